From an optimization exercise on the open Yosys and OpenROAD flow, aimed at small area and a short achievable clock period; shortcuts taken in it are not production practice. RTL that was checked went through simulation tests only; none was proved equivalent to the original. Runs are listed by start time; runs that overlapped did not see each other's results, and the first one shown may already differ from the original design. Not every run is shown, and edits may drop behaviour that the tests do not exercise. The RTL of runs 3 to 6 and 10 was laid out without a check of its function. Power is estimated from default activity; no workload was simulated. No driver is modelled on the clock port, so clocking that relies on it looks cheaper here than on a real chip.

==> flow/config.mk <==
export PLATFORM = sky130hd
export DESIGN_NAME = spi_wrapper
export DESIGN_NICKNAME = spi_wrapper
export VERILOG_FILES = /design/flow/design.v
export SDC_FILE = /design/flow/constraint.sdc
export NUM_CORES = 4
export LEC_CHECK = 0
export CAP_MARGIN = 20
export CORE_MARGIN = 2
export CORE_UTILIZATION = 40
export SLEW_MARGIN = 20
==> flow/constraint.sdc <==
create_clock -name core_clock -period 4.5 [get_ports {clk}]
set_input_delay 0.9000 -clock core_clock [delete_from_list [all_inputs] [get_ports {clk}]]
set_output_delay 0.9000 -clock core_clock [all_outputs]
set_load 0.01 [all_outputs]
==> flow/run.sh <==
#!/bin/bash
# synth_recipe.tcl (not shown) runs the flow's synth.tcl, then flattens the netlist and writes it again
# the make line also repeats each setting of config.mk as NAME=value (left out here)
make -C /OpenROAD-flow-scripts/flow DESIGN_CONFIG=/design/flow/config.mk WORK_HOME=/design/flow/orfs CLKGATE_MAP_FILE= SYNTH_SCRIPT=/design/flow/synth_recipe.tcl finish
==> flow/design.v <==
package spi_pkg;
    typedef enum logic [2:0] {
        IDLE,
        CHK_CMD,
        WRITE,
        READ_ADD,
        READ_DATA
    } spi_state_e;
    localparam logic [1:0] CMD_WR_ADDR = 2'b00;
    localparam logic [1:0] CMD_WR_DATA = 2'b01;
    localparam logic [1:0] CMD_RD_ADDR = 2'b10;
    localparam logic [1:0] CMD_RD_DATA = 2'b11;
    localparam logic [3:0] FRAME_BITS = 4'd10;
endpackage
module spi_ram
#(
    parameter int MEM_DEPTH = 256,
    parameter int ADD_SIZE  = 8
) (
    input  logic       clk,
    input  logic       arst,
    input  logic [9:0] din,
    input  logic       rx_valid,
    output logic [7:0] dout,
    output logic       tx_valid
);
    localparam logic [ADD_SIZE:0] MEM_LIMIT = (ADD_SIZE + 1)'(MEM_DEPTH);
    logic [7:0] mem [MEM_DEPTH];
    logic [ADD_SIZE-1:0] wr_addr_q, wr_addr_d;
    logic [ADD_SIZE-1:0] rd_addr_q, rd_addr_d;
    logic [7:0]          dout_q, dout_d;
    logic                tx_valid_q, tx_valid_d;
    logic                wr_en;
    logic                wr_ok;
    logic                rd_ok;
    logic [1:0]          cmd;
    assign cmd   = din[9:8];
    assign wr_ok = ({1'b0, wr_addr_q} < MEM_LIMIT);
    assign rd_ok = ({1'b0, rd_addr_q} < MEM_LIMIT);
    always_comb begin
        wr_addr_d  = wr_addr_q;
        rd_addr_d  = rd_addr_q;
        dout_d     = dout_q;
        tx_valid_d = 1'b0;
        wr_en      = 1'b0;
        if (rx_valid) begin
            unique case (cmd)
                spi_pkg::CMD_WR_ADDR: wr_addr_d = din[ADD_SIZE-1:0];
                spi_pkg::CMD_WR_DATA: wr_en = wr_ok;
                spi_pkg::CMD_RD_ADDR: rd_addr_d = din[ADD_SIZE-1:0];
                spi_pkg::CMD_RD_DATA: begin
                    dout_d     = rd_ok ? mem[rd_addr_q] : 8'h00;
                    tx_valid_d = 1'b1;
                end
                default: ;
            endcase
        end
    end
    always_ff @(posedge clk or posedge arst) begin
        if (arst) begin
            wr_addr_q  <= '0;
            rd_addr_q  <= '0;
            dout_q     <= '0;
            tx_valid_q <= 1'b0;
        end else begin
            wr_addr_q  <= wr_addr_d;
            rd_addr_q  <= rd_addr_d;
            dout_q     <= dout_d;
            tx_valid_q <= tx_valid_d;
        end
    end
    always_ff @(posedge clk) begin
        if (wr_en) begin
            mem[wr_addr_q] <= din[7:0];
        end
    end
    assign dout     = dout_q;
    assign tx_valid = tx_valid_q;
endmodule
module spi_wrapper
#(
    parameter int MEM_DEPTH = 256,
    parameter int ADD_SIZE  = 8
) (
    input  logic clk,
    input  logic arst,
    input  logic SS_n,
    input  logic MOSI,
    output logic MISO
);
    spi_pkg::spi_state_e state_q, state_d;
    logic [3:0] bit_cnt_q, bit_cnt_d;
    logic [9:0] din_q, din_d;
    logic       rx_valid_q, rx_valid_d;
    logic       rd_flag_q, rd_flag_d;
    logic [7:0] tx_shift_q, tx_shift_d;
    logic [2:0] tx_cnt_q, tx_cnt_d;
    logic       tx_busy_q, tx_busy_d;
    logic       miso_q, miso_d;
    logic [7:0] ram_dout;
    logic       ram_tx_valid;
    spi_ram #(
        .MEM_DEPTH(MEM_DEPTH),
        .ADD_SIZE (ADD_SIZE)
    ) RAM (
        .clk     (clk),
        .arst    (arst),
        .din     (din_q),
        .rx_valid(rx_valid_q),
        .dout    (ram_dout),
        .tx_valid(ram_tx_valid)
    );
    always_comb begin
        state_d    = state_q;
        bit_cnt_d  = bit_cnt_q;
        din_d      = din_q;
        rx_valid_d = 1'b0;
        rd_flag_d  = rd_flag_q;
        tx_shift_d = tx_shift_q;
        tx_cnt_d   = tx_cnt_q;
        tx_busy_d  = tx_busy_q;
        miso_d     = 1'b0;
        if (SS_n) begin
            state_d   = spi_pkg::IDLE;
            bit_cnt_d = '0;
            tx_busy_d = 1'b0;
        end else begin
            unique case (state_q)
                spi_pkg::IDLE: begin
                    state_d   = spi_pkg::CHK_CMD;
                    bit_cnt_d = '0;
                end
                spi_pkg::CHK_CMD: begin
                    if (!MOSI) begin
                        state_d = spi_pkg::WRITE;
                    end else if (rd_flag_q) begin
                        state_d = spi_pkg::READ_DATA;
                    end else begin
                        state_d = spi_pkg::READ_ADD;
                    end
                end
                spi_pkg::WRITE, spi_pkg::READ_ADD, spi_pkg::READ_DATA: begin
                    if (bit_cnt_q < spi_pkg::FRAME_BITS) begin
                        din_d     = {din_q[8:0], MOSI};
                        bit_cnt_d = bit_cnt_q + 4'd1;
                        if (bit_cnt_q == spi_pkg::FRAME_BITS - 4'd1) begin
                            rx_valid_d = 1'b1;
                            if (din_d[9:8] == spi_pkg::CMD_RD_ADDR) begin
                                rd_flag_d = 1'b1;
                            end else if (din_d[9:8] == spi_pkg::CMD_RD_DATA) begin
                                rd_flag_d = 1'b0;
                            end
                        end
                    end
                    if (state_q == spi_pkg::READ_DATA) begin
                        if (ram_tx_valid) begin
                            tx_shift_d = ram_dout;
                            tx_cnt_d   = '0;
                            tx_busy_d  = 1'b1;
                        end else if (tx_busy_q) begin
                            miso_d   = tx_shift_q[tx_cnt_q];
                            tx_cnt_d = tx_cnt_q + 3'd1;
                            if (tx_cnt_q == 3'd7) begin
                                tx_busy_d = 1'b0;
                            end
                        end
                    end
                end
                default: state_d = spi_pkg::IDLE;
            endcase
        end
    end
    always_ff @(posedge clk or posedge arst) begin
        if (arst) begin
            state_q    <= spi_pkg::IDLE;
            bit_cnt_q  <= '0;
            din_q      <= '0;
            rx_valid_q <= 1'b0;
            rd_flag_q  <= 1'b0;
            tx_shift_q <= '0;
            tx_cnt_q   <= '0;
            tx_busy_q  <= 1'b0;
            miso_q     <= 1'b0;
        end else begin
            state_q    <= state_d;
            bit_cnt_q  <= bit_cnt_d;
            din_q      <= din_d;
            rx_valid_q <= rx_valid_d;
            rd_flag_q  <= rd_flag_d;
            tx_shift_q <= tx_shift_d;
            tx_cnt_q   <= tx_cnt_d;
            tx_busy_q  <= tx_busy_d;
            miso_q     <= miso_d;
        end
    end
    assign MISO = miso_q;
endmodule
==> results of run 1 <==
-- routing by layer --
metal  global-route usage  share of wire  up-vias
met1                0.292           0.42    22800
met4               0.0703          0.034        6
met5                    0        0.00020        -
met3               0.0350          0.078      382
met2                0.323           0.47     1910
li1                     -              -    17900
-- through the flow --
stage	worst slack [ns]	hold WS, ns	total power, mW	std cells	utilization
detailed placement	0.454	0.493	27.2	6938	0.420
CTS	0.427	0.507	43.9	7319	0.452
finish	0.435	0.505	43.7	7321	0.452
global route	0.370	0.521	44.9	7321	0.452
floorplan	0.460	0.445	26.0	4234	-
global placement	0.480	0.488	27.0	6938	0.420
-- registers in the layout (all words and copies together) (netlist names) --
name	flops
RAM.mem	2048
din_q	10
RAM.dout_q	8
RAM.rd_addr_q	8
RAM.wr_addr_q	8
tx_shift_q	8
bit_cnt_q	4
state_q	3
tx_cnt_q	3
RAM.tx_valid_q	1
miso_q	1
rd_flag_q	1
rx_valid_q	1
tx_busy_q	1
-- kinds of logic after synthesis --
logic type,Yosys count
adder cells (fa/ha/maj),4
buffers and inverters,269
AND/OR/NAND/NOR,560
AO/OA/AOI/OAI,501
flip-flops,2105
multiplexers,795
-- cells in the final DEF (no fill, tap or decap), types with 61 or more instances in the layout --
| cell type | n |
|---|---|
| sky130_fd_sc_hd__edfxtp_1 | 2048 |
| sky130_fd_sc_hd__o21ai_0 | 61 |
| sky130_fd_sc_hd__nand2_1 | 130 |
| sky130_fd_sc_hd__clkbuf_16 | 212 |
| sky130_fd_sc_hd__o22ai_1 | 123 |
| sky130_fd_sc_hd__a21oi_1 | 80 |
| sky130_fd_sc_hd__buf_4 | 223 |
| sky130_fd_sc_hd__mux4_2 | 274 |
| sky130_fd_sc_hd__nor2_1 | 282 |
| sky130_fd_sc_hd__o221ai_1 | 84 |
| sky130_fd_sc_hd__mux2i_1 | 438 |
-- power by group --
part,switching [mW],leakage (nW),internal [mW]
Clock,7.36,3.21,9.56
Combinational,2.10,5.72,0.248
Sequential,0.579,19.2,23.8
-- cell usage after synthesis (3+ instances only) --
cell type | count | area [um^2]
sky130_fd_sc_hd__buf_4 | 24 | 180
sky130_fd_sc_hd__a311oi_1 | 6 | 52.6
sky130_fd_sc_hd__o2111ai_1 | 5 | 43.8
sky130_fd_sc_hd__or3_1 | 14 | 87.6
sky130_fd_sc_hd__o221ai_1 | 84 | 736
sky130_fd_sc_hd__ha_1 | 4 | 50.1
sky130_fd_sc_hd__buf_6 | 55 | 619
sky130_fd_sc_hd__a31oi_1 | 8 | 50.1
sky130_fd_sc_hd__mux2i_1 | 438 | 4380
sky130_fd_sc_hd__buf_8 | 17 | 255
sky130_fd_sc_hd__nor4_1 | 8 | 50.1
sky130_fd_sc_hd__nand2_1 | 131 | 492
sky130_fd_sc_hd__nor2b_1 | 15 | 93.8
sky130_fd_sc_hd__dfrtp_1 | 57 | 1430
sky130_fd_sc_hd__o221ai_2 | 4 | 60.1
sky130_fd_sc_hd__nand3_1 | 43 | 215
sky130_fd_sc_hd__mux4_2 | 274 | 6170
sky130_fd_sc_hd__mux4_1 | 33 | 867
sky130_fd_sc_hd__a211oi_1 | 42 | 315
sky130_fd_sc_hd__nand4_1 | 11 | 68.8
sky130_fd_sc_hd__inv_1 | 8 | 30.0
sky130_fd_sc_hd__o21ai_1 | 3 | 15.0
sky130_fd_sc_hd__buf_1 | 7 | 26.3
sky130_fd_sc_hd__a211o_1 | 14 | 123
sky130_fd_sc_hd__edfxtp_1 | 2048 | 61500
sky130_fd_sc_hd__nand2b_1 | 5 | 31.3
sky130_fd_sc_hd__nor2_1 | 284 | 1070
sky130_fd_sc_hd__a22oi_1 | 10 | 75.1
sky130_fd_sc_hd__buf_12 | 11 | 220
sky130_fd_sc_hd__a2111oi_0 | 7 | 61.3
sky130_fd_sc_hd__a21oi_1 | 80 | 400
sky130_fd_sc_hd__o21ai_0 | 61 | 305
sky130_fd_sc_hd__a221oi_2 | 3 | 45.0
sky130_fd_sc_hd__a221oi_1 | 38 | 333
sky130_fd_sc_hd__mux2_2 | 50 | 563
sky130_fd_sc_hd__nor3_1 | 27 | 135
sky130_fd_sc_hd__and2_1 | 4 | 25.0
sky130_fd_sc_hd__nand3b_1 | 5 | 37.5
sky130_fd_sc_hd__buf_2 | 54 | 270
sky130_fd_sc_hd__o22ai_1 | 123 | 769
sky130_fd_sc_hd__clkbuf_1 | 90 | 338
-- final timing paths --
kind | start | endpoint | slack [ns] | cells after the start
max | RAM.rd_addr_q[1] | RAM.dout_q[0] | 0.43 | 9
min | tx_shift_q[7] | tx_shift_q[7] | 0.51 | 1
max reg2reg | RAM.rd_addr_q[1] | RAM.dout_q[0] | 0.43 | 9
min reg2reg | tx_shift_q[7] | tx_shift_q[7] | 0.51 | 1
max in group asynchronous | arst | RAM.rd_addr_q[0] | 2.94 | 3
min in group asynchronous | arst | bit_cnt_q[1] | 0.60 | 2
-- layout make-up --
cell class | instances | share of cell area
Sequential cell | 2105 | 0.674
Multi-Input combinational cell | 1860 | 0.193
Clock buffer | 262 | 0.0594
Tap cell | 2704 | 0.0362
Timing Repair Buffer | 261 | 0.0257
Clock inverter | 119 | 0.0113
Inverter | 9 | 0.000402
Antenna cell | 1 | 0.0000268
==> qor.csv, run 1 <==
metric;value;unit
cts-root-buf;sky130_fd_sc_hd__clkbuf_16;
weighted_congestion_reported_at_the_end_of_routability_driven_placement;0.877;
track_usage;0.206;
multiplexer_share_of_the_synthesized_area;0.145;
holdCritPathClass;flop to flop;
totalNegativeSetupSlack;0;ns
clock_tree.buffer_depth;3;
synth_seq_area_share;0.760;
dp.final_hpwl;137000;um
cts_resized;0;
initial_core_util;0.401;
routed_wire_length_per_instance;29.9;um
required;5.27;ns
combinational_family_with_the_most_area_after_synthesis;multiplexers;
timing.critical_path.slowest_stage_cell;sky130_fd_sc_hd__nor4_1;
syn-instance-count;4234;
power.density_cell_area;468;nW/um^2
finalCritPeriodShare;0.903;
clock-skew-final;0.0448;ns
arrival;4.84;ns
synthesized_area_fraction_occupied_by_xor_and_xnor_cells;0;
final_hold_violating_endpoints;0;
cts_hold_repair_buffers;0;
seqCellArea;63000;um^2
mappedNetlistNets;4242;
pin_count_of_the_biggest_net_entering_global_routing;189;
crit_path_end_kind;flop;
synth_seq_cells;2105;
postCtsSetupBuffers;0;
adder_and_majority_gate_portion_of_the_synthesized_area;0.000604;
slowest_delay;0.80;ns
run_status;timing/DRC/antenna clean;
multi_input_area;18000;um^2
die_width;459;um
postRouteAntennaNets;0;
placementRows;167;
rsz0062_at_grt;no;
clock_sinks;2105;
htreeDepth;4;
areaGrowthSynthToFinish;12.7;%
drv.max_cap_violation_count;0;
postLayoutCellArea;93400;um^2
totalWireLength;219000;um
cts.clk_slew.worst_paths;0.07;ns
grt_first_pass_wirelength;312000;um
critical_path.n_buffers_inverters;2;
timing.final.max_slew_violations;0;
dr.pass1.iters;5;
worst_skew_pair.late_latency;0.86;ns
ys_async_sr_fraction;0.0271;
globalRoute.totalOverflow;0;
post_synthesis_cell_area;82800;um^2
via_count;42900;
drive_gt1_frac;0.195;
drc_errors;0;
via_count_of_the_first_global_routing_pass;41800;
fp.dieArea;211000;um^2
setup.worst_path.class;flop to flop;
first_iter_violations;5144;
netlist_cell_types;63;
finalCriticalPeriod;4.07;ns
initial_antenna_violation_count;4;
synth_simple_gate_area_share;0.0291;
critPathMaxFanout;36;
irDropWorstVdd;0.344;mV
numPortBuffers;4;
maxClockFrequency;0.246;GHz
setup_viol_count_final;0;
count_of_nets_after_finishing;4451;
synth_edf_count;2048;
avgViaCountPerCell;5.87;
syn_area_per_cell;19.6;um^2
synth.yosys.warnings;2;
cp_top_family;compound AO/OA/AOI/OAI gates;
place_area;86800;um^2
floorplan.core_area;206000;um^2
die_y;459;um
static-leakage-power;28.1;nW
cp_cell_sequence;nand2b_4 > buf_4 > o221ai_1 > a21oi_1 > a2111oi_2 > o21ai_1 > buf_4 > nor4_1 > a211o_1;
nFillCells;17400;
synth-compound-area-share;0.0424;
relSlewSlack;0.227;
ys.flop_type;sky130_fd_sc_hd__edfxtp_1;
worst_setup_path_start_kind;flop;
cpMostUsedCell;sky130_fd_sc_hd__buf_4;
cts_inserted_buffers;206;
boundaryPins;5;
cts_tree;built;
tightest_slew;1.13;ns
==> inputs of run 2 (changes only) <==
==> flow/design.v (replaced) <==
package spi_pkg;
    localparam logic [1:0] CMD_WR_ADDR = 2'b00;
    localparam logic [1:0] CMD_WR_DATA = 2'b01;
    localparam logic [1:0] CMD_RD_ADDR = 2'b10;
    localparam logic [1:0] CMD_RD_DATA = 2'b11;
endpackage
module spi_ram (
    input  logic       clk,
    input  logic       wen,
    input  logic [7:0] waddr,
    input  logic       wd,
    input  logic [7:0] raddr,
    output logic       tap
);
    logic [2047:0] ring;          
    logic [255:0] pos0;
    logic [15:0]  grp_q;
    logic         tap_q;
    for (genvar r = 0; r < 256; r++) begin : g_ring
        assign pos0[r] = ring[8*r];
        always_ff @(posedge clk) begin
            ring[8*r+1 +: 7] <= ring[8*r +: 7];
            ring[8*r]        <= (wen && waddr == 8'(r)) ? wd : ring[8*r+7];
        end
    end
    for (genvar g = 0; g < 16; g++) begin : g_grp
        logic [15:0] grp;
        assign grp = pos0[16*g +: 16];
        always_ff @(posedge clk) begin
            grp_q[g] <= grp[raddr[3:0]];
        end
    end
    always_ff @(posedge clk) begin
        tap_q <= grp_q[raddr[7:4]];
    end
    assign tap = tap_q;
endmodule
module spi_wrapper
#(
    parameter int MEM_DEPTH = 256,
    parameter int ADD_SIZE  = 8
) (
    input  logic clk,
    input  logic arst,
    input  logic SS_n,
    input  logic MOSI,
    output logic MISO
);
    logic [3:0] fc_q;
    logic       rdd_q;        
    logic       rd_flag_q;
    logic [9:0] din_q;
    logic       rx_valid_q;   
    logic       tx_valid_q;   
    logic       busy_q;
    logic       miso_q;
    logic [2:0] m_q;          
    logic [2:0] ph_q;         
    logic [7:0] wa_q;         
    logic       wz_q;         
    logic       wact_q;       
    logic [7:0] wbuf_q;       
    logic       wd_q;         
    logic [7:0] ra_q;         
    logic [7:0] s_q;          
    logic       tap;
    logic [7:0] s_x;          
    logic [1:0] cmd;
    logic       exec_wa, exec_wd, exec_ra, exec_rd;
    assign s_x     = {s_q[5:0], s_q[7:6]};
    assign cmd     = din_q[9:8];
    assign exec_wa = rx_valid_q && cmd == spi_pkg::CMD_WR_ADDR;
    assign exec_wd = rx_valid_q && cmd == spi_pkg::CMD_WR_DATA;
    assign exec_ra = rx_valid_q && cmd == spi_pkg::CMD_RD_ADDR;
    assign exec_rd = rx_valid_q && cmd == spi_pkg::CMD_RD_DATA;
    spi_ram RAM (
        .clk  (clk),
        .wen  (wact_q),
        .waddr(wa_q),
        .wd   (wd_q),
        .raddr(ra_q),
        .tap  (tap)
    );
    logic in_data;
    logic load_tx;
    assign in_data = fc_q >= 4'd2;
    assign load_tx = !SS_n && in_data && rdd_q && tx_valid_q;
    always_ff @(posedge clk or posedge arst) begin
        if (arst) begin
            fc_q       <= '0;
            rd_flag_q  <= 1'b0;
            rx_valid_q <= 1'b0;
            tx_valid_q <= 1'b0;
            busy_q     <= 1'b0;
            miso_q     <= 1'b0;
        end else begin
            rx_valid_q <= !SS_n && fc_q == 4'd11;
            tx_valid_q <= exec_rd;
            if (SS_n) begin
                fc_q   <= '0;
                busy_q <= 1'b0;
                miso_q <= 1'b0;
            end else begin
                if (fc_q != 4'd12) fc_q <= fc_q + 4'd1;
                if (fc_q == 4'd11) begin
                    if (din_q[8:7] == spi_pkg::CMD_RD_ADDR) rd_flag_q <= 1'b1;
                    else if (din_q[8:7] == spi_pkg::CMD_RD_DATA) rd_flag_q <= 1'b0;
                end
                miso_q <= 1'b0;
                if (load_tx) begin
                    busy_q <= 1'b1;
                end else if (busy_q) begin
                    miso_q <= s_x[m_q];
                    if (ph_q == m_q) busy_q <= 1'b0;
                end
            end
        end
    end
    always_ff @(posedge clk) begin
        din_q <= {din_q[8:0], MOSI};
        if (fc_q == 4'd1) rdd_q <= MOSI && rd_flag_q;
        if (load_tx) m_q <= ph_q;
    end
    always_ff @(posedge clk or posedge arst) begin
        if (arst) begin
            wz_q <= 1'b1;
            ra_q <= '0;
        end else begin
            if (exec_wa || exec_wd) wz_q <= 1'b0;
            if (exec_ra) ra_q <= din_q[7:0];
        end
    end
    always_ff @(posedge clk) begin
        ph_q  <= ph_q + 3'd1;
        wd_q  <= wbuf_q[3'(ph_q + 3'd2)];
        s_q   <= {s_q[6:0], tap};
        if (exec_wa) begin
            wa_q   <= din_q[7:0];
            wact_q <= 1'b0;
        end
        if (exec_wd) begin
            if (wz_q) wa_q <= '0;
            wbuf_q <= din_q[7:0];
            wact_q <= 1'b1;
        end
    end
    assign MISO = miso_q;
endmodule
==> qor.csv, run 2 <==
metric;value;unit;change
clock_tree.buffer_depth;3;;unchanged
areaGrowthSynthToFinish;15.9;%;was 12.7%
ys_async_sr_fraction;0.00847;;was 0.0271
cts_hold_repair_buffers;0;;unchanged
tightest_slew;1.09;ns;was 1.13 ns
worst_setup_path_start_kind;flop;;unchanged
syn-instance-count;3005;;was 4234
boundaryPins;5;;unchanged
placementRows;130;;was 167
track_usage;0.127;;was 0.206
fp.dieArea;129000;um^2;was 211000 um^2
synth.yosys.warnings;2;;unchanged
post-synth-top-area-fraction;0.832;;was 0.742
globalRoute.totalOverflow;0;;unchanged
netlist_cell_types;46;;was 63
synth_top_cells_by_count;sky130_fd_sc_hd__dfxtp_1, sky130_fd_sc_hd__mux2_2, sky130_fd_sc_hd__nor3_1;;was sky130_fd_sc_hd__edfxtp_1, sky130_fd_sc_hd__mux2i_1, sky130_fd_sc_hd__nor2_1
antenna-diode-count;0;;was 1
synth_simple_gate_area_share;0.0379;;was 0.0291
clock_sinks;2126;;was 2105
largest_reg_flops;2048;;unchanged
cts_inserted_buffers;185;;was 206
yosysTopAreaCell;sky130_fd_sc_hd__dfxtp_1;;was sky130_fd_sc_hd__edfxtp_1
totalWireLength;81000;um;was 219000 um
via_count;21000;;was 42900
synth_seq_cells;2126;;was 2105
cts-root-buf;sky130_fd_sc_hd__clkbuf_16;;unchanged
weighted_congestion_reported_at_the_end_of_routability_driven_placement;0.698;;was 0.877
postCtsSetupBuffers;0;;unchanged
timing.final.max_slew_violations;0;;unchanged
adder_and_majority_gate_portion_of_the_synthesized_area;0.00124;;was 0.000604
worstRegToRegCells;3;;was 9
count_of_nets_after_finishing;3083;;was 4451
maxClockFrequency;0.370;GHz;was 0.246 GHz
routed_wire_length_per_instance;16.6;um;was 29.9 um
mappedNetlistNets;3014;;was 4242
die_y;359;um;was 459 um
netlist_top_cells_area;sky130_fd_sc_hd__dfxtp_1, sky130_fd_sc_hd__mux2_2, sky130_fd_sc_hd__mux4_2, sky130_fd_sc_hd__nor3_1, sky130_fd_sc_hd__dfrtp_1;;was sky130_fd_sc_hd__edfxtp_1, sky130_fd_sc_hd__mux4_2, sky130_fd_sc_hd__mux2i_1, sky130_fd_sc_hd__dfrtp_1, sky130_fd_sc_hd__nor2_1
worst_skew_pair.late_latency;0.77;ns;was 0.86 ns
avgViaCountPerCell;4.31;;was 5.87
crit_path_end_kind;flop;;unchanged
clock-skew-final;0.0188;ns;was 0.0448 ns
via_count_of_the_first_global_routing_pass;21300;;was 41800
post_synthesis_cell_area;50500;um^2;was 82800 um^2
drc_errors;0;;unchanged
pin_count_of_the_biggest_net_entering_global_routing;120;;was 189
r2r-start;wa_q[7];;was RAM.rd_addr_q[1]
nFillCells;10600;;was 17400
synth-compound-area-share;0.00682;;was 0.0424
relSlewSlack;0.268;;was 0.227
finalCritPeriodShare;0.600;;was 0.903
final_hold_violating_endpoints;0;;unchanged
synth_edf_count;12;;was 2048
multiplexer_share_of_the_synthesized_area;0.0925;;was 0.145
cts_resized;0;;unchanged
cts_tree;built;;unchanged
totalNegativeSetupSlack;0;ns;unchanged
numPortBuffers;4;;unchanged
finalCriticalPeriod;2.70;ns;was 4.07 ns
initial_core_util;0.402;;was 0.401
grt_first_pass_wirelength;126000;um;was 312000 um
synthesized_area_fraction_occupied_by_xor_and_xnor_cells;0.000868;;was 0
drv.max_cap_violation_count;0;;unchanged
ys.flop_type;sky130_fd_sc_hd__dfxtp_1;;was sky130_fd_sc_hd__edfxtp_1
biggestRegsByFlops;RAM.ring: 2048 flops, RAM.grp_q: 16 flops, din_q: 10 flops;;was RAM.mem: 2048 flops, din_q: 10 flops
initial_antenna_violation_count;1;;was 4
critPathMaxFanout;17;;was 36
syn_area_per_cell;16.8;um^2;was 19.6 um^2
combinational_family_with_the_most_area_after_synthesis;multiplexers;;unchanged
cts.clk_slew.worst_paths;0.06;ns;was 0.07 ns
worst_hold_slack;0.314;ns;was 0.505 ns
setup_viol_count_final;0;;unchanged
run_status;timing/DRC/antenna clean;;unchanged
holdCritPathClass;flop to flop;;unchanged
floorplan.core_area;125000;um^2;was 206000 um^2
die_width;359;um;was 459 um
timing.critical_path.from;wa_q[7];;was RAM.rd_addr_q[1]
most_flop_heavy_register;RAM.ring;;was RAM.mem
required;5.15;ns;was 5.27 ns
postRouteAntennaNets;0;;unchanged
synth.most_common_cell;sky130_fd_sc_hd__dfxtp_1;;was sky130_fd_sc_hd__edfxtp_1
drive_gt1_frac;0.212;;was 0.195
dp.final_hpwl;41500;um;was 137000 um
first_iter_violations;1162;;was 5144
layout.cells.most_common;sky130_fd_sc_hd__dfxtp_1;;was sky130_fd_sc_hd__edfxtp_1
layout.cells.most_common_list;sky130_fd_sc_hd__dfxtp_1, sky130_fd_sc_hd__mux2_2, sky130_fd_sc_hd__clkbuf_16;;was sky130_fd_sc_hd__edfxtp_1, sky130_fd_sc_hd__mux2i_1, sky130_fd_sc_hd__nor2_1
rsz0062_at_grt;no;;unchanged
htreeDepth;4;;unchanged
min-delay-start;RAM.ring[1025];;was tx_shift_q[7]
setup.worst_path.class;flop to flop;;unchanged
worstHoldPathCells;0;;was 1
arrival;3.35;ns;was 4.84 ns
synth_seq_area_share;0.848;;was 0.760
dr.pass1.iters;4;;was 5
[run 2: cell types whose count changed after synthesis, moves of 79 or more]
cell / before / now
sky130_fd_sc_hd__nor3_1: 27 / 172
sky130_fd_sc_hd__dfxtp_1: 0 / 2096
sky130_fd_sc_hd__nor2_1: 284 / 7
sky130_fd_sc_hd__a21oi_1: 80 / 1
sky130_fd_sc_hd__nand2_1: 131 / 20
sky130_fd_sc_hd__edfxtp_1: 2048 / 12
sky130_fd_sc_hd__mux2_2: 50 / 263
sky130_fd_sc_hd__mux2i_1: 438 / 6
sky130_fd_sc_hd__o22ai_1: 123 / 0
sky130_fd_sc_hd__o221ai_1: 84 / 0
sky130_fd_sc_hd__mux4_2: 274 / 72
[run 2: cell type report]
type / instances / area, um^2 / share of cell area
timing repair buffer: 26 / 255 / 0.00437
sequential: 2126 / 42800 / 0.732
clock buffer: 256 / 5240 / 0.0896
inverter: 6 / 22.5 / 0.000385
tap: 1650 / 2060 / 0.0353
clock inverter: 81 / 1030 / 0.0177
multi-input combinational: 729 / 7070 / 0.121
[run 2: stage by stage]
step	instance area, um^2	setup WS (ns)	instances	util
2_1_floorplan	50500	2.71	3005	-
3_3_place_gp	52200	1.90	4537	0.416
3_5_place_dp	52200	1.87	4537	0.416
4_1_cts	58500	1.87	4874	0.466
5_1_grt	58500	1.59	4874	0.466
6_report	58500	1.80	4874	0.466
[run 2: metal layers]
layer  routed length [um]  share of wire  GRT usage
met1                41800           0.52      0.183
met2                33800           0.42      0.186
met3                 3360          0.041     0.0275
met4                 1980          0.024     0.0474
met5                    0              0          0
[run 2: final timing paths]
kind	end	slack (ns)
worst max-delay path	RAM.ring[1560]	1.80
worst min-delay path	RAM.ring[1026]	0.31
worst max register to register	RAM.ring[1560]	1.80
worst min register to register	RAM.ring[1026]	0.31
max in group asynchronous	ra_q[1]	3.35
min in group asynchronous	miso_q	0.58
[run 2: kinds of logic (layout without fill, tap and decap cells)]
family | Yosys count | after routing
xor+xnor | 5 | 5
fa+ha+maj | 5 | 5
mux | 343 | 343
simple gates | 331 | 331
flops | 2126 | 2126
compound gates | 45 | 45
buf+inv | 150 | 369
[run 2: critical path, cell delays in order, from the launching register on]
cell and delay [ns]:
sky130_fd_sc_hd__dfxtp_1 0.71, sky130_fd_sc_hd__nand4bb_1 0.93, sky130_fd_sc_hd__nor4_1 0.55, sky130_fd_sc_hd__mux2_2 0.38
Power of run 2 is not shown: the default activity estimate is doubtful for this run.
==> inputs of run 3 (changes only) <==
--- a/flow/design.v
+++ b/flow/design.v
@@ -5,22 +5,26 @@
     localparam logic [1:0] CMD_RD_DATA = 2'b11;
 endpackage
 module spi_ram (
-    input  logic       clk,
-    input  logic       wen,
-    input  logic [7:0] waddr,
-    input  logic       wd,
-    input  logic [7:0] raddr,
-    output logic       tap
+    input  logic        clk,
+    input  logic [15:0] wlo,
+    input  logic [15:0] whi,
+    input  logic        wd,
+    input  logic [7:0]  raddr,
+    output logic        tap
 );
     logic [2047:0] ring;          
-    logic [255:0] pos0;
-    logic [15:0]  grp_q;
-    logic         tap_q;
+    logic [255:0]  pos0;
+    logic [15:0]   wdlo;          
+    logic [15:0]   grp_q;
+    logic          tap_q;
+    assign wdlo = wlo & {16{wd}};
     for (genvar r = 0; r < 256; r++) begin : g_ring
+        logic sel;
+        assign sel     = wlo[r % 16] & whi[r / 16];
         assign pos0[r] = ring[8*r];
         always_ff @(posedge clk) begin
             ring[8*r+1 +: 7] <= ring[8*r +: 7];
-            ring[8*r]        <= (wen && waddr == 8'(r)) ? wd : ring[8*r+7];
+            ring[8*r]        <= (ring[8*r+7] & !sel) | (wdlo[r % 16] & whi[r / 16]);
         end
     end
     for (genvar g = 0; g < 16; g++) begin : g_grp
@@ -61,6 +65,8 @@
     logic       wact_q;       
     logic [7:0] wbuf_q;       
     logic       wd_q;         
+    logic [15:0] wlo_q;       
+    logic [15:0] whi_q;       
     logic [7:0] ra_q;         
     logic [7:0] s_q;          
     logic       tap;
@@ -75,8 +81,8 @@
     assign exec_rd = rx_valid_q && cmd == spi_pkg::CMD_RD_DATA;
     spi_ram RAM (
         .clk  (clk),
-        .wen  (wact_q),
-        .waddr(wa_q),
+        .wlo  (wlo_q),
+        .whi  (whi_q),
         .wd   (wd_q),
         .raddr(ra_q),
         .tap  (tap)
@@ -134,6 +140,8 @@
         ph_q  <= ph_q + 3'd1;
         wd_q  <= wbuf_q[3'(ph_q + 3'd2)];
         s_q   <= {s_q[6:0], tap};
+        wlo_q <= wact_q ? 16'(1) << wa_q[3:0] : '0;
+        whi_q <= 16'(1) << wa_q[7:4];
         if (exec_wa) begin
             wa_q   <= din_q[7:0];
             wact_q <= 1'b0;
==> qor.csv, run 3 <==
metric;value;unit;change
timing.critical_path.from;miso_q;;was wa_q[7]
yosysTopAreaCell;sky130_fd_sc_hd__dfxtp_1;;unchanged
cts_hold_repair_buffers;0;;unchanged
finalCriticalPeriod;2.81;ns;was 2.70 ns
avgViaCountPerCell;4.16;;was 4.31
totalWireLength;83200;um;was 81000 um
initial_antenna_violation_count;8;;was 1
cts_resized;0;;unchanged
post-synth-top-area-fraction;0.844;;was 0.832
arrival;1.91;ns;was 3.35 ns
dp.cells;4571;;was 4537
placementRows;130;;unchanged
synth_seq_cells;2158;;was 2126
worst_skew_pair.late_latency;0.76;ns;was 0.77 ns
postRouteAntennaNets;0;;unchanged
crit_path_end_kind;output port;;was flop
clock-skew-final;0.0190;ns;was 0.0188 ns
die_width;359;um;about the same
numPortBuffers;4;;unchanged
syn-instance-count;3024;;was 3005
routed_wire_length_per_instance;16.9;um;was 16.6 um
reg2reg_capture_point;RAM.grp_q[10];;was RAM.ring[1560]
antenna-diode-count;0;;unchanged
clock_sinks;2158;;was 2126
grt_first_pass_wirelength;127000;um;was 126000 um
setup.worst_path.end;MISO;;was RAM.ring[1560]
slowest_delay;0.61;ns;was 0.93 ns
htreeDepth;4;;unchanged
reg2reg_setup_slack;1.98;ns;was 1.80 ns
postCtsSetupBuffers;0;;unchanged
ys.flop_type;sky130_fd_sc_hd__dfxtp_1;;unchanged
timing.critical_path.slowest_stage_cell;sky130_fd_sc_hd__clkdlybuf4s50_1;;was sky130_fd_sc_hd__nand4bb_1
first_iter_violations;1165;;was 1162
netlist_top_cells_area;sky130_fd_sc_hd__dfxtp_1, sky130_fd_sc_hd__mux2_1, sky130_fd_sc_hd__mux4_2, sky130_fd_sc_hd__mux2_2, sky130_fd_sc_hd__nand2_1;;was sky130_fd_sc_hd__dfxtp_1, sky130_fd_sc_hd__mux2_2, sky130_fd_sc_hd__mux4_2, sky130_fd_sc_hd__nor3_1, sky130_fd_sc_hd__dfrtp_1
layout.cells.most_common_list;sky130_fd_sc_hd__dfxtp_1, sky130_fd_sc_hd__nand2_1, sky130_fd_sc_hd__clkbuf_16;;was sky130_fd_sc_hd__dfxtp_1, sky130_fd_sc_hd__mux2_2, sky130_fd_sc_hd__clkbuf_16
run_status;timing/DRC/antenna clean;;unchanged
weighted_congestion_reported_at_the_end_of_routability_driven_placement;0.698;;about the same
mappedNetlistNets;3033;;was 3014
critical_path.n_buffers_inverters;1;;was 0
maxClockFrequency;0.356;GHz;was 0.370 GHz
holdCritPathClass;flop to flop;;unchanged
areaGrowthSynthToFinish;16.0;%;was 15.9%
syn_area_per_cell;16.7;um^2;was 16.8 um^2
cts_tree;built;;unchanged
tightest_slew;1.06;ns;was 1.09 ns
critPathMaxFanout;1;;was 17
totalNegativeSetupSlack;0;ns;unchanged
layout.cells.most_common;sky130_fd_sc_hd__dfxtp_1;;unchanged
synth_edf_count;12;;unchanged
ys_async_sr_fraction;0.00834;;was 0.00847
via_count;20500;;was 21000
floorplan.core_area;125000;um^2;unchanged
synth.most_common_cell;sky130_fd_sc_hd__dfxtp_1;;unchanged
drive_gt1_frac;0.162;;was 0.212
cp_top_family;buffers and inverters;;was simple AND/OR/NAND/NOR gates
via_count_of_the_first_global_routing_pass;20600;;was 21300
dp.final_hpwl;43400;um;was 41500 um
fp.dieArea;129000;um^2;about the same
cp_cell_sequence;clkdlybuf4s50_1;;was nand4bb_1 > nor4_1 > mux2_2
worstRegToRegCells;4;;was 3
final_hold_violating_endpoints;0;;unchanged
largest_reg_flops;2048;;unchanged
relSlewSlack;0.293;;was 0.268
pin_count_of_the_biggest_net_entering_global_routing;108;;was 120
die_y;359;um;about the same
post_synthesis_cell_area;50500;um^2;about the same
r2r-start;ra_q[0];;was wa_q[7]
globalRoute.totalOverflow;0;;unchanged
setup_viol_count_final;0;;unchanged
finalCritPeriodShare;0.624;;was 0.600
synth.yosys.warnings;2;;unchanged
cts-root-buf;sky130_fd_sc_hd__clkbuf_16;;unchanged
dr.pass1.iters;5;;was 4
cts_inserted_buffers;190;;was 185
setup.worst_path.class;flop to output port;;was flop to flop
drc_errors;0;;unchanged
required;3.60;ns;was 5.15 ns
boundaryPins;5;;unchanged
timing.final.max_slew_violations;0;;unchanged
clock_tree.buffer_depth;3;;unchanged
cts.clk_slew.worst_paths;0.06;ns;about the same
initial_core_util;0.402;;about the same
rsz0062_at_grt;no;;unchanged
synth_top_cells_by_count;sky130_fd_sc_hd__dfxtp_1, sky130_fd_sc_hd__nand2_1, sky130_fd_sc_hd__mux2_1;;was sky130_fd_sc_hd__dfxtp_1, sky130_fd_sc_hd__mux2_2, sky130_fd_sc_hd__nor3_1
stages_on_the_worst_setup_path;1;;was 3
drv.max_cap_violation_count;0;;unchanged
most_flop_heavy_register;RAM.ring;;unchanged
track_usage;0.131;;was 0.127
worst_setup_path_start_kind;flop;;unchanged
synth_seq_area_share;0.860;;was 0.848
count_of_nets_after_finishing;3122;;was 3083
netlist_cell_types;37;;was 46
fin_cells;4921;;was 4874
## run 3: cell count changes after synthesis, sizes merged, moves of 5 or more
cell | before | now
buf | 58 | 13
clkbuf | 86 | 103
dfxtp | 2096 | 2128
nand2 | 20 | 278
nand3 | 16 | 4
nand4 | 5 | 0
nand4bb | 6 | 0
nor2 | 7 | 27
nor3 | 185 | 15
nor4 | 62 | 2
## run 3: cells by family after synthesis
logic type                 count (synthesis)  synth area share
DFF                                     2158             0.860
xor gates and xnor gates                   5          0.000868
adders and majority gates                  5           0.00124
muxes                                    343            0.0930
and+or+nand+nor                          346            0.0275
AOI/OAI and AO/OA                         45           0.00682
buffers and inverters                    122            0.0102
## run 3: area by class of cell
cell class,instances,area (um^2)
inverters,6,22.5
clock inverters,62,646
well taps,1650,2060
clock buffers,288,5720
fillers,10500,66900
repair buffers,13,120
flip-flops and latches,2158,43400
multi-input cells,744,6540
## run 3: per-stage QoR
stage                     hold WS [ns]  worst slack, ns   util  area (um^2)
after CTS                        0.315             1.57  0.467        58600
after global routing             0.319             1.59  0.467        58600
after global placement           0.310             2.01  0.416        52200
after floorplan                  0.310             2.84      -        50500
final                            0.314             1.69  0.467        58600
after detailed placement         0.312             1.94  0.416        52200
## run 3: worst min-delay path by stage
stage,endpoint,start,cells past startpoint
final,RAM.ring[565],RAM.ring[564],0
after global routing,RAM.ring[1340],RAM.ring[1339],0
after CTS,RAM.ring[1871],RAM.ring[1870],0
after detailed placement,RAM.ring[170],RAM.ring[169],0
after global placement,RAM.ring[28],RAM.ring[27],0
after floorplan,RAM.ring[1002],RAM.ring[1001],0
## run 3: layer usage
layer  up-vias  global-route usage  wire (um)
met1      9975               0.192      42400
li1      10000                   -          -
met2       312               0.192      35100
met5         -                   0         13
met3       164              0.0260       3630
met4         2              0.0457       2030
Power of run 3 is not shown: the default activity estimate is doubtful for this run.
==> inputs of run 4 (changes only) <==
--- a/flow/config.mk
+++ b/flow/config.mk
@@ -7,5 +7,6 @@
 export LEC_CHECK = 0
 export CAP_MARGIN = 20
 export CORE_MARGIN = 2
-export CORE_UTILIZATION = 40
+export CORE_UTILIZATION = 60
+export CTS_BUF_LIST = sky130_fd_sc_hd__clkbuf_4 sky130_fd_sc_hd__clkbuf_8
 export SLEW_MARGIN = 20
==> qor.csv, run 4 <==
metric;value;unit;change
ys.flop_type;sky130_fd_sc_hd__dfxtp_1;;unchanged
globalRoute.totalOverflow;0;;unchanged
track_usage;0.209;;was 0.131
dp.final_hpwl;45000;um;was 43400 um
drc_errors;0;;unchanged
drv.max_cap_violation_count;0;;unchanged
synth_seq_cells;2158;;unchanged
reg2reg_setup_slack;2.25;ns;was 1.98 ns
required;3.60;ns;about the same
cts_inserted_buffers;319;;was 190
combinational_family_with_the_most_area_after_synthesis;multiplexers;;unchanged
initial_antenna_violation_count;3;;was 8
via_count;21300;;was 20500
count_of_nets_after_finishing;3249;;was 3122
worst_hold_slack;0.275;ns;was 0.314 ns
cts_hold_repair_buffers;0;;unchanged
cts_tree;built;;unchanged
numPortBuffers;4;;unchanged
relSlewSlack;0.262;;was 0.293
dr.pass1.iters;5;;unchanged
drive_gt1_frac;0.215;;was 0.162
multi_input_area;6560;um^2;was 6540 um^2
clock_tree.buffer_depth;4;;was 3
postRouteAntennaNets;0;;unchanged
run_status;timing/DRC/antenna clean;;unchanged
postCtsSetupBuffers;0;;unchanged
worst_slack_placed;2.07;ns;was 1.94 ns
nFillCells;5627;;was 10500
yosysTopAreaCell;sky130_fd_sc_hd__dfxtp_1;;unchanged
adder_and_majority_gate_portion_of_the_synthesized_area;0.00124;;unchanged
placementRows;106;;was 130
avgViaCountPerCell;4.72;;was 4.16
layout.cells.most_common_list;sky130_fd_sc_hd__dfxtp_1, sky130_fd_sc_hd__clkbuf_8, sky130_fd_sc_hd__nand2_1;;was sky130_fd_sc_hd__dfxtp_1, sky130_fd_sc_hd__nand2_1, sky130_fd_sc_hd__clkbuf_16
cp_cell_sequence;clkdlybuf4s50_1;;unchanged
netlist_top_cells_area;sky130_fd_sc_hd__dfxtp_1, sky130_fd_sc_hd__mux2_1, sky130_fd_sc_hd__mux4_2, sky130_fd_sc_hd__mux2_2, sky130_fd_sc_hd__nand2_1;;unchanged
post-synth-top-area-fraction;0.844;;unchanged
crit_path_end_kind;output port;;unchanged
netlist_cell_types;37;;unchanged
worst_skew_pair.late_latency;0.94;ns;was 0.76 ns
syn-instance-count;3024;;unchanged
seqCellArea;43400;um^2;unchanged
arrival;1.74;ns;was 1.91 ns
post_synthesis_cell_area;50500;um^2;unchanged
synthesized_area_fraction_occupied_by_xor_and_xnor_cells;0.000868;;unchanged
largest_reg_flops;2048;;unchanged
cts.clk_slew.worst_paths;0.06;ns;about the same
syn_area_per_cell;16.7;um^2;unchanged
most_flop_heavy_register;RAM.ring;;unchanged
setup.worst_path.class;flop to output port;;unchanged
totalWireLength;87300;um;was 83200 um
weighted_congestion_reported_at_the_end_of_routability_driven_placement;0.761;;was 0.698
synth-compound-area-share;0.00682;;unchanged
setup_viol_count_final;0;;unchanged
ys_async_sr_fraction;0.00834;;unchanged
critPathMaxFanout;1;;unchanged
cts_resized;0;;unchanged
via_count_of_the_first_global_routing_pass;22600;;was 20600
synth_top_cells_by_count;sky130_fd_sc_hd__dfxtp_1, sky130_fd_sc_hd__nand2_1, sky130_fd_sc_hd__mux2_1;;unchanged
cp_top_family;buffers and inverters;;unchanged
pin_count_of_the_biggest_net_entering_global_routing;165;;was 108
layout.cells.most_common;sky130_fd_sc_hd__dfxtp_1;;unchanged
areaGrowthSynthToFinish;14.5;%;was 16.0%
minimum_setup_slack_in_the_final_design;1.86;ns;was 1.69 ns
totalNegativeSetupSlack;0;ns;unchanged
die_y;294;um;was 359 um
synth.yosys.warnings;2;;unchanged
mappedNetlistNets;3033;;unchanged
finalCritPeriodShare;0.587;;was 0.624
fp.dieArea;86400;um^2;was 129000 um^2
die_width;294;um;was 359 um
clock_sinks;2158;;unchanged
first_iter_violations;902;;was 1165
timing.final.max_slew_violations;0;;unchanged
maxClockFrequency;0.378;GHz;was 0.356 GHz
final_hold_violating_endpoints;0;;unchanged
floorplan.core_area;83400;um^2;was 125000 um^2
worst_setup_path_start_kind;flop;;unchanged
multiplexer_share_of_the_synthesized_area;0.0930;;unchanged
synth_simple_gate_area_share;0.0275;;unchanged
grt_first_pass_wirelength;133000;um;was 127000 um
synth_edf_count;12;;unchanged
rsz0062_at_grt;no;;unchanged
critical_path.n_buffers_inverters;1;;unchanged
synth_seq_area_share;0.860;;unchanged
finalCriticalPeriod;2.64;ns;was 2.81 ns
synth.most_common_cell;sky130_fd_sc_hd__dfxtp_1;;unchanged
timing.critical_path.slowest_stage_cell;sky130_fd_sc_hd__clkdlybuf4s50_1;;unchanged
holdCritPathClass;flop to flop;;unchanged
cts-root-buf;sky130_fd_sc_hd__clkbuf_8;;was sky130_fd_sc_hd__clkbuf_16
boundaryPins;5;;unchanged
routed_wire_length_per_instance;19.3;um;was 16.9 um
clock-skew-final;0.0627;ns;was 0.0190 ns
initial_core_util;0.605;;was 0.402
slowest_delay;0.52;ns;was 0.61 ns
htreeDepth;5;;was 4
tightest_slew;1.10;ns;was 1.06 ns
==> run 4: cells by family (layout without fill, tap and decap cells) <==
group,after synthesis,in the layout
flops,2158,2158
simple gates,346,346
buf+inv,122,537
fa+ha+maj,5,5
xor+xnor,5,5
other cells,0,1
compound gates,45,45
mux,343,343
==> run 4: through the flow <==
stage          utilization  area (um^2)  std cells
3_5_place_dp         0.617        51500       3999
4_1_cts              0.693        57800       4519
2_1_floorplan            -        50500       3024
5_1_grt              0.693        57800       4520
3_3_place_gp         0.617        51500       3999
6_report             0.693        57800       4520
==> run 4: routing by layer <==
metal / global-route usage / wire (um) / share of wire / up-vias
met1: 0.281 / 41500 / 0.47 / 10500
met3: 0.0477 / 3020 / 0.035 / 163
met4: 0.0844 / 2090 / 0.024 / 0
met2: 0.328 / 40800 / 0.47 / 377
met5: 0 / 0 / 0 / -
li1: - / - / - / 10300
==> run 4: final cells by class <==
cell class | instances | share of cell area
antenna | 1 | 0.0000433
sequential | 2158 | 0.752
timing repair buffer | 11 | 0.00204
clock buffer | 485 | 0.104
inverter | 6 | 0.000390
multi-input combinational | 744 | 0.113
tap | 1080 | 0.0234
clock inverter | 35 | 0.00455
==> run 4: final timing paths <==
kind                                from       endpoint  cells past startpoint
min in group asynchronous           arst        ra_q[4]                      2
max in group asynchronous           arst        ra_q[0]                      2
max                               miso_q           MISO                      1
max reg2reg                      ra_q[1]  RAM.grp_q[10]                      4
min reg2reg                RAM.ring[749]  RAM.ring[750]                      0
min                        RAM.ring[749]  RAM.ring[750]                      0
Power of run 4 is not shown: the default activity estimate is doubtful for this run.
==> inputs of run 5 (changes only) <==
--- a/flow/design.v
+++ b/flow/design.v
@@ -24,7 +24,7 @@
         assign pos0[r] = ring[8*r];
         always_ff @(posedge clk) begin
             ring[8*r+1 +: 7] <= ring[8*r +: 7];
-            ring[8*r]        <= (ring[8*r+7] & !sel) | (wdlo[r % 16] & whi[r / 16]);
+            ring[8*r]        <= !((ring[8*r+7] & !sel) | (wdlo[r % 16] & whi[r / 16]));
         end
     end
     for (genvar g = 0; g < 16; g++) begin : g_grp
@@ -59,7 +59,8 @@
     logic       busy_q;
     logic       miso_q;
     logic [2:0] m_q;          
-    logic [2:0] ph_q;         
+    logic [3:0] ph_q;         
+    logic [3:0] ph_p2, ph_m2;
     logic [7:0] wa_q;         
     logic       wz_q;         
     logic       wact_q;       
@@ -75,6 +76,8 @@
     logic       exec_wa, exec_wd, exec_ra, exec_rd;
     assign s_x     = {s_q[5:0], s_q[7:6]};
     assign cmd     = din_q[9:8];
+    assign ph_p2   = ph_q + 4'd2;
+    assign ph_m2   = ph_q - 4'd2;
     assign exec_wa = rx_valid_q && cmd == spi_pkg::CMD_WR_ADDR;
     assign exec_wd = rx_valid_q && cmd == spi_pkg::CMD_WR_DATA;
     assign exec_ra = rx_valid_q && cmd == spi_pkg::CMD_RD_ADDR;
@@ -117,7 +120,7 @@
                     busy_q <= 1'b1;
                 end else if (busy_q) begin
                     miso_q <= s_x[m_q];
-                    if (ph_q == m_q) busy_q <= 1'b0;
+                    if (ph_q[2:0] == m_q) busy_q <= 1'b0;
                 end
             end
         end
@@ -125,7 +128,7 @@
     always_ff @(posedge clk) begin
         din_q <= {din_q[8:0], MOSI};
         if (fc_q == 4'd1) rdd_q <= MOSI && rd_flag_q;
-        if (load_tx) m_q <= ph_q;
+        if (load_tx) m_q <= ph_q[2:0];
     end
     always_ff @(posedge clk or posedge arst) begin
         if (arst) begin
@@ -137,9 +140,9 @@
         end
     end
     always_ff @(posedge clk) begin
-        ph_q  <= ph_q + 3'd1;
-        wd_q  <= wbuf_q[3'(ph_q + 3'd2)];
-        s_q   <= {s_q[6:0], tap};
+        ph_q  <= ph_q + 4'd1;
+        wd_q  <= !(wbuf_q[ph_p2[2:0]] ^ ph_p2[3]);
+        s_q   <= {s_q[6:0], tap ^ ph_m2[3]};
         wlo_q <= wact_q ? 16'(1) << wa_q[3:0] : '0;
         whi_q <= 16'(1) << wa_q[7:4];
         if (exec_wa) begin
--- a/flow/config.mk
+++ b/flow/config.mk
@@ -8,5 +8,5 @@
 export CAP_MARGIN = 20
 export CORE_MARGIN = 2
 export CORE_UTILIZATION = 60
-export CTS_BUF_LIST = sky130_fd_sc_hd__clkbuf_4 sky130_fd_sc_hd__clkbuf_8
+export SETUP_SLACK_MARGIN = 2.3
 export SLEW_MARGIN = 20
==> qor.csv, run 5 <==
metric;value;unit;change
fp.dieArea;86000;um^2;was 86400 um^2
required;3.60;ns;about the same
postRouteAntennaNets;0;;unchanged
setup.worst_path.class;flop to output port;;unchanged
die_y;293;um;was 294 um
die_width;293;um;was 294 um
synth.most_common_cell;sky130_fd_sc_hd__dfxtp_1;;unchanged
clock_sinks;2159;;was 2158
initial_core_util;0.603;;was 0.605
gr-usage-met2;0.338;;was 0.328
worst_hold_slack;0.315;ns;was 0.275 ns
rsz0062_at_grt;no;;unchanged
finalCriticalPeriod;2.12;ns;was 2.64 ns
grt.met3_usage;0.0412;;was 0.0477
hold_path_end;RAM.ring[2011];;was RAM.ring[750]
critical_path.n_buffers_inverters;1;;unchanged
arrival;1.22;ns;was 1.74 ns
synth_top_cells_by_count;sky130_fd_sc_hd__dfxtp_1, sky130_fd_sc_hd__nand2_1, sky130_fd_sc_hd__mux2i_1;;was sky130_fd_sc_hd__dfxtp_1, sky130_fd_sc_hd__nand2_1, sky130_fd_sc_hd__mux2_1
syn-instance-count;3035;;was 3024
drive_gt1_frac;0.127;;was 0.215
min-delay-start;RAM.ring[2010];;was RAM.ring[749]
tightest_slew;1.06;ns;was 1.10 ns
netlist_cell_types;36;;was 37
clock_tree.buffer_depth;3;;was 4
final_hold_violating_endpoints;0;;unchanged
worst_skew_pair.late_latency;0.76;ns;was 0.94 ns
worst_setup_path_start_kind;flop;;unchanged
boundaryPins;5;;unchanged
reg2reg_capture_point;RAM.grp_q[4];;was RAM.grp_q[10]
maxClockFrequency;0.471;GHz;was 0.378 GHz
dr.pass1.iters;5;;unchanged
global_route.peak_usage_layer;met2;;unchanged
avgViaCountPerCell;4.71;;was 4.72
dp.cells;4010;;was 3999
placementRows;106;;unchanged
numPortBuffers;4;;unchanged
areaGrowthSynthToFinish;14.9;%;was 14.5%
initial_antenna_violation_count;2;;was 3
reg2reg_setup_slack;2.53;ns;was 2.25 ns
worstRegToRegCells;4;;unchanged
dp.final_hpwl;44200;um;was 45000 um
largest_reg_flops;2048;;unchanged
globalRoute.totalOverflow;0;;unchanged
weighted_congestion_reported_at_the_end_of_routability_driven_placement;0.730;;was 0.761
track_usage;0.205;;was 0.209
via_count;20500;;was 21300
grt_first_pass_wirelength;131000;um;was 133000 um
cts-root-buf;sky130_fd_sc_hd__clkbuf_16;;was sky130_fd_sc_hd__clkbuf_8
netlist_top_cells_area;sky130_fd_sc_hd__dfxtp_1, sky130_fd_sc_hd__mux2i_1, sky130_fd_sc_hd__mux4_2, sky130_fd_sc_hd__nand2_1, sky130_fd_sc_hd__dfrtp_1;;was sky130_fd_sc_hd__dfxtp_1, sky130_fd_sc_hd__mux2_1, sky130_fd_sc_hd__mux4_2, sky130_fd_sc_hd__mux2_2, sky130_fd_sc_hd__nand2_1
drv.max_cap_violation_count;0;;unchanged
layout.cells.most_common;sky130_fd_sc_hd__dfxtp_1;;unchanged
syn_area_per_cell;16.6;um^2;was 16.7 um^2
first_iter_violations;754;;was 902
antenna-diode-count;0;;was 1
relSlewSlack;0.292;;was 0.262
ys_async_sr_fraction;0.00834;;about the same
ys.flop_type;sky130_fd_sc_hd__dfxtp_1;;unchanged
clock-skew-final;0.0174;ns;was 0.0627 ns
htreeDepth;4;;was 5
via_count_of_the_first_global_routing_pass;21400;;was 22600
stages_on_the_worst_setup_path;1;;unchanged
count_of_nets_after_finishing;3134;;was 3249
pin_count_of_the_biggest_net_entering_global_routing;105;;was 165
fin_cells;4352;;was 4520
critPathMaxFanout;1;;unchanged
totalNegativeSetupSlack;0;ns;unchanged
crit_path_end_kind;output port;;unchanged
synth_seq_cells;2159;;was 2158
post_synthesis_cell_area;50200;um^2;was 50500 um^2
cts.clk_slew.worst_paths;0.07;ns;was 0.06 ns
grt_util_met1;0.275;;was 0.281
r2r-start;ra_q[1];;unchanged
totalWireLength;85300;um;was 87300 um
slowest_delay;0.35;ns;was 0.52 ns
worstHoldPathCells;0;;unchanged
most_flop_heavy_register;RAM.ring;;unchanged
floorplan.core_area;83300;um^2;was 83400 um^2
cts_tree;built;;unchanged
timing.critical_path.slowest_stage_cell;sky130_fd_sc_hd__dfrtp_1;;was sky130_fd_sc_hd__clkdlybuf4s50_1
routed_wire_length_per_instance;19.6;um;was 19.3 um
run_status;timing/DRC/antenna clean;;unchanged
synth.yosys.warnings;2;;unchanged
synth_seq_area_share;0.865;;was 0.860
yosysTopAreaCell;sky130_fd_sc_hd__dfxtp_1;;unchanged
drc_errors;0;;unchanged
timing.final.max_slew_violations;0;;unchanged
finalCritPeriodShare;0.472;;was 0.587
synth_edf_count;12;;unchanged
layout.cells.most_common_list;sky130_fd_sc_hd__dfxtp_1, sky130_fd_sc_hd__nand2_1, sky130_fd_sc_hd__mux2i_1;;was sky130_fd_sc_hd__dfxtp_1, sky130_fd_sc_hd__clkbuf_8, sky130_fd_sc_hd__nand2_1
cp_cell_sequence;clkbuf_2;;was clkdlybuf4s50_1
setup_viol_count_final;0;;unchanged
cp_top_family;flip-flops;;was buffers and inverters
holdCritPathClass;flop to flop;;unchanged
mappedNetlistNets;3046;;was 3033
post-synth-top-area-fraction;0.849;;was 0.844
cts_inserted_buffers;187;;was 319
## run 5: cell types whose count changed after synthesis, sizes merged, moves of 2 or more
cell,before,now
inv,6,8
xnor2,1,6
mux2,265,8
ha,5,7
clkbuf,103,90
mux2i,6,263
buf,13,26
## run 5: how the worst max path moves through the flow
| stage | start | endpoint | slack [ns] |
|---|---|---|---|
| 3_5_place_dp | ra_q[0] | RAM.grp_q[5] | 2.03 |
| 3_3_place_gp | ra_q[0] | RAM.grp_q[5] | 2.09 |
| 5_1_grt | miso_q | MISO | 2.33 |
| 6_report | miso_q | MISO | 2.38 |
| 4_1_cts | miso_q | MISO | 2.22 |
| 2_1_floorplan | SS_n | m_q[0] | 2.84 |
## run 5: worst register-to-register path, delay by kind of cell, from the launching register on
kind                   cells  cell delay [ns]
AOI/OAI and AO/OA          1             0.21
buffers and inverters      1             0.40
DFF                        1             0.82
muxes                      1             0.34
and+or+nand+nor            1             0.09
## run 5: layout make-up
class,instances,area [um^2]
Sequential cell,2159,43500
Fill cell,5594,25600
Multi-Input combinational cell,752,6300
Clock buffer,291,5890
Tap cell,1080,1350
Clock inverter,47,517
Timing Repair Buffer,15,180
Inverter,8,30.0
## run 5: cells by family (layout without fill, tap and decap cells)
kind of cell / count (synthesis) / count (layout) / share of synthesized area
compound gates: 45 / 45 / 0.00685
xor+xnor: 10 / 10 / 0.00174
flops: 2159 / 2159 / 0.865
fa+ha+maj: 7 / 7 / 0.00174
buf+inv: 124 / 361 / 0.0104
simple gates: 347 / 347 / 0.0277
mux: 343 / 343 / 0.0869
## run 5: repair_timing
item	4_1_cts	5_1_grt
hold buffers	0	0
setup buffers	4	0
endpoints found under the setup margin	11	1
resized for setup	2	1
cloned	0	0
## run 5: through the flow
step                setup WS, ns   util  area (um^2)
global route                2.33  0.693        57700
finish                      2.38  0.693        57700
global placement            2.09  0.615        51300
detailed placement          2.03  0.615        51300
floorplan                   2.84      -        50200
CTS                         2.22  0.693        57700
## run 5: layer usage
| layer | vias to the layer above | wire, um |
|---|---|---|
| met5 | - | 0 |
| met4 | 0 | 1680 |
| met3 | 116 | 2920 |
| met2 | 294 | 41000 |
| met1 | 10100 | 39800 |
| li1 | 10000 | - |
Power of run 5 is not shown: the default activity estimate is doubtful for this run.
==> inputs of run 6 (changes only) <==
==> flow/flow/run.sh (new file) <==
#!/bin/bash
# The standard layout (standard.sh, unchanged synthesis), except that
# clock tree synthesis does not add dummy load cells to balance the tree.
set -euo pipefail
export CTS_ARGS="-sink_clustering_enable -repair_clock_nets -dont_use_dummy_load"
bash standard.sh > flow_make.log 2>&1
==> flow/standard.sh (new file) <==
#!/bin/bash
# synth_recipe.tcl (not shown) runs the flow's synth.tcl, then flattens the netlist and writes it again
# the make line also repeats each setting of config.mk as NAME=value (left out here)
make -C /OpenROAD-flow-scripts/flow DESIGN_CONFIG=/design/flow/config.mk WORK_HOME=/design/flow/orfs CLKGATE_MAP_FILE= SYNTH_SCRIPT=/design/flow/synth_recipe.tcl "${@:-finish}"
removed: flow/run.sh
==> qor.csv, run 6 <==
metric;value;unit;change
weighted_congestion_reported_at_the_end_of_routability_driven_placement;0.730;;unchanged
reg2reg_setup_slack;2.39;ns;was 2.53 ns
combinational_family_with_the_most_area_after_synthesis;multiplexers;;unchanged
worst_setup_path_start_kind;flop;;unchanged
ys.flop_type;sky130_fd_sc_hd__dfxtp_1;;unchanged
timing.final.max_slew_violations;0;;unchanged
numPortBuffers;4;;unchanged
via_count_of_the_first_global_routing_pass;21100;;was 21400
cts_hold_repair_buffers;0;;unchanged
relSlewSlack;0.306;;was 0.292
clock_sinks;2159;;unchanged
worstRegToRegCells;4;;unchanged
placementRows;106;;unchanged
postRouteAntennaNets;0;;unchanged
die_width;293;um;unchanged
cts.clk_slew.worst_paths;0.06;ns;was 0.07 ns
run_status;timing/DRC/antenna clean;;unchanged
layout.cells.most_common;sky130_fd_sc_hd__dfxtp_1;;unchanged
nFillCells;5769;;was 5594
synth-compound-area-share;0.00685;;unchanged
timing.critical_path.slowest_stage_cell;sky130_fd_sc_hd__dfrtp_4;;was sky130_fd_sc_hd__dfrtp_1
first_iter_violations;720;;was 754
reg2reg_capture_point;RAM.grp_q[5];;was RAM.grp_q[4]
avgViaCountPerCell;4.83;;was 4.71
floorplan.core_area;83300;um^2;unchanged
initial_antenna_violation_count;3;;was 2
tightest_slew;1.04;ns;was 1.06 ns
totalNegativeSetupSlack;0;ns;unchanged
synth.yosys.warnings;2;;unchanged
r2r-start;ra_q[0];;was ra_q[1]
rsz0062_at_grt;yes;;was no
finalCriticalPeriod;2.11;ns;was 2.12 ns
final_hold_violating_endpoints;0;;unchanged
netlist_top_cells_area;sky130_fd_sc_hd__dfxtp_1, sky130_fd_sc_hd__mux2i_1, sky130_fd_sc_hd__mux4_2, sky130_fd_sc_hd__nand2_1, sky130_fd_sc_hd__dfrtp_1;;unchanged
die_y;293;um;unchanged
synth_edf_count;12;;unchanged
clock-skew-final;0.0265;ns;was 0.0174 ns
clock_tree.buffer_depth;3;;unchanged
track_usage;0.203;;was 0.205
cts-root-buf;sky130_fd_sc_hd__clkbuf_16;;unchanged
synth.most_common_cell;sky130_fd_sc_hd__dfxtp_1;;unchanged
worst_skew_pair.late_latency;0.75;ns;was 0.76 ns
globalRoute.totalOverflow;0;;unchanged
cp_top_family;flip-flops;;unchanged
fp.dieArea;86000;um^2;unchanged
htreeDepth;4;;unchanged
routed_wire_length_per_instance;20.1;um;was 19.6 um
netlist_cell_types;36;;unchanged
finalCritPeriodShare;0.470;;was 0.472
initial_core_util;0.603;;unchanged
via_count;20300;;was 20500
post_synthesis_cell_area;50200;um^2;unchanged
setup_viol_count_final;0;;unchanged
critical_path.n_buffers_inverters;1;;unchanged
arrival;2.72;ns;was 1.22 ns
drc_errors;0;;unchanged
cts_inserted_buffers;187;;unchanged
crit_path_end_kind;flop;;was output port
required;5.10;ns;was 3.60 ns
cts_tree;built;;unchanged
multiplexer_share_of_the_synthesized_area;0.0869;;unchanged
setup.worst_path.class;flop to flop;;was flop to output port
synth_seq_cells;2159;;unchanged
critPathMaxFanout;17;;was 1
synth_top_cells_by_count;sky130_fd_sc_hd__dfxtp_1, sky130_fd_sc_hd__nand2_1, sky130_fd_sc_hd__mux2i_1;;unchanged
mappedNetlistNets;3046;;unchanged
adder_and_majority_gate_portion_of_the_synthesized_area;0.00174;;unchanged
setup.worst_path.end;RAM.grp_q[5];;was MISO
ys_async_sr_fraction;0.00834;;unchanged
dr.pass1.iters;5;;unchanged
stages_on_the_worst_setup_path;4;;was 1
maxClockFrequency;0.473;GHz;was 0.471 GHz
drive_gt1_frac;0.0949;;was 0.127
slowest_delay;0.72;ns;was 0.35 ns
count_of_nets_after_finishing;3132;;was 3134
boundaryPins;5;;unchanged
drv.max_cap_violation_count;0;;unchanged
yosysTopAreaCell;sky130_fd_sc_hd__dfxtp_1;;unchanged
most_flop_heavy_register;RAM.ring;;unchanged
pin_count_of_the_biggest_net_entering_global_routing;105;;unchanged
synthesized_area_fraction_occupied_by_xor_and_xnor_cells;0.00174;;unchanged
syn-instance-count;3035;;unchanged
cp_cell_sequence;buf_6 > mux4_2 > a22oi_1 > nand2_1;;was clkbuf_2
timing.critical_path.from;ra_q[0];;was miso_q
syn_area_per_cell;16.6;um^2;unchanged
areaGrowthSynthToFinish;11.5;%;was 14.9%
antenna-diode-count;0;;unchanged
holdCritPathClass;flop to flop;;unchanged
synth_simple_gate_area_share;0.0277;;unchanged
largest_reg_flops;2048;;unchanged
dp.final_hpwl;44200;um;unchanged
post-synth-top-area-fraction;0.849;;unchanged
layout.cells.most_common_list;sky130_fd_sc_hd__dfxtp_1, sky130_fd_sc_hd__nand2_1, sky130_fd_sc_hd__mux2i_1;;unchanged
synth_seq_area_share;0.865;;unchanged
totalWireLength;84500;um;was 85300 um
grt_first_pass_wirelength;129000;um;was 131000 um
==> run 6: cell type report <==
class                           count  area [um^2]  area share
Sequential cell                  2159        43500       0.776
Multi-Input combinational cell    752         6300       0.113
Clock buffer                      187         4680      0.0836
Tap cell                         1080         1350      0.0241
Timing Repair Buffer               13          160     0.00286
Inverter                            8         30.0    0.000536
==> run 6: metal layers <==
metal | up-vias | GRT usage | share of wire
met1 | 9938 | 0.271 | 0.46
met3 | 146 | 0.0365 | 0.035
met2 | 312 | 0.333 | 0.48
met4 | 0 | 0.0718 | 0.025
li1 | 9879 | - | -
met5 | - | 0 | 0
==> run 6: what timing repair did <==
action,in CTS,in global routing
resized for setup,3,2
setup buffers,1,1
endpoints found under the setup margin,11,6
==> run 6: cell families after synthesis <==
family / after synthesis
flops: 2159
compound gates: 45
mux: 343
buf+inv: 124
fa+ha+maj: 7
simple gates: 347
xor+xnor: 10
==> run 6: worst reg2reg max path, stage by stage, from the launching register on <==
cell and delay (ns):
sky130_fd_sc_hd__dfrtp_4 0.72, sky130_fd_sc_hd__buf_6 0.33, sky130_fd_sc_hd__mux4_2 0.57, sky130_fd_sc_hd__a22oi_1 0.28, sky130_fd_sc_hd__nand2_1 0.10
==> run 6: worst min-delay path by stage <==
stage                               from        endpoint  slack [ns]  cells after the start
after floorplan           RAM.ring[1001]  RAM.ring[1002]        0.31                      0
after global routing       RAM.ring[308]   RAM.ring[309]        0.32                      0
after CTS                 RAM.ring[2010]  RAM.ring[2011]        0.31                      0
final                      RAM.ring[157]   RAM.ring[158]        0.30                      0
after global placement    RAM.ring[1738]  RAM.ring[1739]        0.31                      0
after detailed placement  RAM.ring[1297]  RAM.ring[1298]        0.31                      0
==> run 6: through the flow <==
step / instances / util / worst slack [ns] / hold slack (ns) / cell area (um^2)
4_1_cts: 4198 / 0.672 / 2.25 / 0.312 / 56000
2_1_floorplan: 3035 / - / 2.84 / 0.310 / 50200
6_report: 4199 / 0.672 / 2.39 / 0.305 / 56000
5_1_grt: 4199 / 0.672 / 2.27 / 0.316 / 56000
3_5_place_dp: 4010 / 0.615 / 2.03 / 0.312 / 51300
3_3_place_gp: 4010 / 0.615 / 2.09 / 0.310 / 51300
Power of run 6 is not shown: the default activity estimate is doubtful for this run.
==> inputs of run 7 (changes only) <==
--- a/flow/design.v
+++ b/flow/design.v
@@ -8,16 +8,14 @@
     input  logic        clk,
     input  logic [15:0] wlo,
     input  logic [15:0] whi,
-    input  logic        wd,
+    input  logic [15:0] wdlo,
     input  logic [7:0]  raddr,
     output logic        tap
 );
     logic [2047:0] ring;          
     logic [255:0]  pos0;
-    logic [15:0]   wdlo;          
     logic [15:0]   grp_q;
     logic          tap_q;
-    assign wdlo = wlo & {16{wd}};
     for (genvar r = 0; r < 256; r++) begin : g_ring
         logic sel;
         assign sel     = wlo[r % 16] & whi[r / 16];
@@ -65,7 +63,8 @@
     logic       wz_q;         
     logic       wact_q;       
     logic [7:0] wbuf_q;       
-    logic       wd_q;         
+    logic       wd;           
+    logic [15:0] wdlo_q;      
     logic [15:0] wlo_q;       
     logic [15:0] whi_q;       
     logic [7:0] ra_q;         
@@ -78,6 +77,7 @@
     assign cmd     = din_q[9:8];
     assign ph_p2   = ph_q + 4'd2;
     assign ph_m2   = ph_q - 4'd2;
+    assign wd      = !(wbuf_q[ph_p2[2:0]] ^ ph_p2[3]);
     assign exec_wa = rx_valid_q && cmd == spi_pkg::CMD_WR_ADDR;
     assign exec_wd = rx_valid_q && cmd == spi_pkg::CMD_WR_DATA;
     assign exec_ra = rx_valid_q && cmd == spi_pkg::CMD_RD_ADDR;
@@ -86,7 +86,7 @@
         .clk  (clk),
         .wlo  (wlo_q),
         .whi  (whi_q),
-        .wd   (wd_q),
+        .wdlo (wdlo_q),
         .raddr(ra_q),
         .tap  (tap)
     );
@@ -141,9 +141,9 @@
     end
     always_ff @(posedge clk) begin
         ph_q  <= ph_q + 4'd1;
-        wd_q  <= !(wbuf_q[ph_p2[2:0]] ^ ph_p2[3]);
         s_q   <= {s_q[6:0], tap ^ ph_m2[3]};
         wlo_q <= wact_q ? 16'(1) << wa_q[3:0] : '0;
+        wdlo_q <= wact_q && wd ? 16'(1) << wa_q[3:0] : '0;
         whi_q <= 16'(1) << wa_q[7:4];
         if (exec_wa) begin
             wa_q   <= din_q[7:0];
==> flow/flow/run.sh (replaced) <==
#!/bin/bash
# The standard layout (standard.sh, unchanged synthesis), except that
# clock tree synthesis uses larger sink clusters and adds no dummy loads.
set -euo pipefail
export CTS_ARGS="-sink_clustering_enable -repair_clock_nets -dont_use_dummy_load -sink_clustering_size 30 -sink_clustering_max_diameter 120"
bash standard.sh > flow_make.log 2>&1
--- a/flow/config.mk
+++ b/flow/config.mk
@@ -7,6 +7,6 @@
 export LEC_CHECK = 0
 export CAP_MARGIN = 20
 export CORE_MARGIN = 2
-export CORE_UTILIZATION = 60
-export SETUP_SLACK_MARGIN = 2.3
+export CORE_UTILIZATION = 70
+export SETUP_SLACK_MARGIN = 2.4
 export SLEW_MARGIN = 20
==> qor.csv, run 7 <==
metric;value;unit;change
reg2reg_capture_point;RAM.grp_q[14];;was RAM.grp_q[5]
via_count_of_the_first_global_routing_pass;21400;;was 21100
postRouteAntennaNets;0;;unchanged
most_flop_heavy_register;RAM.ring;;unchanged
boundaryPins;5;;unchanged
yosysTopAreaCell;sky130_fd_sc_hd__dfxtp_1;;unchanged
pin_count_of_the_biggest_net_entering_global_routing;33;;was 105
finalCriticalPeriod;2.06;ns;was 2.11 ns
finalCritPeriodShare;0.458;;was 0.470
floorplan.core_area;71400;um^2;was 83300 um^2
track_usage;0.247;;was 0.203
ys_async_sr_fraction;0.00828;;was 0.00834
tightest_slew;1.23;ns;was 1.04 ns
holdCritPathClass;flop to flop;;unchanged
multi_input_area;6020;um^2;was 6300 um^2
clock_tree.buffer_depth;3;;unchanged
grt_first_pass_wirelength;135000;um;was 129000 um
die_y;272;um;was 293 um
worst_skew_pair.late_latency;0.65;ns;was 0.75 ns
die_width;272;um;was 293 um
setup.worst_path.end;MISO;;was RAM.grp_q[5]
dp.final_hpwl;51900;um;was 44200 um
post-synth-top-area-fraction;0.853;;was 0.849
cts-root-buf;sky130_fd_sc_hd__clkbuf_16;;unchanged
relSlewSlack;0.179;;was 0.306
critical_path.n_buffers_inverters;1;;unchanged
drt-met1-wl;41600;um;was 38900 um
synth_edf_count;12;;unchanged
clock_sinks;2174;;was 2159
avgViaCountPerCell;5.29;;was 4.83
crit_path_end_kind;output port;;was flop
clock-skew-final;0.0383;ns;was 0.0265 ns
fp.dieArea;74100;um^2;was 86000 um^2
synth.yosys.warnings;2;;unchanged
drive_gt1_frac;0.0682;;was 0.0949
synth_seq_cells;2174;;was 2159
uppermost_layer_routed;met4;;unchanged
layout.cells.most_common;sky130_fd_sc_hd__dfxtp_1;;unchanged
arrival;1.16;ns;was 2.72 ns
required;3.60;ns;was 5.10 ns
r2r-start;ra_q[1];;was ra_q[0]
cp_top_family;flip-flops;;unchanged
reg2reg_setup_slack;2.49;ns;was 2.39 ns
initial_core_util;0.705;;was 0.603
nFillCells;4261;;was 5769
seqCellArea;43800;um^2;was 43500 um^2
first_iter_violations;1601;;was 720
setup_viol_count_final;0;;unchanged
wl_met3;3800;um;was 2970 um
synth.most_common_cell;sky130_fd_sc_hd__dfxtp_1;;unchanged
cp_cell_sequence;buf_2;;was buf_6 > mux4_2 > a22oi_1 > nand2_1
wl_met2;41500;um;was 40500 um
areaGrowthSynthToFinish;6.09;%;was 11.5%
routed_wire_length_per_instance;22.0;um;was 20.1 um
timing.critical_path.slowest_stage_cell;sky130_fd_sc_hd__dfrtp_1;;was sky130_fd_sc_hd__dfrtp_4
netlist_cell_types;38;;was 36
via_count;21500;;was 20300
timing.final.max_slew_violations;0;;unchanged
netlist_top_cells_area;sky130_fd_sc_hd__dfxtp_1, sky130_fd_sc_hd__a22oi_1, sky130_fd_sc_hd__mux4_2, sky130_fd_sc_hd__nand2_1, sky130_fd_sc_hd__clkbuf_1;;was sky130_fd_sc_hd__dfxtp_1, sky130_fd_sc_hd__mux2i_1, sky130_fd_sc_hd__mux4_2, sky130_fd_sc_hd__nand2_1, sky130_fd_sc_hd__dfrtp_1
drv.max_cap_violation_count;0;;unchanged
totalWireLength;89400;um;was 84500 um
worstRegToRegCells;4;;unchanged
setup.worst_path.class;flop to output port;;was flop to flop
drc_errors;0;;unchanged
cts.clk_slew.worst_paths;0.11;ns;was 0.06 ns
run_status;timing/DRC/antenna clean;;unchanged
mappedNetlistNets;3149;;was 3046
post_synthesis_cell_area;50300;um^2;was 50200 um^2
critPathMaxFanout;1;;was 17
slowest_delay;0.39;ns;was 0.72 ns
antenna-diode-count;0;;unchanged
cts_hold_repair_buffers;0;;unchanged
ys.flop_type;sky130_fd_sc_hd__dfxtp_1;;unchanged
stages_on_the_worst_setup_path;1;;was 4
totalNegativeSetupSlack;0;ns;unchanged
globalRoute.totalOverflow;0;;unchanged
placementRows;98;;was 106
maxClockFrequency;0.485;GHz;was 0.473 GHz
synth_top_cells_by_count;sky130_fd_sc_hd__dfxtp_1, sky130_fd_sc_hd__a22oi_1, sky130_fd_sc_hd__nand2_1;;was sky130_fd_sc_hd__dfxtp_1, sky130_fd_sc_hd__nand2_1, sky130_fd_sc_hd__mux2i_1
largest_reg_flops;2048;;unchanged
numPortBuffers;4;;unchanged
htreeDepth;3;;was 4
synth_seq_area_share;0.869;;was 0.865
cts_tree;built;;unchanged
timing.critical_path.from;miso_q;;was ra_q[0]
dr.pass1.iters;6;;was 5
initial_antenna_violation_count;0;;was 3
rsz0062_at_grt;no;;was yes
worstHoldPathCells;0;;unchanged
worst_setup_path_start_kind;flop;;unchanged
syn-instance-count;3138;;was 3035
final_hold_violating_endpoints;0;;unchanged
count_of_nets_after_finishing;3122;;was 3132
cts_inserted_buffers;82;;was 187
syn_area_per_cell;16.0;um^2;was 16.6 um^2
layout.cells.most_common_list;sky130_fd_sc_hd__dfxtp_1, sky130_fd_sc_hd__a22oi_1, sky130_fd_sc_hd__nand2_1;;was sky130_fd_sc_hd__dfxtp_1, sky130_fd_sc_hd__nand2_1, sky130_fd_sc_hd__mux2i_1
weighted_congestion_reported_at_the_end_of_routability_driven_placement;0.787;;was 0.730
-- run 7: cell types whose count changed after synthesis, moves of 7 or more --
cell	change
sky130_fd_sc_hd__clkbuf_1	+43
sky130_fd_sc_hd__a22oi_1	+256
sky130_fd_sc_hd__nand3_1	+32
sky130_fd_sc_hd__dfxtp_1	+15
sky130_fd_sc_hd__mux2i_1	-241
sky130_fd_sc_hd__buf_1	-7
-- run 7: logic make-up (layout without fill, tap and decap cells) --
family | count (synthesis) | after routing | synth area share
xor+xnor | 10 | 10 | 0.00174
compound gates | 301 | 301 | 0.0450
mux | 103 | 103 | 0.0388
fa+ha+maj | 7 | 7 | 0.00174
flops | 2174 | 2174 | 0.869
buf+inv | 156 | 127 | 0.0121
simple gates | 387 | 387 | 0.0319
-- run 7: timing repair --
item | 4_1_cts | 5_1_grt
setup endpoints to repair | 33 | 3
setup buffers | 7 | 0
resized for setup | 5 | 2
pin swaps | 0 | 0
-- run 7: final cells by class --
cell class | count | area share
Multi-Input combinational cell | 808 | 0.113
Tap cell | 950 | 0.0223
Sequential cell | 2174 | 0.819
Clock buffer | 82 | 0.0384
Inverter | 8 | 0.000562
Timing Repair Buffer | 37 | 0.00691
-- run 7: worst min path at each step --
stage | start | end | slack (ns)
after floorplan | RAM.ring[1001] | RAM.ring[1002] | 0.31
after global routing | RAM.ring[572] | RAM.ring[573] | 0.29
after detailed placement | RAM.ring[1146] | RAM.ring[1147] | 0.31
final | RAM.ring[572] | RAM.ring[573] | 0.28
after global placement | RAM.ring[1402] | RAM.ring[1403] | 0.31
after CTS | RAM.ring[572] | RAM.ring[573] | 0.29
-- run 7: metal layers --
layer	global-route usage	vias up
met1	0.359	10700
met4	0.0772	0
met5	0	-
met3	0.0293	145
li1	-	10200
met2	0.394	466
-- run 7: stage by stage --
stage / cell area [um^2] / setup WS (ns) / hold slack [ns] / instances / util
3_3_place_gp: 51200 / 1.87 / 0.310 / 3970 / 0.718
3_5_place_dp: 51200 / 1.84 / 0.312 / 3970 / 0.718
5_1_grt: 53400 / 2.40 / 0.285 / 4059 / 0.748
6_report: 53400 / 2.44 / 0.283 / 4059 / 0.748
2_1_floorplan: 50300 / 2.58 / 0.310 / 3138 / -
4_1_cts: 53400 / 2.40 / 0.287 / 4059 / 0.748
Power of run 7 is not shown: the default activity estimate is doubtful for this run.
==> inputs of run 8 (changes only) <==
--- a/flow/config.mk
+++ b/flow/config.mk
@@ -7,6 +7,6 @@
 export LEC_CHECK = 0
 export CAP_MARGIN = 20
 export CORE_MARGIN = 2
-export CORE_UTILIZATION = 70
-export SETUP_SLACK_MARGIN = 2.4
+export CORE_UTILIZATION = 75
+export SETUP_SLACK_MARGIN = 2.7
 export SLEW_MARGIN = 20
==> qor.csv, run 8 <==
metric;value;unit;change
cts_hold_repair_buffers;0;;unchanged
final_hold_violating_endpoints;0;;unchanged
layout.cells.most_common;sky130_fd_sc_hd__dfxtp_1;;unchanged
holdCritPathClass;flop to flop;;unchanged
required;3.60;ns;about the same
slowest_delay;0.37;ns;was 0.39 ns
finalCritPeriodShare;0.452;;was 0.458
multiplexer_share_of_the_synthesized_area;0.0388;;unchanged
cts-root-buf;sky130_fd_sc_hd__clkbuf_16;;unchanged
worst_skew_pair.late_latency;0.67;ns;was 0.65 ns
timing.final.max_slew_violations;0;;unchanged
drv.max_cap_violation_count;0;;unchanged
floorplan.core_area;66100;um^2;was 71400 um^2
post_synthesis_cell_area;50300;um^2;unchanged
die_width;263;um;was 272 um
die_y;263;um;was 272 um
first_iter_violations;1678;;was 1601
yosysTopAreaCell;sky130_fd_sc_hd__dfxtp_1;;unchanged
run_status;timing/DRC/antenna clean;;unchanged
fp.dieArea;69200;um^2;was 74100 um^2
synth_seq_area_share;0.869;;unchanged
relSlewSlack;0.184;;was 0.179
antenna-diode-count;0;;unchanged
track_usage;0.271;;was 0.247
synth.most_common_cell;sky130_fd_sc_hd__dfxtp_1;;unchanged
count_of_nets_after_finishing;3148;;was 3122
setup.worst_path.class;flop to output port;;unchanged
mappedNetlistNets;3149;;unchanged
synth_edf_count;12;;unchanged
tightest_slew;1.22;ns;was 1.23 ns
initial_core_util;0.762;;was 0.705
critPathMaxFanout;1;;unchanged
timing.critical_path.slowest_stage_cell;sky130_fd_sc_hd__dfrtp_1;;unchanged
postRouteAntennaNets;0;;unchanged
dp.final_hpwl;53700;um;was 51900 um
finalCriticalPeriod;2.03;ns;was 2.06 ns
fin_cells;3999;;was 4059
cp_top_family;flip-flops;;unchanged
cts_tree;built;;unchanged
largest_reg_flops;2048;;unchanged
synth-compound-area-share;0.0450;;unchanged
via_count_of_the_first_global_routing_pass;22400;;was 21400
setup_viol_count_final;0;;unchanged
clock_sinks;2174;;unchanged
synth_seq_cells;2174;;unchanged
rsz0062_at_grt;yes;;was no
dp.cells;3888;;was 3970
worst_hold_slack;0.284;ns;was 0.283 ns
numPortBuffers;4;;unchanged
placementRows;94;;was 98
avgViaCountPerCell;5.54;;was 5.29
htreeDepth;3;;unchanged
worst_setup_path_start_kind;flop;;unchanged
critical_path.n_buffers_inverters;1;;unchanged
areaGrowthSynthToFinish;7.15;%;was 6.09%
syn-instance-count;3138;;unchanged
seqCellArea;43800;um^2;about the same
maxClockFrequency;0.492;GHz;was 0.485 GHz
weighted_congestion_reported_at_the_end_of_routability_driven_placement;0.826;;was 0.787
drc_errors;0;;unchanged
clock_tree.buffer_depth;3;;unchanged
adder_and_majority_gate_portion_of_the_synthesized_area;0.00174;;unchanged
most_flop_heavy_register;RAM.ring;;unchanged
cts_inserted_buffers;82;;unchanged
ys_async_sr_fraction;0.00828;;unchanged
syn_area_per_cell;16.0;um^2;unchanged
drive_gt1_frac;0.0861;;was 0.0682
dr.pass1.iters;7;;was 6
synth_top_cells_by_count;sky130_fd_sc_hd__dfxtp_1, sky130_fd_sc_hd__a22oi_1, sky130_fd_sc_hd__nand2_1;;unchanged
synth_simple_gate_area_share;0.0319;;unchanged
synthesized_area_fraction_occupied_by_xor_and_xnor_cells;0.00174;;unchanged
cts.clk_slew.worst_paths;0.10;ns;was 0.11 ns
combinational_family_with_the_most_area_after_synthesis;compound AO/OA/AOI/OAI gates;;unchanged
grt_first_pass_wirelength;139000;um;was 135000 um
globalRoute.totalOverflow;0;;unchanged
crit_path_end_kind;output port;;unchanged
totalWireLength;94300;um;was 89400 um
netlist_top_cells_area;sky130_fd_sc_hd__dfxtp_1, sky130_fd_sc_hd__a22oi_1, sky130_fd_sc_hd__mux4_2, sky130_fd_sc_hd__nand2_1, sky130_fd_sc_hd__clkbuf_1;;unchanged
post-synth-top-area-fraction;0.853;;unchanged
boundaryPins;5;;unchanged
via_count;22200;;was 21500
totalNegativeSetupSlack;0;ns;unchanged
initial_antenna_violation_count;0;;unchanged
pin_count_of_the_biggest_net_entering_global_routing;33;;unchanged
cp_cell_sequence;buf_2;;unchanged
nFillCells;3280;;was 4261
clock-skew-final;0.0433;ns;was 0.0383 ns
arrival;1.13;ns;was 1.16 ns
ys.flop_type;sky130_fd_sc_hd__dfxtp_1;;unchanged
multi_input_area;6200;um^2;was 6020 um^2
routed_wire_length_per_instance;23.6;um;was 22.0 um
synth.yosys.warnings;2;;unchanged
layout.cells.most_common_list;sky130_fd_sc_hd__dfxtp_1, sky130_fd_sc_hd__nand2_1, sky130_fd_sc_hd__a22oi_1;;was sky130_fd_sc_hd__dfxtp_1, sky130_fd_sc_hd__a22oi_1, sky130_fd_sc_hd__nand2_1
netlist_cell_types;38;;unchanged
-- run 8: cell counts after synthesis --
Identical to the previous run, type by type.
-- run 8: logic make-up after synthesis --
logic type | count (synthesis)
flops | 2174
simple gates | 387
compound gates | 301
buf+inv | 156
mux | 103
xor+xnor | 10
fa+ha+maj | 7
-- run 8: repair_timing --
item / CTS / global route
gates resized for setup: 53 / 14
setup buffers: 22 / 1
hold endpoints to repair: 0 / 0
cloned: 4 / 2
pin swaps: 17 / 11
endpoints found under the setup margin: 33 / 29
-- run 8: layout make-up --
class                      instances  share of cell area
inverter                           8            0.000649
timing repair buffer              63              0.0151
clock buffer                      82              0.0380
multi-input combinational        808               0.115
sequential                      2174               0.811
tap                              864              0.0200
-- run 8: layer usage --
layer | GRT usage | vias up | share of wire
li1 | - | 10300 | -
met1 | 0.376 | 11100 | 0.44
met2 | 0.445 | 643 | 0.47
met3 | 0.0382 | 199 | 0.050
met4 | 0.0968 | 0 | 0.036
met5 | 0 | - | 0
-- run 8: worst paths after layout --
kind,startpoint,endpoint,slack (ns),cells past startpoint
worst max-delay path,miso_q,MISO,2.47,1
worst min-delay path,RAM.ring[316],RAM.ring[317],0.28,0
worst max register to register,ra_q[0],RAM.grp_q[14],2.51,7
worst min register to register,RAM.ring[316],RAM.ring[317],0.28,0
max in group asynchronous,arst,ra_q[0],3.27,2
min in group asynchronous,arst,fc_q[0],0.68,2
-- run 8: per-stage QoR --
stage                     utilization  cell area [um^2]  setup slack (ns)
final                           0.816             53900              2.47
after global routing            0.816             53900              2.42
after CTS                       0.814             53800              2.44
after detailed placement        0.774             51100              1.85
after global placement          0.773             51100              1.91
after floorplan                     -             50400              2.72
Power of run 8 is not shown: the default activity estimate is doubtful for this run.
==> inputs of run 9 (changes only) <==
--- a/flow/config.mk
+++ b/flow/config.mk
@@ -8,5 +8,5 @@
 export CAP_MARGIN = 20
 export CORE_MARGIN = 2
 export CORE_UTILIZATION = 75
-export SETUP_SLACK_MARGIN = 2.7
+export SETUP_SLACK_MARGIN = 3.0
 export SLEW_MARGIN = 20
==> qor.csv, run 9 <==
metric;value;unit;change
run_status;timing/DRC/antenna clean;;unchanged
dp.final_hpwl;53700;um;about the same
postLayoutCellArea;54100;um^2;was 53900 um^2
timing.critical_path.slowest_stage_cell;sky130_fd_sc_hd__dfrtp_1;;unchanged
synthesized_area_fraction_occupied_by_xor_and_xnor_cells;0.00174;;unchanged
grt_first_pass_wirelength;141000;um;was 139000 um
slowest_delay;0.40;ns;was 0.37 ns
maxClockFrequency;0.482;GHz;was 0.492 GHz
htreeDepth;3;;unchanged
drv.max_cap_violation_count;0;;unchanged
worstRegToRegCells;6;;was 7
postRouteAntennaNets;0;;unchanged
timing.critical_path.from;miso_q;;unchanged
numPortBuffers;4;;unchanged
track_usage;0.277;;was 0.271
cts-root-buf;sky130_fd_sc_hd__clkbuf_16;;unchanged
tightest_slew;0.796;ns;was 1.22 ns
via_count_of_the_first_global_routing_pass;22400;;about the same
drc_errors;0;;unchanged
first_iter_violations;1703;;was 1678
synth_seq_area_share;0.869;;unchanged
crit_path_end_kind;output port;;unchanged
via_count;22100;;was 22200
post_synthesis_cell_area;50300;um^2;unchanged
reg2reg_capture_point;RAM.grp_q[10];;was RAM.grp_q[14]
post-synth-top-area-fraction;0.853;;unchanged
initial_antenna_violation_count;0;;unchanged
cts_tree;built;;unchanged
arrival;1.18;ns;was 1.13 ns
yosysTopAreaCell;sky130_fd_sc_hd__dfxtp_1;;unchanged
layout.cells.most_common_list;sky130_fd_sc_hd__dfxtp_1, sky130_fd_sc_hd__nand2_1, sky130_fd_sc_hd__a22oi_1;;unchanged
drive_gt1_frac;0.0947;;was 0.0861
totalWireLength;95200;um;was 94300 um
routed_wire_length_per_instance;23.7;um;was 23.6 um
syn-instance-count;3138;;unchanged
relSlewSlack;0.469;;was 0.184
worst_skew_pair.late_latency;0.67;ns;about the same
syn_area_per_cell;16.0;um^2;unchanged
setup_viol_count_final;0;;unchanged
dr.pass1.iters;6;;was 7
areaGrowthSynthToFinish;7.43;%;was 7.15%
largest_reg_flops;2048;;unchanged
clock_sinks;2174;;unchanged
synth.yosys.warnings;2;;unchanged
fin_cells;4010;;was 3999
hold_path_end;RAM.ring[807];;was RAM.ring[317]
cts.clk_slew.worst_paths;0.10;ns;about the same
ys.flop_type;sky130_fd_sc_hd__dfxtp_1;;unchanged
min-delay-start;RAM.ring[806];;was RAM.ring[316]
cp_cell_sequence;buf_2;;unchanged
die_width;263;um;unchanged
holdCritPathClass;flop to flop;;unchanged
synth.most_common_cell;sky130_fd_sc_hd__dfxtp_1;;unchanged
floorplan.core_area;66100;um^2;unchanged
rsz0062_at_grt;yes;;unchanged
layout.cells.most_common;sky130_fd_sc_hd__dfxtp_1;;unchanged
fp.dieArea;69200;um^2;unchanged
ys_async_sr_fraction;0.00828;;unchanged
avgViaCountPerCell;5.52;;was 5.54
most_flop_heavy_register;RAM.ring;;unchanged
synth_top_cells_by_count;sky130_fd_sc_hd__dfxtp_1, sky130_fd_sc_hd__a22oi_1, sky130_fd_sc_hd__nand2_1;;unchanged
totalNegativeSetupSlack;0;ns;unchanged
cp_top_family;flip-flops;;unchanged
finalCritPeriodShare;0.461;;was 0.452
cts_inserted_buffers;82;;unchanged
reg2reg_setup_slack;2.66;ns;was 2.51 ns
boundaryPins;5;;unchanged
worstHoldPathCells;0;;unchanged
die_y;263;um;unchanged
placementRows;94;;unchanged
setup.worst_path.class;flop to output port;;unchanged
initial_core_util;0.762;;unchanged
antenna-diode-count;0;;unchanged
weighted_congestion_reported_at_the_end_of_routability_driven_placement;0.819;;was 0.826
pin_count_of_the_biggest_net_entering_global_routing;33;;unchanged
combinational_family_with_the_most_area_after_synthesis;compound AO/OA/AOI/OAI gates;;unchanged
finalCriticalPeriod;2.08;ns;was 2.03 ns
r2r-start;ra_q[0];;unchanged
dp.cells;3901;;was 3888
count_of_nets_after_finishing;3159;;was 3148
clock-skew-final;0.0455;ns;was 0.0433 ns
critPathMaxFanout;1;;unchanged
mappedNetlistNets;3149;;unchanged
multiplexer_share_of_the_synthesized_area;0.0388;;unchanged
required;3.60;ns;about the same
timing.final.max_slew_violations;0;;unchanged
netlist_cell_types;38;;unchanged
netlist_top_cells_area;sky130_fd_sc_hd__dfxtp_1, sky130_fd_sc_hd__a22oi_1, sky130_fd_sc_hd__mux4_2, sky130_fd_sc_hd__nand2_1, sky130_fd_sc_hd__clkbuf_1;;unchanged
synth_simple_gate_area_share;0.0319;;unchanged
place_area;51300;um^2;was 51100 um^2
adder_and_majority_gate_portion_of_the_synthesized_area;0.00174;;unchanged
synth_seq_cells;2174;;unchanged
globalRoute.totalOverflow;0;;unchanged
critical_path.n_buffers_inverters;1;;unchanged
worst_setup_path_start_kind;flop;;unchanged
synth-compound-area-share;0.0450;;unchanged
synth_edf_count;12;;unchanged
final_hold_violating_endpoints;0;;unchanged
clock_tree.buffer_depth;3;;unchanged
## run 9: cell counts after synthesis
Identical to the previous run, type by type.
## run 9: logic make-up after synthesis
family                     Yosys count
and+or+nand+nor                    387
xor gates and xnor gates            10
muxes                              103
DFF                               2174
adders and majority gates            7
buffers and inverters              156
AOI/OAI and AO/OA                  301
## run 9: final cells by class
type                            count  area [um^2]
Tap cell                          864         1080
Multi-Input combinational cell    808         6260
Timing Repair Buffer               74          890
Clock buffer                       82         2050
Sequential cell                  2174        43800
Inverter                            8         35.0
Fill cell                        3237        12000
## run 9: per-stage QoR
stage	worst slack, ns	hold slack [ns]	util
floorplan	2.76	0.310	-
global placement	2.18	0.309	0.776
detailed placement	2.16	0.312	0.776
CTS	2.38	0.293	0.817
global route	2.39	0.291	0.818
finish	2.42	0.292	0.818
## run 9: timing repair
| action | 4_1_cts | 5_1_grt |
|---|---|---|
| endpoints found under the hold margin | 0 | 0 |
| gates cloned | 8 | 0 |
| hold buffers | 0 | 0 |
| gates resized for setup | 65 | 15 |
| setup endpoints to repair | 180 | 48 |
| pin swaps | 19 | 4 |
| setup buffers | 17 | 2 |
## run 9: worst max-delay path by stage
stage	to	slack (ns)	cells after the start
finish	MISO	2.42	1
global route	MISO	2.39	1
floorplan	wdlo_q[8]	2.76	6
global placement	RAM.grp_q[15]	2.18	4
detailed placement	RAM.grp_q[14]	2.16	4
CTS	MISO	2.38	1
## run 9: per-layer routing
metal	global-route usage	up-vias	share of wire
li1	-	10300	-
met5	0	-	0
met2	0.453	632	0.47
met1	0.393	11100	0.45
met3	0.0346	171	0.048
met4	0.0891	0	0.032
Power of run 9 is not shown: the default activity estimate is doubtful for this run.
==> inputs of run 10 (changes only) <==
--- a/flow/design.v
+++ b/flow/design.v
@@ -58,15 +58,15 @@
     logic       miso_q;
     logic [2:0] m_q;          
     logic [3:0] ph_q;         
-    logic [3:0] ph_p2, ph_m2;
+    logic [3:0] ph_p1, ph_m2;
     logic [7:0] wa_q;         
     logic       wz_q;         
     logic       wact_q;       
     logic [7:0] wbuf_q;       
     logic       wd;           
-    logic [15:0] wdlo_q;      
-    logic [15:0] wlo_q;       
-    logic [15:0] whi_q;       
+    logic [15:0] wdlo;        
+    logic [15:0] wlo;         
+    logic [15:0] whi;         
     logic [7:0] ra_q;         
     logic [7:0] s_q;          
     logic       tap;
@@ -75,18 +75,21 @@
     logic       exec_wa, exec_wd, exec_ra, exec_rd;
     assign s_x     = {s_q[5:0], s_q[7:6]};
     assign cmd     = din_q[9:8];
-    assign ph_p2   = ph_q + 4'd2;
+    assign ph_p1   = ph_q + 4'd1;
     assign ph_m2   = ph_q - 4'd2;
-    assign wd      = !(wbuf_q[ph_p2[2:0]] ^ ph_p2[3]);
+    assign wd      = !(wbuf_q[ph_p1[2:0]] ^ ph_p1[3]);
+    assign wlo     = wact_q ? 16'(1) << wa_q[3:0] : '0;
+    assign wdlo    = wd ? wlo : '0;
+    assign whi     = 16'(1) << wa_q[7:4];
     assign exec_wa = rx_valid_q && cmd == spi_pkg::CMD_WR_ADDR;
     assign exec_wd = rx_valid_q && cmd == spi_pkg::CMD_WR_DATA;
     assign exec_ra = rx_valid_q && cmd == spi_pkg::CMD_RD_ADDR;
     assign exec_rd = rx_valid_q && cmd == spi_pkg::CMD_RD_DATA;
     spi_ram RAM (
         .clk  (clk),
-        .wlo  (wlo_q),
-        .whi  (whi_q),
-        .wdlo (wdlo_q),
+        .wlo  (wlo),
+        .whi  (whi),
+        .wdlo (wdlo),
         .raddr(ra_q),
         .tap  (tap)
     );
@@ -142,9 +145,6 @@
     always_ff @(posedge clk) begin
         ph_q  <= ph_q + 4'd1;
         s_q   <= {s_q[6:0], tap ^ ph_m2[3]};
-        wlo_q <= wact_q ? 16'(1) << wa_q[3:0] : '0;
-        wdlo_q <= wact_q && wd ? 16'(1) << wa_q[3:0] : '0;
-        whi_q <= 16'(1) << wa_q[7:4];
         if (exec_wa) begin
             wa_q   <= din_q[7:0];
             wact_q <= 1'b0;
--- a/flow/config.mk
+++ b/flow/config.mk
@@ -7,6 +7,6 @@
 export LEC_CHECK = 0
 export CAP_MARGIN = 20
 export CORE_MARGIN = 2
-export CORE_UTILIZATION = 75
-export SETUP_SLACK_MARGIN = 3.0
+export CORE_UTILIZATION = 70
+export SETUP_SLACK_MARGIN = 2.4
 export SLEW_MARGIN = 20
==> qor.csv, run 10 <==
metric;value;unit;change
clock_sinks;2126;;was 2174
rsz0062_at_grt;yes;;unchanged
drv.max_cap_violation_count;0;;unchanged
tightest_slew;0.864;ns;was 0.796 ns
synth_seq_cells;2126;;was 2174
pin_count_of_the_biggest_net_entering_global_routing;38;;was 33
ys_async_sr_fraction;0.00847;;was 0.00828
numPortBuffers;4;;unchanged
routed_wire_length_per_instance;22.6;um;was 23.7 um
largest_reg_flops;2048;;unchanged
finalCriticalPeriod;2.29;ns;was 2.08 ns
fp.dieArea;72900;um^2;was 69200 um^2
maxClockFrequency;0.437;GHz;was 0.482 GHz
clock-skew-final;0.0444;ns;was 0.0455 ns
htreeDepth;3;;unchanged
via_count_of_the_first_global_routing_pass;20900;;was 22400
via_count;20400;;was 22100
cpMostUsedCell;sky130_fd_sc_hd__buf_12;;
areaGrowthSynthToFinish;10.2;%;was 7.43%
boundaryPins;5;;unchanged
totalWireLength;90100;um;was 95200 um
grt_first_pass_wirelength;134000;um;was 141000 um
floorplan.core_area;70000;um^2;was 66100 um^2
post_synthesis_cell_area;49500;um^2;was 50300 um^2
first_iter_violations;1115;;was 1703
post-synth-top-area-fraction;0.848;;was 0.853
track_usage;0.250;;was 0.277
setup_viol_count_final;0;;unchanged
required;5.06;ns;was 3.60 ns
netlist_top_cells_area;sky130_fd_sc_hd__dfxtp_1, sky130_fd_sc_hd__mux2i_1, sky130_fd_sc_hd__mux4_2, sky130_fd_sc_hd__nor2_1, sky130_fd_sc_hd__nand2_1;;was sky130_fd_sc_hd__dfxtp_1, sky130_fd_sc_hd__a22oi_1, sky130_fd_sc_hd__mux4_2, sky130_fd_sc_hd__nand2_1, sky130_fd_sc_hd__clkbuf_1
cts_tree;built;;unchanged
timing.final.max_slew_violations;0;;unchanged
clock_tree.buffer_depth;3;;unchanged
holdCritPathClass;flop to flop;;unchanged
synth_edf_count;12;;unchanged
initial_antenna_violation_count;0;;unchanged
synth_seq_area_share;0.864;;was 0.869
run_status;timing/DRC/antenna clean;;unchanged
count_of_nets_after_finishing;3055;;was 3159
seqCellArea;42800;um^2;was 43800 um^2
relSlewSlack;0.424;;was 0.469
finalCritPeriodShare;0.509;;was 0.461
critPathMaxFanout;5;;was 1
syn_area_per_cell;16.8;um^2;was 16.0 um^2
synth.yosys.warnings;2;;unchanged
setup.worst_path.class;flop to flop;;was flop to output port
ys.flop_type;sky130_fd_sc_hd__dfxtp_1;;unchanged
crit_path_end_kind;flop;;was output port
final_hold_violating_endpoints;0;;unchanged
cp_cell_sequence;ha_4 > mux4_2 > mux2i_4 > xor2_4 > buf_12 > buf_12 > buf_12 > buf_12 > buf_12 > buf_16 > mux2i_1;;was buf_2
dp.final_hpwl;44800;um;was 53700 um
slowest_delay;0.38;ns;was 0.40 ns
syn-instance-count;2943;;was 3138
postRouteAntennaNets;0;;unchanged
arrival;2.85;ns;was 1.18 ns
avgViaCountPerCell;5.11;;was 5.52
cts-root-buf;sky130_fd_sc_hd__clkbuf_16;;unchanged
die_width;270;um;was 263 um
most_flop_heavy_register;RAM.ring;;unchanged
antenna-diode-count;0;;unchanged
nFillCells;3942;;was 3237
multi_input_area;6720;um^2;was 6260 um^2
cp_top_family;buffers and inverters;;was flip-flops
weighted_congestion_reported_at_the_end_of_routability_driven_placement;0.761;;was 0.819
timing.critical_path.slowest_stage_cell;sky130_fd_sc_hd__dfxtp_4;;was sky130_fd_sc_hd__dfrtp_1
drc_errors;0;;unchanged
die_y;270;um;was 263 um
worst_skew_pair.late_latency;0.66;ns;was 0.67 ns
layout.cells.most_common_list;sky130_fd_sc_hd__dfxtp_1, sky130_fd_sc_hd__mux2i_1, sky130_fd_sc_hd__nor2_1;;was sky130_fd_sc_hd__dfxtp_1, sky130_fd_sc_hd__nand2_1, sky130_fd_sc_hd__a22oi_1
synth_top_cells_by_count;sky130_fd_sc_hd__dfxtp_1, sky130_fd_sc_hd__mux2i_1, sky130_fd_sc_hd__nor2_1;;was sky130_fd_sc_hd__dfxtp_1, sky130_fd_sc_hd__a22oi_1, sky130_fd_sc_hd__nand2_1
layout.cells.most_common;sky130_fd_sc_hd__dfxtp_1;;unchanged
globalRoute.totalOverflow;0;;unchanged
totalNegativeSetupSlack;0;ns;unchanged
initial_core_util;0.707;;was 0.762
netlist_cell_types;33;;was 38
critical_path.n_buffers_inverters;6;;was 1
cts.clk_slew.worst_paths;0.11;ns;was 0.10 ns
dr.pass1.iters;5;;was 6
yosysTopAreaCell;sky130_fd_sc_hd__dfxtp_1;;unchanged
worst_setup_path_start_kind;flop;;unchanged
biggestRegsByFlops;RAM.ring: 2048 flops, RAM.grp_q: 16 flops, din_q: 10 flops;;
cts_inserted_buffers;80;;was 82
synth.most_common_cell;sky130_fd_sc_hd__dfxtp_1;;unchanged
placementRows;97;;was 94
drive_gt1_frac;0.108;;was 0.0947
mappedNetlistNets;2952;;was 3149
[run 10: cell count changes after synthesis, moves of 4 or more]
cell	previous run	this run
sky130_fd_sc_hd__a22oi_1	288	0
sky130_fd_sc_hd__buf_1	7	2
sky130_fd_sc_hd__buf_2	7	37
sky130_fd_sc_hd__clkbuf_1	133	37
sky130_fd_sc_hd__dfxtp_1	2144	2096
sky130_fd_sc_hd__mux2i_1	22	260
sky130_fd_sc_hd__mux4_2	72	89
sky130_fd_sc_hd__nand2_1	279	118
sky130_fd_sc_hd__nand3_1	36	13
sky130_fd_sc_hd__nor2_1	28	177
sky130_fd_sc_hd__nor2b_1	4	8
[run 10: routing by layer]
layer | GRT usage | part of all wire | vias to the layer above
li1 | - | - | 9674
met1 | 0.374 | 0.49 | 10300
met3 | 0.0335 | 0.034 | 115
met5 | 0 | 0 | -
met2 | 0.391 | 0.46 | 315
met4 | 0.0632 | 0.021 | 0
[run 10: cell families (layout without fill, tap and decap cells)]
logic type / after synthesis / after routing / share of synthesized area
AOI/OAI and AO/OA: 13 / 13 / 0.00210
xor gates and xnor gates: 9 / 9 / 0.00159
adders and majority gates: 5 / 5 / 0.00126
buffers and inverters: 82 / 183 / 0.00715
DFF: 2126 / 2126 / 0.864
muxes: 357 / 357 / 0.0949
and+or+nand+nor: 351 / 351 / 0.0291
[run 10: through the flow]
stage               hold slack [ns]  cell area, um^2   util  instances  setup slack, ns
floorplan                     0.310            49500      -       2943             2.51
global placement              0.310            50600  0.723       3826             1.85
detailed placement            0.312            50600  0.723       3826             1.82
CTS                           0.311            54200  0.774       3975             2.23
global route                  0.310            54600  0.779       3984             2.14
finish                        0.311            54600  0.779       3984             2.21
[run 10: timing repair]
action / 4_1_cts / 5_1_grt
hold buffers: 0 / 0
setup buffers: 39 / 4
setup endpoints to repair: 273 / 259
cloned: 30 / 5
pin swaps: 2 / 0
resized for setup: 75 / 35
[run 10: area by class of cell]
cell class / instances / share of cell area
Timing Repair Buffer: 97 / 0.0338
Multi-Input combinational cell: 735 / 0.123
Clock buffer: 80 / 0.0367
Tap cell: 940 / 0.0216
Sequential cell: 2126 / 0.784
Inverter: 6 / 0.000413
[run 10: path summary, 6_finish.rpt]
check,to,depth (start not counted),from,slack [ns]
max in group asynchronous,ra_q[1],2,arst,3.18
min,RAM.ring[707],0,RAM.ring[706],0.31
max,RAM.ring[920],11,ph_q[0],2.21
min reg2reg,RAM.ring[707],0,RAM.ring[706],0.31
max reg2reg,RAM.ring[920],11,ph_q[0],2.21
min in group asynchronous,ra_q[0],2,arst,0.73
[run 10: worst register-to-register path, stage by stage (launching register included)]
cell	delay, ns
sky130_fd_sc_hd__dfxtp_4	0.38
sky130_fd_sc_hd__ha_4	0.28
sky130_fd_sc_hd__mux4_2	0.32
sky130_fd_sc_hd__mux2i_4	0.22
sky130_fd_sc_hd__xor2_4	0.10
sky130_fd_sc_hd__buf_12	0.14
sky130_fd_sc_hd__buf_12	0.13
sky130_fd_sc_hd__buf_12	0.13
sky130_fd_sc_hd__buf_12	0.12
sky130_fd_sc_hd__buf_12	0.13
sky130_fd_sc_hd__buf_16	0.14
sky130_fd_sc_hd__mux2i_1	0.13
Power of run 10 is not shown: the default activity estimate is doubtful for this run.
==> inputs of run 11 (changes only) <==
--- a/flow/design.v
+++ b/flow/design.v
@@ -58,15 +58,15 @@
     logic       miso_q;
     logic [2:0] m_q;          
     logic [3:0] ph_q;         
-    logic [3:0] ph_p1, ph_m2;
+    logic [3:0] ph_p2, ph_m2;
     logic [7:0] wa_q;         
     logic       wz_q;         
     logic       wact_q;       
     logic [7:0] wbuf_q;       
     logic       wd;           
-    logic [15:0] wdlo;        
-    logic [15:0] wlo;         
-    logic [15:0] whi;         
+    logic [15:0] wdlo_q;      
+    logic [15:0] wlo_q;       
+    logic [15:0] whi_q;       
     logic [7:0] ra_q;         
     logic [7:0] s_q;          
     logic       tap;
@@ -75,21 +75,18 @@
     logic       exec_wa, exec_wd, exec_ra, exec_rd;
     assign s_x     = {s_q[5:0], s_q[7:6]};
     assign cmd     = din_q[9:8];
-    assign ph_p1   = ph_q + 4'd1;
+    assign ph_p2   = ph_q + 4'd2;
     assign ph_m2   = ph_q - 4'd2;
-    assign wd      = !(wbuf_q[ph_p1[2:0]] ^ ph_p1[3]);
-    assign wlo     = wact_q ? 16'(1) << wa_q[3:0] : '0;
-    assign wdlo    = wd ? wlo : '0;
-    assign whi     = 16'(1) << wa_q[7:4];
+    assign wd      = !(wbuf_q[ph_p2[2:0]] ^ ph_p2[3]);
     assign exec_wa = rx_valid_q && cmd == spi_pkg::CMD_WR_ADDR;
     assign exec_wd = rx_valid_q && cmd == spi_pkg::CMD_WR_DATA;
     assign exec_ra = rx_valid_q && cmd == spi_pkg::CMD_RD_ADDR;
     assign exec_rd = rx_valid_q && cmd == spi_pkg::CMD_RD_DATA;
     spi_ram RAM (
         .clk  (clk),
-        .wlo  (wlo),
-        .whi  (whi),
-        .wdlo (wdlo),
+        .wlo  (wlo_q),
+        .whi  (whi_q),
+        .wdlo (wdlo_q),
         .raddr(ra_q),
         .tap  (tap)
     );
@@ -145,6 +142,9 @@
     always_ff @(posedge clk) begin
         ph_q  <= ph_q + 4'd1;
         s_q   <= {s_q[6:0], tap ^ ph_m2[3]};
+        wlo_q <= wact_q ? 16'(1) << wa_q[3:0] : '0;
+        wdlo_q <= wact_q && wd ? 16'(1) << wa_q[3:0] : '0;
+        whi_q <= 16'(1) << wa_q[7:4];
         if (exec_wa) begin
             wa_q   <= din_q[7:0];
             wact_q <= 1'b0;
==> flow/flow/run.sh (replaced) <==
#!/bin/bash
# The standard layout (standard.sh, unchanged synthesis), except that
# clock tree synthesis uses larger sink clusters and adds no dummy loads.
set -euo pipefail
export CTS_ARGS="-sink_clustering_enable -repair_clock_nets -dont_use_dummy_load -sink_clustering_size 30 -sink_clustering_max_diameter 120 -sink_clustering_levels 1"
bash standard.sh > flow_make.log 2>&1
--- a/flow/config.mk
+++ b/flow/config.mk
@@ -7,6 +7,6 @@
 export LEC_CHECK = 0
 export CAP_MARGIN = 20
 export CORE_MARGIN = 2
-export CORE_UTILIZATION = 70
-export SETUP_SLACK_MARGIN = 2.4
+export CORE_UTILIZATION = 75
+export SETUP_SLACK_MARGIN = 2.7
 export SLEW_MARGIN = 20
==> qor.csv, run 11 <==
metric;value;unit;change
reg2reg_setup_slack;2.51;ns;was 2.21 ns
worstRegToRegCells;7;;was 11
post-synth-top-area-fraction;0.853;;was 0.848
weighted_congestion_reported_at_the_end_of_routability_driven_placement;0.826;;was 0.761
mappedNetlistNets;3149;;was 2952
synth.most_common_cell;sky130_fd_sc_hd__dfxtp_1;;unchanged
drc_errors;0;;unchanged
timing.critical_path.slowest_stage_cell;sky130_fd_sc_hd__dfrtp_1;;was sky130_fd_sc_hd__dfxtp_4
timing.final.max_slew_violations;0;;unchanged
required;3.60;ns;was 5.06 ns
setup_viol_count_final;0;;unchanged
worstHoldPathCells;0;;unchanged
multiplexer_share_of_the_synthesized_area;0.0388;;was 0.0949
synth_seq_area_share;0.869;;was 0.864
avgViaCountPerCell;5.54;;was 5.11
antenna-diode-count;0;;unchanged
rsz0062_at_grt;yes;;unchanged
largest_reg_flops;2048;;unchanged
synth_seq_cells;2174;;was 2126
multi_input_area;6200;um^2;was 6720 um^2
stages_on_the_worst_setup_path;1;;was 11
setup.worst_path.end;MISO;;was RAM.ring[920]
setup.worst_path.class;flop to output port;;was flop to flop
cp_top_family;flip-flops;;was buffers and inverters
syn_area_per_cell;16.0;um^2;was 16.8 um^2
numPortBuffers;4;;unchanged
totalNegativeSetupSlack;0;ns;unchanged
synth.yosys.warnings;2;;unchanged
final_core_util;0.816;;was 0.779
cts_inserted_buffers;82;;was 80
first_iter_violations;1678;;was 1115
boundaryPins;5;;unchanged
netlist_top_cells_area;sky130_fd_sc_hd__dfxtp_1, sky130_fd_sc_hd__a22oi_1, sky130_fd_sc_hd__mux4_2, sky130_fd_sc_hd__nand2_1, sky130_fd_sc_hd__clkbuf_1;;was sky130_fd_sc_hd__dfxtp_1, sky130_fd_sc_hd__mux2i_1, sky130_fd_sc_hd__mux4_2, sky130_fd_sc_hd__nor2_1, sky130_fd_sc_hd__nand2_1
layout.cells.most_common;sky130_fd_sc_hd__dfxtp_1;;unchanged
run_status;timing/DRC/antenna clean;;unchanged
nFillCells;3280;;was 3942
count_of_nets_after_finishing;3148;;was 3055
holdCritPathClass;flop to flop;;unchanged
cts-root-buf;sky130_fd_sc_hd__clkbuf_16;;unchanged
die_width;263;um;was 270 um
timing.critical_path.from;miso_q;;was ph_q[0]
final_hold_violating_endpoints;0;;unchanged
initial_antenna_violation_count;0;;unchanged
clock_sinks;2174;;was 2126
cp_cell_sequence;buf_2;;was ha_4 > mux4_2 > mux2i_4 > xor2_4 > buf_12 > buf_12 > buf_12 > buf_12 > buf_12 > buf_16 > mux2i_1
clock_tree.buffer_depth;3;;unchanged
routed_wire_length_per_instance;23.6;um;was 22.6 um
slowest_delay;0.37;ns;was 0.38 ns
critPathMaxFanout;1;;was 5
htreeDepth;3;;unchanged
worst_setup_path_start_kind;flop;;unchanged
synth_top_cells_by_count;sky130_fd_sc_hd__dfxtp_1, sky130_fd_sc_hd__a22oi_1, sky130_fd_sc_hd__nand2_1;;was sky130_fd_sc_hd__dfxtp_1, sky130_fd_sc_hd__mux2i_1, sky130_fd_sc_hd__nor2_1
yosysTopAreaCell;sky130_fd_sc_hd__dfxtp_1;;unchanged
globalRoute.totalOverflow;0;;unchanged
cts.clk_slew.worst_paths;0.10;ns;was 0.11 ns
post_synthesis_cell_area;50300;um^2;was 49500 um^2
fin_cells;3999;;was 3984
dp.cells;3888;;was 3826
via_count_of_the_first_global_routing_pass;22400;;was 20900
critical_path.n_buffers_inverters;1;;was 6
areaGrowthSynthToFinish;7.15;%;was 10.2%
synth-compound-area-share;0.0450;;was 0.00210
drv.max_cap_violation_count;0;;unchanged
grt_first_pass_wirelength;139000;um;was 134000 um
relSlewSlack;0.184;;was 0.424
tightest_slew;1.22;ns;was 0.864 ns
syn-instance-count;3138;;was 2943
cts_hold_repair_buffers;0;;unchanged
crit_path_end_kind;output port;;was flop
most_flop_heavy_register;RAM.ring;;unchanged
finalCritPeriodShare;0.452;;was 0.509
combinational_family_with_the_most_area_after_synthesis;compound AO/OA/AOI/OAI gates;;was multiplexers
maxClockFrequency;0.492;GHz;was 0.437 GHz
track_usage;0.271;;was 0.250
via_count;22200;;was 20400
finalCriticalPeriod;2.03;ns;was 2.29 ns
placementRows;94;;was 97
clock-skew-final;0.0433;ns;was 0.0444 ns
drive_gt1_frac;0.0861;;was 0.108
die_y;263;um;was 270 um
floorplan.core_area;66100;um^2;was 70000 um^2
fp.dieArea;69200;um^2;was 72900 um^2
dp.final_hpwl;53700;um;was 44800 um
min-delay-start;RAM.ring[316];;was RAM.ring[706]
netlist_cell_types;38;;was 33
reg2reg_capture_point;RAM.grp_q[14];;was RAM.ring[920]
r2r-start;ra_q[0];;was ph_q[0]
synth_simple_gate_area_share;0.0319;;was 0.0291
pin_count_of_the_biggest_net_entering_global_routing;33;;was 38
worst_skew_pair.late_latency;0.67;ns;was 0.66 ns
initial_core_util;0.762;;was 0.707
postRouteAntennaNets;0;;unchanged
seqCellArea;43800;um^2;was 42800 um^2
ys.flop_type;sky130_fd_sc_hd__dfxtp_1;;unchanged
layout.cells.most_common_list;sky130_fd_sc_hd__dfxtp_1, sky130_fd_sc_hd__nand2_1, sky130_fd_sc_hd__a22oi_1;;was sky130_fd_sc_hd__dfxtp_1, sky130_fd_sc_hd__mux2i_1, sky130_fd_sc_hd__nor2_1
synth_edf_count;12;;unchanged
cts_tree;built;;unchanged
arrival;1.13;ns;was 2.85 ns
totalWireLength;94300;um;was 90100 um
dr.pass1.iters;7;;was 5
adder_and_majority_gate_portion_of_the_synthesized_area;0.00174;;was 0.00126
synthesized_area_fraction_occupied_by_xor_and_xnor_cells;0.00174;;was 0.00159
ys_async_sr_fraction;0.00828;;was 0.00847
[run 11: per-stage QoR]
step                      cell area [um^2]  worst slack, ns  hold WS, ns
final                                53900             2.47        0.284
after global routing                 53900             2.42        0.290
after CTS                            53800             2.44        0.294
after detailed placement             51100             1.85        0.312
after global placement               51100             1.91        0.310
after floorplan                      50400             2.72        0.310
[run 11: layout make-up]
class,count,area share
clock buffer,82,0.0380
inverter,8,0.000649
multi-input combinational,808,0.115
sequential,2174,0.811
tap,864,0.0200
timing repair buffer,63,0.0151
[run 11: repair_timing]
action,in CTS,in global routing
setup buffers,22,1
gates resized for setup,53,14
setup endpoints to repair,33,29
gates cloned,4,2
pin swaps,17,11
[run 11: how the worst min path moves through the flow]
stage,to,slack [ns]
after floorplan,RAM.ring[1002],0.31
after global placement,RAM.ring[1243],0.31
after detailed placement,RAM.ring[1215],0.31
after CTS,RAM.ring[317],0.29
after global routing,RAM.ring[187],0.29
final,RAM.ring[317],0.28
[run 11: cells by family after synthesis]
| family | after synthesis |
|---|---|
| buffers and inverters | 156 |
| AOI/OAI and AO/OA | 301 |
| DFF | 2174 |
| adders and majority gates | 7 |
| muxes | 103 |
| xor gates and xnor gates | 10 |
| and+or+nand+nor | 387 |
[run 11: per-layer routing]
layer	vias up	share of wire	GRT usage
li1	10300	-	-
met4	0	0.036	0.0968
met2	643	0.47	0.445
met1	11100	0.44	0.376
met5	-	0	0
met3	199	0.050	0.0382
Power of run 11 is not shown: the default activity estimate is doubtful for this run.
==> inputs of run 12 (changes only) <==
==> flow/flow/run.sh (replaced) <==
#!/bin/bash
# The standard layout (standard.sh, unchanged synthesis), except that
# clock tree synthesis uses larger sink clusters and adds no dummy loads.
set -euo pipefail
export CTS_ARGS="-sink_clustering_enable -repair_clock_nets -dont_use_dummy_load -sink_clustering_size 30 -sink_clustering_max_diameter 120 -num_static_layers 1"
bash standard.sh > flow_make.log 2>&1
==> qor.csv, run 12 <==
metric;value;unit;change
die_width;263;um;unchanged
dp.final_hpwl;53700;um;unchanged
avgViaCountPerCell;5.48;;was 5.54
setup.worst_path.class;flop to output port;;unchanged
layout.cells.most_common_list;sky130_fd_sc_hd__dfxtp_1, sky130_fd_sc_hd__nand2_1, sky130_fd_sc_hd__a22oi_1;;unchanged
netlist_top_cells_area;sky130_fd_sc_hd__dfxtp_1, sky130_fd_sc_hd__a22oi_1, sky130_fd_sc_hd__mux4_2, sky130_fd_sc_hd__nand2_1, sky130_fd_sc_hd__clkbuf_1;;unchanged
run_status;timing/DRC/antenna clean;;unchanged
most_flop_heavy_register;RAM.ring;;unchanged
r2r-start;ra_q[0];;unchanged
setup_viol_count_final;0;;unchanged
floorplan.core_area;66100;um^2;unchanged
syn_area_per_cell;16.0;um^2;unchanged
cp_cell_sequence;buf_2;;unchanged
die_y;263;um;unchanged
htreeDepth;3;;unchanged
yosysTopAreaCell;sky130_fd_sc_hd__dfxtp_1;;unchanged
clock_tree.buffer_depth;3;;unchanged
holdCritPathClass;flop to flop;;unchanged
rsz0062_at_grt;yes;;unchanged
boundaryPins;5;;unchanged
cts_tree;built;;unchanged
finalCriticalPeriod;2.03;ns;about the same
min-delay-start;RAM.ring[316];;unchanged
numPortBuffers;4;;unchanged
via_count;21900;;was 22200
mappedNetlistNets;3149;;unchanged
clock-skew-final;0.0443;ns;was 0.0433 ns
required;3.60;ns;about the same
synth.yosys.warnings;2;;unchanged
critical_path.n_buffers_inverters;1;;unchanged
largest_reg_flops;2048;;unchanged
crit_path_end_kind;output port;;unchanged
timing.final.max_slew_violations;0;;unchanged
count_of_nets_after_finishing;3138;;was 3148
synth.most_common_cell;sky130_fd_sc_hd__dfxtp_1;;unchanged
relSlewSlack;0.182;;was 0.184
areaGrowthSynthToFinish;6.69;%;was 7.15%
layout.cells.most_common;sky130_fd_sc_hd__dfxtp_1;;unchanged
first_iter_violations;1653;;was 1678
totalNegativeSetupSlack;0;ns;unchanged
placementRows;94;;unchanged
tightest_slew;1.23;ns;was 1.22 ns
drc_errors;0;;unchanged
drive_gt1_frac;0.0819;;was 0.0861
timing.critical_path.slowest_stage_cell;sky130_fd_sc_hd__dfrtp_1;;unchanged
drv.max_cap_violation_count;0;;unchanged
dr.pass1.iters;7;;unchanged
initial_antenna_violation_count;0;;unchanged
initial_core_util;0.762;;unchanged
track_usage;0.268;;was 0.271
slowest_delay;0.37;ns;about the same
finalCritPeriodShare;0.452;;about the same
weighted_congestion_reported_at_the_end_of_routability_driven_placement;0.826;;unchanged
netlist_cell_types;38;;unchanged
synth_edf_count;12;;unchanged
place_area;51100;um^2;unchanged
cts_hold_repair_buffers;0;;unchanged
antenna-diode-count;0;;unchanged
grt_first_pass_wirelength;137000;um;was 139000 um
worst_setup_path_start_kind;flop;;unchanged
cts_inserted_buffers;82;;unchanged
postLayoutCellArea;53700;um^2;was 53900 um^2
minimum_setup_slack_in_the_final_design;2.47;ns;about the same
via_count_of_the_first_global_routing_pass;22100;;was 22400
worst_skew_pair.late_latency;0.67;ns;about the same
arrival;1.13;ns;about the same
final_core_util;0.813;;was 0.816
ys_async_sr_fraction;0.00828;;unchanged
timing.critical_path.from;miso_q;;unchanged
postRouteAntennaNets;0;;unchanged
maxClockFrequency;0.492;GHz;about the same
syn-instance-count;3138;;unchanged
critPathMaxFanout;1;;unchanged
globalRoute.totalOverflow;0;;unchanged
synth_seq_area_share;0.869;;unchanged
post_synthesis_cell_area;50300;um^2;unchanged
worst_slack_placed;1.85;ns;unchanged
synth_seq_cells;2174;;unchanged
cts.clk_slew.worst_paths;0.10;ns;about the same
cts-root-buf;sky130_fd_sc_hd__clkbuf_16;;unchanged
clock_sinks;2174;;unchanged
fp.dieArea;69200;um^2;unchanged
totalWireLength;92600;um;was 94300 um
final_hold_violating_endpoints;0;;unchanged
ys.flop_type;sky130_fd_sc_hd__dfxtp_1;;unchanged
routed_wire_length_per_instance;23.2;um;was 23.6 um
post-synth-top-area-fraction;0.853;;unchanged
synth_top_cells_by_count;sky130_fd_sc_hd__dfxtp_1, sky130_fd_sc_hd__a22oi_1, sky130_fd_sc_hd__nand2_1;;unchanged
pin_count_of_the_biggest_net_entering_global_routing;33;;unchanged
cp_top_family;flip-flops;;unchanged
run 12: changes by cell type in the layout (fill, tap and decap cells not counted):
cell / before / now
sky130_fd_sc_hd__buf_12: 12 / 8
sky130_fd_sc_hd__a22oi_2: 28 / 25
sky130_fd_sc_hd__dfxtp_2: 7 / 6
sky130_fd_sc_hd__buf_4: 32 / 33
sky130_fd_sc_hd__dfxtp_1: 2135 / 2136
sky130_fd_sc_hd__buf_16: 6 / 3
sky130_fd_sc_hd__buf_6: 5 / 2
sky130_fd_sc_hd__clkbuf_16: 84 / 83
sky130_fd_sc_hd__a22oi_1: 260 / 263
run 12: kinds of logic after synthesis:
kind of cell | count (synthesis) | share of synthesized area
DFF | 2174 | 0.869
adders and majority gates | 7 | 0.00174
and+or+nand+nor | 387 | 0.0319
buffers and inverters | 156 | 0.0121
muxes | 103 | 0.0388
xor gates and xnor gates | 10 | 0.00174
AOI/OAI and AO/OA | 301 | 0.0450
run 12: repair_timing:
item                                    CTS  global route
setup buffers                            14             4
resized for setup                        42            14
endpoints found under the setup margin   33            29
pin swaps                                14             6
gates cloned                              0             1
run 12: stage by stage:
step,hold slack [ns],std cells
2_1_floorplan,0.310,3138
3_3_place_gp,0.310,3887
3_5_place_dp,0.312,3888
4_1_cts,0.294,3984
5_1_grt,0.290,3989
6_report,0.283,3989
run 12: worst paths after layout:
check	endpoint	slack (ns)	cells past startpoint
worst max-delay path	MISO	2.47	1
worst min-delay path	RAM.ring[317]	0.28	0
worst max register to register	RAM.grp_q[1]	2.60	7
worst min register to register	RAM.ring[317]	0.28	0
max in group asynchronous	ra_q[0]	3.27	2
min in group asynchronous	ra_q[1]	0.69	2
run 12: routing by layer:
metal	GRT usage	share of wire	wire (um)	vias to the layer above
li1	-	-	-	10200
met2	0.439	0.47	43800	581
met1	0.376	0.45	41300	10900
met5	0	0	0	-
met3	0.0356	0.048	4480	192
met4	0.0894	0.032	2970	0
run 12: cell type report:
| cell class | instances | area, um^2 |
|---|---|---|
| timing repair buffer | 53 | 603 |
| sequential | 2174 | 43800 |
| fill | 3312 | 12400 |
| multi-input combinational | 808 | 6190 |
| inverter | 8 | 35.0 |
| tap | 864 | 1080 |
| clock buffer | 82 | 2050 |
run 12: worst register-to-register path: cells and delay by family (launching register included):
kind            cells  cell delay [ns]
flops               1             0.52
buf+inv             4             0.52
mux                 1             0.44
compound gates      1             0.22
simple gates        1             0.09
Power of run 12 is not shown: the default activity estimate is doubtful for this run.
==> inputs of run 13 (changes only) <==
==> flow/run.sh (new file) <==
#!/bin/bash
# synth_recipe.tcl (not shown) runs the flow's synth.tcl, then flattens the netlist and writes it again
# the make line also repeats each setting of config.mk as NAME=value (left out here)
make -C /OpenROAD-flow-scripts/flow DESIGN_CONFIG=/design/flow/config.mk WORK_HOME=/design/flow/orfs CLKGATE_MAP_FILE= SYNTH_SCRIPT=/design/flow/synth_recipe.tcl finish
--- a/flow/config.mk
+++ b/flow/config.mk
@@ -8,5 +8,7 @@
 export CAP_MARGIN = 20
 export CORE_MARGIN = 2
 export CORE_UTILIZATION = 75
+export CTS_CLUSTER_DIAMETER = 120
+export CTS_CLUSTER_SIZE = 30
 export SETUP_SLACK_MARGIN = 2.7
 export SLEW_MARGIN = 20
removed: flow/flow/run.sh
removed: flow/standard.sh
==> qor.csv, run 13 <==
metric;value;unit;change
ys.flop_type;sky130_fd_sc_hd__dfxtp_1;;unchanged
slowest_delay;0.37;ns;about the same
post-synth-top-area-fraction;0.853;;unchanged
avgViaCountPerCell;5.55;;was 5.48
synth.most_common_cell;sky130_fd_sc_hd__dfxtp_1;;unchanged
htreeDepth;3;;unchanged
totalNegativeSetupSlack;0;ns;unchanged
minimum_setup_slack_in_the_final_design;2.44;ns;was 2.47 ns
cp_cell_sequence;buf_2;;unchanged
grt_first_pass_wirelength;139000;um;was 137000 um
post_synthesis_cell_area;50300;um^2;unchanged
cts_tree;built;;unchanged
worst_setup_path_start_kind;flop;;unchanged
syn-instance-count;3138;;unchanged
synth_edf_count;12;;unchanged
netlist_cell_types;38;;unchanged
cts-root-buf;sky130_fd_sc_hd__clkbuf_16;;unchanged
track_usage;0.271;;was 0.268
cts_inserted_buffers;82;;unchanged
layout.cells.most_common_list;sky130_fd_sc_hd__dfxtp_1, sky130_fd_sc_hd__nand2_1, sky130_fd_sc_hd__a22oi_1;;unchanged
synth.yosys.warnings;2;;unchanged
layout.cells.most_common;sky130_fd_sc_hd__dfxtp_1;;unchanged
ys_async_sr_fraction;0.00828;;unchanged
worst_skew_pair.late_latency;0.68;ns;was 0.67 ns
synth_top_cells_by_count;sky130_fd_sc_hd__dfxtp_1, sky130_fd_sc_hd__a22oi_1, sky130_fd_sc_hd__nand2_1;;unchanged
clock-skew-final;0.0316;ns;was 0.0443 ns
critPathMaxFanout;1;;unchanged
totalWireLength;95800;um;was 92600 um
weighted_congestion_reported_at_the_end_of_routability_driven_placement;0.826;;unchanged
dp.cells;3888;;unchanged
antenna-diode-count;0;;unchanged
boundaryPins;5;;unchanged
die_width;263;um;unchanged
drv.max_cap_violation_count;0;;unchanged
postRouteAntennaNets;0;;unchanged
grt.met3_usage;0.0367;;was 0.0356
pin_count_of_the_biggest_net_entering_global_routing;33;;unchanged
drive_gt1_frac;0.0863;;was 0.0819
worst_hold_slack;0.318;ns;was 0.283 ns
timing.critical_path.slowest_stage_cell;sky130_fd_sc_hd__dfrtp_1;;unchanged
first_iter_violations;1897;;was 1653
initial_antenna_violation_count;1;;was 0
via_count;22200;;was 21900
final_hold_violating_endpoints;0;;unchanged
arrival;1.16;ns;was 1.13 ns
clock_tree.buffer_depth;3;;unchanged
worst_slack_placed;1.85;ns;unchanged
reg2reg_setup_slack;2.63;ns;was 2.60 ns
yosysTopAreaCell;sky130_fd_sc_hd__dfxtp_1;;unchanged
synth_seq_area_share;0.869;;unchanged
finalCriticalPeriod;2.06;ns;was 2.03 ns
tightest_slew;1.21;ns;was 1.23 ns
netlist_top_cells_area;sky130_fd_sc_hd__dfxtp_1, sky130_fd_sc_hd__a22oi_1, sky130_fd_sc_hd__mux4_2, sky130_fd_sc_hd__nand2_1, sky130_fd_sc_hd__clkbuf_1;;unchanged
finalCritPeriodShare;0.458;;was 0.452
setup_viol_count_final;0;;unchanged
critical_path.n_buffers_inverters;1;;unchanged
syn_area_per_cell;16.0;um^2;unchanged
largest_reg_flops;2048;;unchanged
gr-usage-met2;0.448;;was 0.439
crit_path_end_kind;output port;;unchanged
placementRows;94;;unchanged
numPortBuffers;4;;unchanged
cts.clk_slew.worst_paths;0.10;ns;about the same
cp_top_family;flip-flops;;unchanged
global_route.peak_usage_layer;met2;;unchanged
floorplan.core_area;66100;um^2;unchanged
via_count_of_the_first_global_routing_pass;22200;;was 22100
die_y;263;um;unchanged
routed_wire_length_per_instance;23.9;um;was 23.2 um
count_of_nets_after_finishing;3143;;was 3138
dr.pass1.iters;5;;was 7
fin_cells;4005;;was 3989
rsz0062_at_grt;yes;;unchanged
initial_core_util;0.762;;unchanged
holdCritPathClass;flop to flop;;unchanged
setup.worst_path.class;flop to output port;;unchanged
timing.final.max_slew_violations;0;;unchanged
required;3.60;ns;about the same
most_flop_heavy_register;RAM.ring;;unchanged
globalRoute.totalOverflow;0;;unchanged
clock_sinks;2174;;unchanged
relSlewSlack;0.189;;was 0.182
drc_errors;0;;unchanged
areaGrowthSynthToFinish;7.25;%;was 6.69%
run_status;timing/DRC/antenna clean;;unchanged
cts_hold_repair_buffers;0;;unchanged
maxClockFrequency;0.485;GHz;was 0.492 GHz
synth_seq_cells;2174;;unchanged
grt_util_met1;0.378;;was 0.376
dp.final_hpwl;53700;um;unchanged
fp.dieArea;69200;um^2;unchanged
mappedNetlistNets;3149;;unchanged
## run 13: cell counts after synthesis
Identical to the previous run, type by type.
## run 13: area by class of cell
cell class | instances | area [um^2]
fillers | 3244 | 12100
flip-flops and latches | 2174 | 43800
inverters | 8 | 35.0
well taps | 864 | 1080
repair buffers | 58 | 718
clock buffers | 91 | 2170
clock inverters | 2 | 32.5
multi-input cells | 808 | 6200
## run 13: through the flow
| step | util | cell area [um^2] |
|---|---|---|
| floorplan | - | 50400 |
| global placement | 0.773 | 51100 |
| detailed placement | 0.774 | 51100 |
| CTS | 0.812 | 53700 |
| global route | 0.817 | 54000 |
| finish | 0.817 | 54000 |
## run 13: per-layer routing
metal,routed length [um],part of all wire,vias up
li1,-,-,10300
met1,41500,0.43,11100
met2,46300,0.48,649
met3,4920,0.051,198
met4,3130,0.033,2
met5,18,0.00019,-
## run 13: path summary, 6_finish.rpt
kind	startpoint	to	depth (start not counted)
max reg2reg	ra_q[0]	RAM.grp_q[14]	5
max	miso_q	MISO	1
max in group asynchronous	arst	ra_q[0]	2
min reg2reg	RAM.ring[186]	RAM.ring[187]	0
min in group asynchronous	arst	fc_q[0]	2
min	RAM.ring[186]	RAM.ring[187]	0
## run 13: timing repair
action	CTS	global route
cloned	0	5
pin swaps	8	20
endpoints found under the setup margin	33	32
gates resized for setup	39	27
setup buffers	12	7
## run 13: cell families after synthesis
logic type	count (synthesis)	share of synthesized area
simple gates	387	0.0319
flops	2174	0.869
compound gates	301	0.0450
mux	103	0.0388
fa+ha+maj	7	0.00174
xor+xnor	10	0.00174
buf+inv	156	0.0121
Power of run 13 is not shown: the default activity estimate is doubtful for this run.

[re-timing with driven ports]
Ports are ideal in the flow. The routed layouts listed here were re-timed in OpenROAD.
Step 1: set_driving_cell puts a clkbuf_16 on clk and a buf_2 on each other input, an assumption about the parent block.
Step 2 moves the port delays by t, midway between the first and last clock arrival at a register: inputs arrive t later, outputs are due t later. That takes back most of the time a late clock gives input paths.
Three values: no drivers, after step 1, after step 2; two values: the first two.
| run | shift t [ns] | setup WS [ns] | worst register clock-pin slew, ns | worst slew at a driven data input, ns |
|---|---|---|---|---|
| run 1 | 0.929 | 0.435 / 0.435 / 0.435 | 0.07 / 0.07 | 0.06 |
| run 2 | 0.827 | 1.800 / 1.800 / 1.800 | 0.07 / 0.07 | 0.03 |
| run 3 | 0.820 | 1.691 / 1.625 / 1.977 | 0.07 / 0.07 | 0.03 |
| run 4 | 0.968 | 1.857 / 1.797 / 2.075 | 0.07 / 0.07 | 0.03 |
| run 5 | 0.806 | 2.376 / 2.315 / 2.104 | 0.07 / 0.07 | 0.03 |
| run 6 | 0.794 | 2.386 / 2.347 / 2.100 | 0.07 / 0.07 | 0.03 |
| run 7 | 0.710 | 2.438 / 2.367 / 2.054 | 0.11 / 0.11 | 0.03 |
| run 8 | 0.707 | 2.467 / 2.404 / 2.113 | 0.11 / 0.11 | 0.03 |
| run 9 | 0.714 | 2.424 / 2.356 / 2.546 | 0.11 / 0.11 | 0.03 |
| run 10 | 0.704 | 2.212 / 2.212 / 2.050 | 0.11 / 0.11 | 0.04 |
| run 11 | 0.707 | 2.467 / 2.404 / 2.113 | 0.11 / 0.11 | 0.03 |
| run 12 | 0.709 | 2.468 / 2.406 / 2.085 | 0.11 / 0.11 | 0.03 |
| run 13 | 0.728 | 2.440 / 2.377 / 2.108 | 0.11 / 0.11 | 0.03 |
After both steps every run listed still meets setup and hold. The setup slack of run 7, which loses most, moves by -0.071 ns with the drivers and by -0.384 ns with both steps.
